What follows belongs to an exercise in optimizing a design on an open flow for small area; a production flow would make more cautious choices. In this exercise RTL edits were held to simulation tests only and were not proved equivalent to the original. The runs stand in the order in which they began. Some may have run side by side, so a run need not build on the results above it, and the first need not be the original design. The series may have gaps, and a smaller design here may also do less where the tests do not look. Power and IR drop assume default switching activity. The flow treats the clock pin as an ideal source, which a real chip does not have.

### config.mk
export PLATFORM = sky130hd
export DESIGN_NAME = apb_slave_mem
export DESIGN_NICKNAME = apb_slave_mem
export VERILOG_FILES = /design/flow/design.v
export SDC_FILE = /design/flow/constraint.sdc
export NUM_CORES = 4
export LEC_CHECK = 0
export CAP_MARGIN = 20
export CORE_MARGIN = 2
export CORE_UTILIZATION = 40
export SLEW_MARGIN = 20
### constraint.sdc
create_clock -name core_clock -period 12.0 [get_ports {pclk}]
set_input_delay 2.4000 -clock core_clock [delete_from_list [all_inputs] [get_ports {pclk}]]
set_output_delay 2.4000 -clock core_clock [all_outputs]
set_load 0.01 [all_outputs]
### design.v
module apb_slave_mem #(
    parameter int unsigned DEPTH       = 256,
    parameter int unsigned WAIT_STATES = 2,
    parameter logic [31:0] BASE_ADDR   = 32'h0
) (
    input  logic        pclk,
    input  logic        rst_n,
    input  logic        psel,
    input  logic        penable,
    input  logic        pwrite,
    input  logic [31:0] paddr,
    input  logic [31:0] pwdata,
    output logic [31:0] prdata,
    output logic        pready,
    output logic        pslverr
);
    localparam int unsigned NR = 16;            
    localparam int unsigned RL = 16;            
    logic [3:0]  r_q;                           
    logic        clr_q;                         
    logic [NR-1:0][RL-1:0][31:0] ring_q;
    logic [3:0]  widx;                          
    logic [3:0]  ring_sel;
    logic        err;
    logic        hit_rd, hit_wr;
    logic        wr_en;
    assign widx     = paddr[5:2];
    assign ring_sel = paddr[9:6];
    assign err      = (paddr[31:10] != 22'h0) || (paddr[1:0] != 2'b00);
    assign hit_rd   = ((widx + r_q) == 4'd0);
    assign hit_wr   = ((widx + r_q) == 4'd15);
    assign wr_en    = psel && penable && pwrite && !err && hit_wr;
    always_ff @(posedge pclk or negedge rst_n) begin
        if (!rst_n) begin
            r_q   <= 4'd0;
            clr_q <= 1'b1;
        end else begin
            r_q   <= r_q + 4'd1;
            if (r_q == 4'd15) clr_q <= 1'b0;
        end
    end
    for (genvar j = 0; j < int'(NR); j++) begin : g_ring
        always_ff @(posedge pclk) begin
            if (wr_en && (ring_sel == 4'(j))) begin
                ring_q[j][0] <= pwdata;
            end else if (clr_q) begin
                ring_q[j][0] <= 32'h0;
            end else begin
                ring_q[j][0] <= ring_q[j][RL-1];
            end
            for (int k = 1; k < int'(RL); k++) begin
                ring_q[j][k] <= ring_q[j][k-1];
            end
        end
    end
    assign pready  = err || (pwrite ? hit_wr : hit_rd);
    assign pslverr = err;
    assign prdata  = ring_q[ring_sel][0];
endmodule
### run.sh
#!/bin/bash
# synth_recipe.tcl (not shown) runs the flow's synth.tcl, then flattens the netlist and writes it again
# the make line also repeats each setting of config.mk as NAME=value (left out here)
make -C /OpenROAD-flow-scripts/flow DESIGN_CONFIG=/design/flow/config.mk WORK_HOME=/design/flow/orfs CLKGATE_MAP_FILE= SYNTH_SCRIPT=/design/flow/synth_recipe.tcl finish
==> results of run 1 <==
-- per-layer routing --
metal / GRT usage / share of wire / vias to the layer above
li1: - / - / 31926
met1: 0.164 / 0.49 / 31632
met2: 0.186 / 0.44 / 992
met3: 0.0216 / 0.037 / 589
met4: 0.0394 / 0.028 / 8
met5: 0 / 0.00017 / -
-- final cells by class --
cell class | count | area, µm² | share of cell area
antenna | 11 | 27.5 | 0.000132
inverter | 6 | 22.5 | 0.000108
clock inverter | 241 | 2950 | 0.0141
tap | 5928 | 7420 | 0.0355
multi-input combinational | 1252 | 13500 | 0.0645
timing repair buffer | 138 | 1370 | 0.00653
sequential | 8197 | 164000 | 0.785
clock buffer | 974 | 19700 | 0.0942
-- sequential cells by signal, indices dropped and copies added, names as in the netlist --
register,cells
clr_q,1
r_q,4
ring_q,8192
-- worst min path at each step --
| stage | startpoint | slack (ns) | depth (start not counted) | end |
|---|---|---|---|---|
| 2_1_floorplan | ring_q[968] | 0.31 | 0 | ring_q[1000] |
| 3_3_place_gp | ring_q[3634] | 0.31 | 0 | ring_q[3666] |
| 3_5_place_dp | ring_q[1588] | 0.31 | 0 | ring_q[1620] |
| 4_1_cts | ring_q[2303] | 0.30 | 0 | ring_q[2335] |
| 5_1_grt | ring_q[307] | 0.31 | 0 | ring_q[339] |
| 6_report | ring_q[1393] | 0.31 | 0 | ring_q[1425] |
-- layout by cell type (no fill, tap or decap), drive strengths merged --
cell type and count:
clkinv 142, clkdlybuf4s50 98, or2 1, xnor2 2, nor2b 512, buf 39, nor2 4, dfrtp 4
fa 1, ha 4, nand2b 2, a31oi 1, dfstp 1, nand3b 2, nand3 5, nand2 1
a21oi 2, bufinv 45, clkbuf 975, clkinvlp 27, or3b 1, inv 33, and3b 1, xor2 2
nor4 11, and3 1, o2111ai 16, mux2 512, a311o 1, and4 2, mux4 160, dfxtp 8192
diode 11, nor3 8
-- synthesized netlist by cell type, drive strengths merged --
library cell  number  share of area
mux4             160          0.020
and3b              1       0.000049
ha                 4        0.00028
nor3               8        0.00022
dfxtp           8192           0.92
a31oi              1       0.000035
dfstp              1        0.00015
fa                 1        0.00011
a21oi              2       0.000077
dfrtp              4        0.00056
or2                1       0.000035
nand2b             2       0.000070
and3               1       0.000035
nor2b            512          0.018
clkbuf            99         0.0021
nor2               4       0.000084
o2111ai           16         0.0018
and4               2       0.000098
nand3b             2       0.000084
buf               84         0.0033
a311o              1       0.000056
mux2             512          0.033
nand2              1       0.000021
nor4              11        0.00039
xnor2              2       0.000098
or3b               1       0.000049
xor2               2       0.000098
inv                6        0.00013
nand3              5        0.00014
-- cells by family (layout without fill, tap and decap cells) --
kind of cell | Yosys count | count (layout) | share of synthesized area
xor gates and xnor gates | 4 | 4 | 0.000196
muxes | 672 | 672 | 0.0531
adders and majority gates | 5 | 5 | 0.000393
other | 0 | 11 | 0
AOI/OAI and AO/OA | 20 | 20 | 0.00193
DFF | 8197 | 8197 | 0.920
and+or+nand+nor | 551 | 551 | 0.0192
buffers and inverters | 189 | 1359 | 0.00555
-- per-stage QoR --
| step | hold WS [ns] | setup slack, ns | cells |
|---|---|---|---|
| floorplan | 0.310 | 5.52 | 9638 |
| global placement | 0.310 | 3.98 | 15520 |
| detailed placement | 0.312 | 3.95 | 15520 |
| CTS | 0.303 | 3.95 | 16735 |
| global route | 0.313 | 3.87 | 16737 |
| finish | 0.311 | 4.05 | 16747 |
-- critical path, delay by kind of cell --
kind	cells	cell delay, ns
buf+inv	3	1.66
mux	2	1.22
==> results.cfg, run 1 <==
[yosys]
ys_seq_area_frac = 0.920
syn_nets = 9712
yosys_register_bits = 8197
synthCells = 9638
syn_avg_cell_area_um2 = 18.5
yosysWarnings = 1
netlist-cell-type-count = 38
synth_area_um2 = 178000

[timing]
finalSetupTns_ns = 0
slew_viol_final = 0
slew_headroom = 0.265
skew_ns = 0.0232
fin_crit_sh = 0.662
finalSetupViolations = 0
fin_crit_ns = 7.95
rsz0062_at_grt = no
hold_viol_final = 0
max_freq_mhz = 126
worst_pin_slew_ns = 1.10

[floorplanning]
design.core.area_um2 = 445000
rows = 245
fp.dieArea_um2 = 452000
die_w_um = 672
io_pins = 103
die_h_um = 672
start_util = 0.401

[clocking]
post-cts-setup-buffers = 0
cts_hold_buffers = 0
clockBufferDepth = 4
h-tree-depth = 6
clock-sinks = 8197
cts_tree = done
numCtsBuffers = 671
cts_resized = 0
path_clk_slew_ns = 0.06
cts_root_buffer = clkbuf_16
worstSkewPairLatency_ns = 1.02

[setup_path]
worstPathCellList = buf_8 -> buf_12 -> mux4_2 -> mux4_2 -> clkdlybuf4s50_1
r2r_start = r_q[0]
critPathCapture = prdata[16]
worstReg2RegEnd = ring_q[7176]
ff2ff_path_depth = 9
slowest_delay_ns = 0.62
critPathArrivalTime_ns = 5.55
end_kind = output pin
cp_common_cell = mux4_2
crit_start = paddr[6]
worstSetupStartpointType = input port
slowest_stage = mux4_2
cp_max_fo = 72
setup.worst_path.class = in2out
rrSetupSlack_ns = 8.01
crit_required_ns = 9.60

[placed_design]
placed_area_um2 = 186000
portBuffers = 102
place_congestion = 0.753
dp_hpwl_um = 149000

[global_route]
grt_usage = 0.118
grt_pass1_wl_um = 410000
grt_max_degree = 136
grt.overflow.total = 0
antenna_found_initial = 52
first_global_vias = 67704

[routing]
final_antenna_net_count = 0
viasPerCell = 3.89
drc = 0
firstDrtPassIters = 4
routedWlPerCell_um = 16.1
routed_wirelength_um = 270000
drt_iter0_drc = 3116
routed-via-count = 65147

[layout]
area_growth_pct = 17.1
postLayoutCellArea_um2 = 209000
nNetsFinal = 10340
fillCellCount = 36547
final_util = 0.470
drive_above_1_share = 0.165

[min_path]
hold_class = reg2reg

[status]
status = timing/DRC/antenna clean

[run]
max_cap_viol_count = 0
Power of run 1 is not shown: the default activity estimate is doubtful for this run.
==> run 2, diff against run 1 <==
--- a/config.mk
+++ b/config.mk
@@ -7,5 +7,6 @@
 export LEC_CHECK = 0
 export CAP_MARGIN = 20
 export CORE_MARGIN = 2
-export CORE_UTILIZATION = 40
+export CORE_UTILIZATION = 70
+export PLACE_DENSITY = 0.8
 export SLEW_MARGIN = 20
==> run 2 against run 1 <==
Maximum frequency decreased by 3.8%. Wire length increased by 71%. Cell count decreased by 15%. Critical path type unchanged. Critical endpoint is now prdata[17]. Highest routed layer unchanged.
==> results.cfg, run 2 <==
[setup_path]
worstPathCellList = clkbuf_8 -> buf_4 -> mux4_2 -> mux4_2 -> clkdlybuf4s50_1
end_kind = output pin
slowest_delay_ns = 0.87
cp.depth = 5
cp_max_fo = 87
r2r_start = r_q[0]
rrSetupSlack_ns = 7.70
ff2ff_path_depth = 9
setup.worst_path.class = in2out
worstSetupStartpointType = input port
critPathCapture = prdata[17]
crit_required_ns = 9.60
critPathArrivalTime_ns = 5.86
cp_common_cell = mux4_2
crit_family = buffers and inverters
path_buf_inv = 3
worstReg2RegEnd = ring_q[6163]
crit_start = paddr[7]
slowest_stage = buf_4

[yosys]
synth_most_common_cell = dfxtp_1
synth-edff-count = 0
netlist.area_leader.share = 0.919
synth_top_area_cell = dfxtp_1
netlist-cell-type-count = 38
synth_commonest_cells = dfxtp_1, nor2b_1, mux2_2, mux4_2, clkbuf_1
yosysWarnings = 1
syn_avg_cell_area_um2 = 18.5
synth.area.top_cells = dfxtp_1, mux2_2, mux4_2
postSynth.asyncResetShare = 0.000610
synth_area_um2 = 178000
ys_seq_area_frac = 0.920
syn_nets = 9712
synthCells = 9638
synthFlopType = dfxtp_1
yosys_register_bits = 8197

[timing]
finalSetupTns_ns = 0
fin_crit_sh = 0.688
hold_viol_final = 0
max_freq_mhz = 121
skew_ns = 0.0617
rsz0062_at_grt = no
slew_viol_final = 0
slew_headroom = 0.0150
finalSetupViolations = 0
fin_crit_ns = 8.26
worst_pin_slew_ns = 1.48

[floorplanning]
design.core.area_um2 = 254000
rows = 185
die_w_um = 509
io_pins = 103
start_util = 0.703
fp.dieArea_um2 = 259000
die_h_um = 509

[clocking]
cts_hold_buffers = 0
cts_root_buffer = clkbuf_16
h-tree-depth = 6
clock-sinks = 8197
worstSkewPairLatency_ns = 1.04
clockBufferDepth = 4
cts_tree = done
numCtsBuffers = 678
post-cts-setup-buffers = 0
cts_resized = 0
path_clk_slew_ns = 0.08

[layout]
area_growth_pct = 15.5
mostFrequentLayoutCells = dfxtp_1, clkbuf_16, nor2b_1, mux2_2, clkbuf_8
reg.largest.list = ring_q: 8192 flops, r_q: 4 flops, clr_q: 1 flops
drive_above_1_share = 0.163
fillCellCount = 9568
final_common_cell = dfxtp_1
seq_area_um2 = 164000
multi_input_area_um2 = 13500
fin_cells = 14184
regMostFlops = ring_q
largest_reg_flops = 8192
nNetsFinal = 10344
final_util = 0.812

[global_route]
grt_usage = 0.310
grt_max_degree = 137
grt_pass1_wl_um = 581000
first_global_vias = 82221
grt.overflow.total = 0
antenna_found_initial = 45

[routing]
final_antenna_net_count = 0
drc = 0
drt_iter0_drc = 7084
viasPerCell = 5.37
routed-via-count = 76107
firstDrtPassIters = 5
routed_wirelength_um = 461000
routedWlPerCell_um = 32.5

[placed_design]
portBuffers = 102
dp.cells = 12952
place_congestion = 0.780
dp_hpwl_um = 158000

[run]
max_cap_viol_count = 0

[status]
status = timing/DRC/antenna clean

[min_path]
hold_start = ring_q[4735]
hold_class = reg2reg
-- run 2: cells by family (layout without fill, tap and decap cells) --
family | after synthesis | count (layout) | share of synthesized area
compound gates | 20 | 20 | 0.00193
flops | 8197 | 8197 | 0.920
mux | 672 | 672 | 0.0531
other cells | 0 | 26 | 0
xor+xnor | 4 | 4 | 0.000196
fa+ha+maj | 5 | 5 | 0.000393
buf+inv | 189 | 1343 | 0.00555
simple gates | 551 | 551 | 0.0192
-- run 2: area by class of cell --
cell class | instances | share of cell area
Sequential cell | 8197 | 0.797
Tap cell | 3366 | 0.0204
Multi-Input combinational cell | 1252 | 0.0654
Inverter | 6 | 0.000109
Antenna cell | 26 | 0.000316
Timing Repair Buffer | 135 | 0.00672
Clock inverter | 204 | 0.0131
Clock buffer | 998 | 0.0974
-- run 2: metrics by stage --
step	hold WS (ns)	instance area, µm²	worst slack [ns]
final	0.272	206000	3.74
after global routing	0.292	206000	3.75
after CTS	0.285	206000	3.86
after detailed placement	0.312	183000	4.02
after global placement	0.309	183000	4.08
after floorplan	0.310	178000	5.52
-- run 2: worst register-to-register path: cells and delay by family, from the launching register on --
family,cells,cell delay [ns]
buffers and inverters,3,1.20
AND/OR/NAND/NOR,2,0.51
adder cells (fa/ha/maj),2,0.75
multiplexers,1,0.44
AO/OA/AOI/OAI,1,0.81
flip-flops,1,0.46
-- run 2: routing by layer --
metal / track usage / part of all wire / wire (µm)
met5: 0 / 0.00036 / 168
met4: 0.145 / 0.070 / 32300
met3: 0.0584 / 0.056 / 25800
met2: 0.521 / 0.50 / 231000
met1: 0.390 / 0.37 / 172000
-- run 2: worst min path at each step --
stage | to | slack [ns] | cells past startpoint
3_3_place_gp | ring_q[5475] | 0.31 | 0
3_5_place_dp | ring_q[1016] | 0.31 | 0
5_1_grt | ring_q[4767] | 0.29 | 0
4_1_cts | ring_q[4767] | 0.29 | 0
6_report | ring_q[4767] | 0.27 | 0
2_1_floorplan | ring_q[1000] | 0.31 | 0
Power of run 2 is not shown: the default activity estimate is doubtful for this run.
==> run 3, diff against run 2 <==
--- a/design.v
+++ b/design.v
@@ -39,15 +39,16 @@
             if (r_q == 4'd15) clr_q <= 1'b0;
         end
     end
+    logic [NR-1:0] ld, keep;
+    logic [NR-1:0][31:0] port_d;
     for (genvar j = 0; j < int'(NR); j++) begin : g_ring
+        assign ld[j]   = wr_en && (ring_sel == 4'(j));
+        assign keep[j] = !ld[j] && !clr_q;
+        apb_slave_mem_port u_port (
+            .ld(ld[j]), .keep(keep[j]), .wdata(pwdata), .rdata(ring_q[j][RL-1]), .d(port_d[j])
+        );
         always_ff @(posedge pclk) begin
-            if (wr_en && (ring_sel == 4'(j))) begin
-                ring_q[j][0] <= pwdata;
-            end else if (clr_q) begin
-                ring_q[j][0] <= 32'h0;
-            end else begin
-                ring_q[j][0] <= ring_q[j][RL-1];
-            end
+            ring_q[j][0] <= port_d[j];
             for (int k = 1; k < int'(RL); k++) begin
                 ring_q[j][k] <= ring_q[j][k-1];
             end
@@ -55,5 +56,30 @@
     end
     assign pready  = err || (pwrite ? hit_wr : hit_rd);
     assign pslverr = err;
-    assign prdata  = ring_q[ring_sel][0];
+    logic [NR-1:0]       rsel;
+    logic [NR-1:0][31:0] rword;
+    for (genvar j = 0; j < int'(NR); j++) begin : g_rd
+        assign rsel[j]  = (ring_sel == 4'(j));
+        assign rword[j] = ring_q[j][0];
+    end
+    apb_slave_mem_rdmux u_rdmux (.sel(rsel), .word(rword), .q(prdata));
 endmodule
+module apb_slave_mem_port (
+    input  logic        ld,
+    input  logic        keep,
+    input  logic [31:0] wdata,
+    input  logic [31:0] rdata,
+    output logic [31:0] d
+);
+    assign d = (wdata & {32{ld}}) | (rdata & {32{keep}});
+endmodule
+module apb_slave_mem_rdmux (
+    input  logic [15:0]       sel,
+    input  logic [15:0][31:0] word,
+    output logic [31:0]       q
+);
+    always_comb begin
+        q = 32'h0;
+        for (int j = 0; j < 16; j++) q = q | (word[j] & {32{sel[j]}});
+    end
+endmodule
==> flow/run.sh (new file) <==
#!/bin/bash
# Standard layout, with clock tree synthesis that clusters more flip-flops per
# leaf buffer and inserts no dummy loads.
set -euo pipefail
export CTS_ARGS="-sink_clustering_enable -repair_clock_nets -dont_use_dummy_load -sink_clustering_size 24 -sink_clustering_max_diameter 60 "
bash standard.sh > standard.log 2>&1
==> standard.sh (new file) <==
#!/bin/bash
# synth_recipe.tcl (not shown) runs the flow's synth.tcl, then flattens the netlist and writes it again
# the make line also repeats each setting of config.mk as NAME=value (left out here)
make -C /OpenROAD-flow-scripts/flow DESIGN_CONFIG=/design/flow/config.mk WORK_HOME=/design/flow/orfs CLKGATE_MAP_FILE= SYNTH_SCRIPT=/design/flow/synth_recipe.tcl "${@:-finish}"
--- a/config.mk
+++ b/config.mk
@@ -7,6 +7,6 @@
 export LEC_CHECK = 0
 export CAP_MARGIN = 20
 export CORE_MARGIN = 2
-export CORE_UTILIZATION = 70
-export PLACE_DENSITY = 0.8
+export CORE_UTILIZATION = 40
 export SLEW_MARGIN = 20
+export SYNTH_HIERARCHICAL = 1
removed: run.sh
==> run 3 against run 2 <==
Still clean. Utilization decreased by 37 points. Global-route usage decreased by 18 points. Sequential cell count stayed put. Maximum frequency is 10% lower. Setup slack got worse by 0.92 ns.
==> results.cfg, run 3 <==
[setup_path]
ff2ff_path_depth = 10
cp_max_fo = 19
critPathCapture = prdata[3]
crit_start = paddr[9]
worstSetupStartpointType = input port
path_buf_inv = 3
worstPathCellList = clkdlybuf4s50_1 -> nand2_1 -> nor2_4 -> buf_4 -> a22o_1 -> a221oi_1 -> nand4_1 -> clkdlybuf4s50_1
end_kind = output pin
critPathArrivalTime_ns = 6.78
cp_common_cell = clkdlybuf4s50_1
r2r_start = r_q[0]
rrSetupSlack_ns = 7.83
crit_required_ns = 9.60
slowest_stage = clkdlybuf4s50_1
crit_family = buffers and inverters
setup.worst_path.class = in2out
slowest_delay_ns = 0.88
worstReg2RegEnd = ring_q[4096]
cp.depth = 8

[timing]
hold_viol_final = 0
hold_ws_ns = 0.233
finalSetupViolations = 0
rsz0062_at_grt = no
finalSetupTns_ns = 0
worst_pin_slew_ns = 1.17
fin_crit_sh = 0.765
skew_ns = 0.0855
max_freq_mhz = 109
slew_headroom = 0.217
layout_setup_ws_ns = 2.82
slew_viol_final = 0
fin_crit_ns = 9.18

[yosys]
synth_comb_area_leader = compound AO/OA/AOI/OAI gates
syn_nets = 9328
synth.area.top_cells = dfxtp_1, a22o_1, buf_6
synth_compound_area_frac = 0.0401
synth_fa_ha_area_frac = 0.000404
synthFlopType = dfxtp_1
synth-edff-count = 0
netlist-cell-type-count = 36
synthSimpleGateAreaFrac = 0.00344
muxShareOfSynthArea = 0
yosys_register_bits = 8197
synth_most_common_cell = dfxtp_1
ys_seq_area_frac = 0.947
synth_commonest_cells = dfxtp_1, a22o_1, a221oi_1, buf_6
yosysWarnings = 8
synth_area_um2 = 173000
synth_top_area_cell = dfxtp_1
netlist.area_leader.share = 0.946
postSynth.asyncResetShare = 0.000610
syn_avg_cell_area_um2 = 18.7
synthCells = 9254
synth_xor_area_frac = 0.000202

[layout]
regMostFlops = ring_q
drive_above_1_share = 0.0583
nNetsFinal = 9750
largest_reg_flops = 8192
area_growth_pct = 10.2
postLayoutCellArea_um2 = 191000
fin_cells = 15395
final_util = 0.443
reg.largest.list = ring_q: 8192 flops, r_q: 4 flops, clr_q: 1 flops
mostFrequentLayoutCells = dfxtp_1, a22o_1, clkbuf_16, a221oi_1, clkdlybuf4s50_1
final_common_cell = dfxtp_1

[min_path]
hold_start = ring_q[6888]
hold_class = reg2reg

[routing]
routed_wirelength_um = 296000
routedWlPerCell_um = 19.2
firstDrtPassIters = 6
drt_iter0_drc = 4096
viasPerCell = 4.14
routed-via-count = 63687
drc = 0
final_antenna_net_count = 0

[power]
power_mw = 40.7
ir_drop_mv = 0.126
power_density_nw_per_um2 = 213
power_leakage_nw = 74.4

[clocking]
path_clk_slew_ns = 0.08
clockBufferDepth = 4
worstSkewPairLatency_ns = 0.93
post-cts-setup-buffers = 0
cts_tree = done
h-tree-depth = 5
clock-sinks = 8197
cts_hold_buffers = 0
cts_resized = 0
numCtsBuffers = 396
cts_root_buffer = clkbuf_16

[placed_design]
dp.cells = 14988
placed_area_um2 = 181000
pre_cts_ws_ns = 2.77
dp_hpwl_um = 170000
place_congestion = 0.799
portBuffers = 102

[global_route]
antenna_found_initial = 30
grt_usage = 0.133
first_global_vias = 63994
grt_pass1_wl_um = 429000
grt.overflow.total = 0
grt_max_degree = 34

[floorplanning]
die_w_um = 662
die_h_um = 662
io_pins = 103
design.core.area_um2 = 431000
fp.dieArea_um2 = 439000
start_util = 0.402
rows = 241

[status]
status = timing/DRC/antenna clean

[run]
max_cap_viol_count = 0
-- run 3: changes by cell type after synthesis, moves of 16 or more --
cell      change
buf_2        -40
mux4_2      -160
a221oi_1    +126
mux2_4       -30
a22o_2       +34
nand4_1      +34
mux2_1       -30
clkbuf_1     -69
a22o_1      +606
mux2_2      -452
buf_6        +95
nor2b_1     -509
a31oi_1      +16
-- run 3: area by class of cell --
class / instances / area (µm²)
Antenna cell: 11 / 27.5
Clock buffer: 396 / 9910
Fill cell: 36588 / 240000
Inverter: 5 / 18.8
Multi-Input combinational cell: 897 / 8090
Sequential cell: 8197 / 164000
Tap cell: 5710 / 7140
Timing Repair Buffer: 179 / 1610
-- run 3: how the worst min path moves through the flow --
stage / endpoint / slack, ns / cells after the start
2_1_floorplan: ring_q[1000] / 0.31 / 0
3_3_place_gp: ring_q[1272] / 0.31 / 0
3_5_place_dp: ring_q[1653] / 0.31 / 0
4_1_cts: ring_q[6920] / 0.23 / 0
5_1_grt: ring_q[6920] / 0.22 / 0
6_report: ring_q[6920] / 0.23 / 0
-- run 3: per-layer routing --
| layer | wire, µm | global-route usage | up-vias |
|---|---|---|---|
| met2 | 133000 | 0.211 | 1380 |
| met1 | 137000 | 0.180 | 31176 |
| met5 | 44 | 0 | - |
| met4 | 12600 | 0.0533 | 6 |
| met3 | 13700 | 0.0232 | 621 |
| li1 | - | - | 30504 |
-- run 3: logic make-up after synthesis --
| kind of cell | after synthesis |
|---|---|
| AO/OA/AOI/OAI | 790 |
| XOR/XNOR | 4 |
| adder cells (fa/ha/maj) | 5 |
| buffers and inverters | 160 |
| flip-flops | 8197 |
| AND/OR/NAND/NOR | 98 |
-- run 3: worst reg2reg max path: stages (launching register included) --
cell	delay, ns
dfrtp_1	0.42
ha_1	0.22
inv_1	0.07
fa_1	0.40
xnor2_1	0.27
nand4_1	0.15
a2111o_1	0.41
buf_4	0.25
nor3_4	0.82
buf_4	0.73
a22o_2	0.37
-- run 3: report_power, final --
part	internal [mW]	switching [mW]	leakage [nW]
logic	0.0263	0.0975	3.47
clock network	5.88	7.55	4.88
registers	27.2	0.000000000985	66.0
-- run 3: per-module statistics from Yosys (local to each module, per instance) --
module	flops+latches	cell area, µm²
apb_slave_mem	8197	165000
apb_slave_mem_port	0	350
apb_slave_mem_rdmux	0	2830
==> run 4, diff against run 3 <==
==> flow/run.sh (replaced) <==
#!/bin/bash
# Standard layout, with clock tree synthesis that clusters more flip-flops per
# leaf buffer and inserts no dummy loads.
set -euo pipefail
export CTS_ARGS="-sink_clustering_enable -repair_clock_nets -dont_use_dummy_load -sink_clustering_size 22 -sink_clustering_max_diameter 60 -buf_list sky130_fd_sc_hd__buf_12 -root_buf sky130_fd_sc_hd__clkbuf_16"
bash standard.sh > standard.log 2>&1
==> run 4 against run 3 <==
Clock power is essentially flat. Global-route usage is essentially flat. Count of clock-buffer cells in the layout grew 26. Critical path depth is the same. Wire length is essentially flat. Via count grew 0.16%. Largest power group unchanged. Non-clock buffer count is the same. Utilization shrank 0.30 points. Die area is the same. Setup slack lost 0.027 ns. Sequential share of layout area grew 0.58 points.
==> results.cfg, run 4 <==
[setup_path]
rrSetupSlack_ns = 7.87
worstSetupStartpointType = input port
worstReg2RegEnd = ring_q[4099]
r2r_start = r_q[0]
crit_required_ns = 9.60
worstPathCellList = clkdlybuf4s50_1 -> nand2_1 -> nor2_4 -> buf_4 -> a22o_1 -> a221oi_1 -> nand4_1 -> clkdlybuf4s50_1
setup.worst_path.class = in2out
critPathArrivalTime_ns = 6.81
cp.depth = 8
end_kind = output pin
path_buf_inv = 3
crit_family = buffers and inverters
slowest_delay_ns = 0.93
cp_max_fo = 18
slowest_stage = nor2_4
cp_common_cell = clkdlybuf4s50_1
ff2ff_path_depth = 10

[layout]
regMostFlops = ring_q
final_common_cell = dfxtp_1
nNetsFinal = 9776
area_growth_pct = 9.43
fin_cells = 15426
drive_above_1_share = 0.0608
reg.largest.list = ring_q: 8192 flops, r_q: 4 flops, clr_q: 1 flops
mostFrequentLayoutCells = dfxtp_1, a22o_1, buf_12, a221oi_1, clkdlybuf4s50_1
fillCellCount = 36836
largest_reg_flops = 8192

[global_route]
grt.overflow.total = 0
grt_pass1_wl_um = 430000
grt_max_degree = 34
first_global_vias = 64272
antenna_found_initial = 26
grt_usage = 0.133

[timing]
hold_ws_ns = 0.232
fin_crit_ns = 9.21
fin_crit_sh = 0.767
hold_viol_final = 0
finalSetupTns_ns = 0
slew_headroom = 0.228
skew_ns = 0.0843
finalSetupViolations = 0
slew_viol_final = 0
worst_pin_slew_ns = 1.16
max_freq_mhz = 109
rsz0062_at_grt = no

[floorplanning]
rows = 241
start_util = 0.402
design.core.area_um2 = 431000
fp.dieArea_um2 = 439000
io_pins = 103
die_h_um = 662
die_w_um = 662

[yosys]
synthCells = 9254
synth.area.top_cells = dfxtp_1, a22o_1, buf_6
synth_area_um2 = 173000
netlist.area_leader.share = 0.946
synth_comb_area_leader = compound AO/OA/AOI/OAI gates
yosysWarnings = 8
synth_most_common_cell = dfxtp_1
synth-edff-count = 0
yosys_register_bits = 8197
synth_xor_area_frac = 0.000202
muxShareOfSynthArea = 0
synth_compound_area_frac = 0.0401
postSynth.asyncResetShare = 0.000610
ys_seq_area_frac = 0.947
synth_commonest_cells = dfxtp_1, a22o_1, a221oi_1, buf_6
syn_avg_cell_area_um2 = 18.7
synthFlopType = dfxtp_1
synth_fa_ha_area_frac = 0.000404
netlist-cell-type-count = 36
synth_top_area_cell = dfxtp_1
synthSimpleGateAreaFrac = 0.00344
syn_nets = 9328

[routing]
routed_wirelength_um = 296000
drt_iter0_drc = 4039
final_antenna_net_count = 0
routed-via-count = 63786
viasPerCell = 4.13
routedWlPerCell_um = 19.2
firstDrtPassIters = 6
drc = 0

[min_path]
hold_class = reg2reg
hold_end = ring_q[6920]
hold_start = ring_q[6888]
holdPathStages = 0

[clocking]
clock-sinks = 8197
cts_root_buffer = clkbuf_16
clockBufferDepth = 4
cts_tree = done
cts_hold_buffers = 0
numCtsBuffers = 422
worstSkewPairLatency_ns = 0.91
post-cts-setup-buffers = 0
path_clk_slew_ns = 0.08
cts_resized = 0
h-tree-depth = 5

[power]
power_density_nw_per_um2 = 214
ir_drop_mv = 0.138
power_mw = 40.6
power_leakage_nw = 73.5

[placed_design]
portBuffers = 102
dp.cells = 14988
place_congestion = 0.799
dp_hpwl_um = 170000

[run]
max_cap_viol_count = 0

[status]
status = timing/DRC/antenna clean
-- run 4: cell counts after synthesis --
No cell type changed its count.
-- run 4: worst max path at each step --
| stage | startpoint | end | slack (ns) |
|---|---|---|---|
| floorplan | paddr[6] | prdata[10] | 5.66 |
| global placement | paddr[9] | prdata[3] | 2.96 |
| detailed placement | paddr[9] | prdata[3] | 2.77 |
| CTS | paddr[9] | prdata[3] | 2.75 |
| global route | paddr[9] | prdata[3] | 2.78 |
| finish | paddr[9] | prdata[14] | 2.79 |
-- run 4: through the flow --
stage	cell area [µm²]	setup slack (ns)	utilization
2_1_floorplan	173000	5.66	-
3_3_place_gp	181000	2.96	0.420
3_5_place_dp	181000	2.77	0.420
4_1_cts	190000	2.75	0.440
5_1_grt	190000	2.78	0.440
6_report	190000	2.79	0.440
-- run 4: modules after synthesis (local to each module, per instance) --
module | area (µm²) | cells inside | flops+latches | times used
apb_slave_mem_port | 350 | 38 | 0 | 16
apb_slave_mem | 165000 | 8310 | 8197 | 1
apb_slave_mem_rdmux | 2830 | 336 | 0 | 1
-- run 4: where the power goes --
group          internal (mW)   switching, mW
logic                 0.0263          0.0979
clock network           5.51            7.78
registers               27.2  0.000000000985
total                   32.7            7.88
-- run 4: final cells by class --
| cell class | instances | area (µm²) | share of cell area |
|---|---|---|---|
| Antenna cell | 16 | 40.0 | 0.000211 |
| Clock buffer | 422 | 8610 | 0.0454 |
| Inverter | 5 | 18.8 | 0.0000990 |
| Multi-Input combinational cell | 897 | 8090 | 0.0427 |
| Sequential cell | 8197 | 164000 | 0.865 |
| Tap cell | 5710 | 7140 | 0.0377 |
| Timing Repair Buffer | 179 | 1610 | 0.00848 |
-- run 4: cell families (layout without fill, tap and decap cells) --
group,after synthesis,in the layout
compound gates,790,790
xor+xnor,4,4
fa+ha+maj,5,5
buf+inv,160,606
flops,8197,8197
other cells,0,16
simple gates,98,98
-- run 4: layer usage --
metal	track usage	vias up	part of all wire
met5	0	-	0.000078
met4	0.0543	4	0.045
met3	0.0231	639	0.044
met2	0.211	1329	0.45
met1	0.180	31247	0.46
li1	-	30567	-
-- run 4: worst register-to-register path: stages, from the launching register on --
cell	delay, ns
dfrtp_1	0.42
ha_1	0.21
inv_1	0.07
fa_1	0.40
xnor2_1	0.29
nand4_1	0.17
a2111o_1	0.42
buf_4	0.25
nor3_4	0.78
buf_4	0.72
a22o_1	0.36
==> run 5, diff against run 4 <==
--- a/design.v
+++ b/design.v
@@ -17,6 +17,7 @@
     localparam int unsigned NR = 16;            
     localparam int unsigned RL = 16;            
     logic [3:0]  r_q;                           
+    logic        e_q;                           
     logic        clr_q;                         
     logic [NR-1:0][RL-1:0][31:0] ring_q;
     logic [3:0]  widx;                          
@@ -33,19 +34,26 @@
     always_ff @(posedge pclk or negedge rst_n) begin
         if (!rst_n) begin
             r_q   <= 4'd0;
+            e_q   <= 1'b0;
             clr_q <= 1'b1;
         end else begin
             r_q   <= r_q + 4'd1;
-            if (r_q == 4'd15) clr_q <= 1'b0;
+            if (r_q == 4'd15) begin
+                e_q   <= !e_q;
+                clr_q <= 1'b0;
+            end
         end
     end
-    logic [NR-1:0] ld, keep;
+    logic [NR-1:0]       nld, nkeep;
     logic [NR-1:0][31:0] port_d;
+    logic [31:0]         wdata_n;               
+    assign wdata_n = pwdata ^ {32{!e_q}};
     for (genvar j = 0; j < int'(NR); j++) begin : g_ring
-        assign ld[j]   = wr_en && (ring_sel == 4'(j));
-        assign keep[j] = !ld[j] && !clr_q;
+        assign nld[j]   = !(wr_en && (ring_sel == 4'(j)));
+        assign nkeep[j] = !nld[j] || clr_q;
         apb_slave_mem_port u_port (
-            .ld(ld[j]), .keep(keep[j]), .wdata(pwdata), .rdata(ring_q[j][RL-1]), .d(port_d[j])
+            .nld(nld[j]), .nkeep(nkeep[j]), .wdata_n(wdata_n), .rdata(ring_q[j][RL-1]),
+            .d(port_d[j])
         );
         always_ff @(posedge pclk) begin
             ring_q[j][0] <= port_d[j];
@@ -54,24 +62,28 @@
             end
         end
     end
-    assign pready  = err || (pwrite ? hit_wr : hit_rd);
-    assign pslverr = err;
     logic [NR-1:0]       rsel;
     logic [NR-1:0][31:0] rword;
+    logic [31:0]         rraw;
+    logic                rpar;
     for (genvar j = 0; j < int'(NR); j++) begin : g_rd
         assign rsel[j]  = (ring_sel == 4'(j));
         assign rword[j] = ring_q[j][0];
     end
-    apb_slave_mem_rdmux u_rdmux (.sel(rsel), .word(rword), .q(prdata));
+    apb_slave_mem_rdmux u_rdmux (.sel(rsel), .word(rword), .q(rraw));
+    assign rpar = e_q ^ (r_q == 4'd0);
+    assign pready  = err || (pwrite ? hit_wr : hit_rd);
+    assign pslverr = err;
+    assign prdata  = rraw ^ {32{rpar}};
 endmodule
 module apb_slave_mem_port (
-    input  logic        ld,
-    input  logic        keep,
-    input  logic [31:0] wdata,
+    input  logic        nld,
+    input  logic        nkeep,
+    input  logic [31:0] wdata_n,
     input  logic [31:0] rdata,
     output logic [31:0] d
 );
-    assign d = (wdata & {32{ld}}) | (rdata & {32{keep}});
+    assign d = ~((wdata_n | {32{nld}}) & (rdata | {32{nkeep}}));
 endmodule
 module apb_slave_mem_rdmux (
     input  logic [15:0]       sel,
==> flow/run.sh (replaced) <==
#!/bin/bash
# Standard layout, with clock tree synthesis that clusters more flip-flops per
# leaf buffer and inserts no dummy loads, and the smallest buffer on each port.
set -euo pipefail
export CTS_ARGS="-sink_clustering_enable -repair_clock_nets -dont_use_dummy_load -sink_clustering_size 26 -sink_clustering_max_diameter 60 -buf_list sky130_fd_sc_hd__buf_12 -root_buf sky130_fd_sc_hd__clkbuf_16"
export BUFFER_PORTS_ARGS="-buffer_cell sky130_fd_sc_hd__buf_1"
bash standard.sh > standard.log 2>&1
==> run 5 against run 4 <==
Still clean on timing, DRC and antenna. Synthesized area is 0.56% lower. Hold slack worse by 0.034 ns. Sequential share of layout area is 0.71 points higher. First-iteration DRC count is 1.5% higher. Die area is 0.55% lower. Sequential power hardly changed. Clock power hardly changed. Wire length is 0.24% lower. Register-to-register slack worse by 0.05 ns. Cell area is 0.80% lower. Clock skew is 0.030 ns higher. Critical path depth is 1 higher. Critical endpoint is now prdata[16]. Largest power group unchanged.
==> results.cfg, run 5 <==
[yosys]
netlist-cell-type-count = 37
synth_area_um2 = 172000
syn_nets = 9402
yosys_register_bits = 8198
netlist.area_leader.share = 0.952
yosysWarnings = 8
synthFlopType = dfxtp_1
synth.area.top_cells = dfxtp_1, o22ai_1, a221oi_1
synth_most_common_cell = dfxtp_1
postSynth.asyncResetShare = 0.000732
synthCells = 9327
synth_commonest_cells = dfxtp_1, o22ai_1, a221oi_1, a22o_1, buf_6
syn_avg_cell_area_um2 = 18.5
synth_top_area_cell = dfxtp_1
ys_seq_area_frac = 0.953
synth-edff-count = 0

[placed_design]
place_congestion = 0.779
placed_area_um2 = 180000
dp_hpwl_um = 169000
pre_cts_ws_ns = 3.82
dp.cells = 15049
portBuffers = 102

[setup_path]
setup.worst_path.class = in2out
end_kind = output pin
worstPathCellList = buf_1 -> nand2_1 -> nor2_4 -> buf_4 -> a22o_1 -> a221oi_1 -> nand4_1 -> xnor2_1 -> buf_1
slowest_delay_ns = 0.79
cp_common_cell = buf_1
crit_required_ns = 9.60
worstSetupStartpointType = input port
slowest_stage = nor2_4
critPathArrivalTime_ns = 5.79
cp_max_fo = 18
ff2ff_path_depth = 9

[timing]
fin_crit_ns = 8.19
layout_setup_ws_ns = 3.81
hold_viol_final = 0
slew_viol_final = 0
hold_ws_ns = 0.198
max_freq_mhz = 122
fin_crit_sh = 0.683
slew_headroom = 0.238
worst_pin_slew_ns = 1.14
rsz0062_at_grt = no
finalSetupViolations = 0
skew_ns = 0.115
finalSetupTns_ns = 0

[floorplanning]
rows = 241
start_util = 0.401
die_h_um = 660
io_pins = 103
die_w_um = 660
design.core.area_um2 = 430000
fp.dieArea_um2 = 436000

[global_route]
grt_max_degree = 33
first_global_vias = 63321
grt_pass1_wl_um = 426000
grt.overflow.total = 0
antenna_found_initial = 18
grt_usage = 0.132

[routing]
viasPerCell = 4.13
routed_wirelength_um = 296000
drc = 0
routedWlPerCell_um = 19.1
drt_iter0_drc = 4101
firstDrtPassIters = 5
final_antenna_net_count = 0
routed-via-count = 63926

[power]
clockPowerShare = 0.323
power_mw = 40.3
power_density_nw_per_um2 = 214
ir_drop_mv = 0.129
power.internal_mw = 32.5
netSwitchingFraction = 0.195
power_switching_mw = 7.85
power_leakage_nw = 73.4
p_comb_frac = 0.003
seq_power_share = 0.674

[status]
status = timing/DRC/antenna clean

[layout]
postLayoutCellArea_um2 = 188000
reg.largest.list = ring_q: 8192 flops, r_q: 4 flops
regMostFlops = ring_q
fin_cells = 15477
largest_reg_flops = 8192
final_util = 0.438
mostFrequentLayoutCells = dfxtp_1, o22ai_1, buf_12, a22o_1, a221oi_1
nNetsFinal = 9820
final_common_cell = dfxtp_1
drive_above_1_share = 0.0579
area_growth_pct = 9.17

[clocking]
worstSkewPairLatency_ns = 0.91
h-tree-depth = 5
cts_tree = done
post-cts-setup-buffers = 0
cts_resized = 0
cts_root_buffer = clkbuf_16
clock-sinks = 8198
cts_hold_buffers = 0
path_clk_slew_ns = 0.07
numCtsBuffers = 403
clockBufferDepth = 4

[min_path]
hold_class = reg2reg
holdPathStages = 0

[run]
max_cap_viol_count = 0
==> run 5: changes by cell type in the layout (fill, tap and decap cells not counted), sizes merged, moves of 4 or more <==
cell	delta
clkdlybuf4s50	-100
xnor2	+64
o2111ai	+4
diode	+8
or2	+15
nor3	-10
o22ai	+512
o21ai	+17
a31oi	-17
buf	+70
a22o	-512
==> run 5: final timing paths <==
check                              from            to  slack (ns)
hold reg to reg            ring_q[1222]  ring_q[1254]        0.20
hold / removal             ring_q[1222]  ring_q[1254]        0.20
min in group asynchronous         rst_n        r_q[2]        1.37
setup reg to reg                 r_q[0]  ring_q[1545]        7.82
setup / recovery               paddr[9]    prdata[16]        3.81
max in group asynchronous         rst_n         clr_q       10.33
==> run 5: logic make-up after synthesis <==
logic type,Yosys count,share of synthesized area
adders and majority gates,6,0.000479
DFF,8198,0.953
and+or+nand+nor,102,0.00353
AOI/OAI and AO/OA,791,0.0326
buffers and inverters,160,0.00731
xor gates and xnor gates,70,0.00356
==> run 5: per-module statistics from Yosys (local to each module, per instance) <==
module,times used,flops+latches
apb_slave_mem,1,8198
apb_slave_mem_port,16,0
apb_slave_mem_rdmux,1,0
==> run 5: final cells by class <==
| type | instances | area, µm² |
|---|---|---|
| Fill cell | 37019 | 242000 |
| Sequential cell | 8198 | 164000 |
| Clock buffer | 403 | 8230 |
| Multi-Input combinational cell | 969 | 7630 |
| Tap cell | 5710 | 7140 |
| Timing Repair Buffer | 168 | 882 |
| Antenna cell | 24 | 60.1 |
| Inverter | 5 | 18.8 |
==> run 5: worst max-delay path, delay by kind of cell <==
family | cells | cell delay, ns
simple gates | 3 | 1.48
buf+inv | 3 | 1.27
xor+xnor | 1 | 0.33
compound gates | 2 | 0.26
==> run 5: power by group through the flow <==
stage	sequential, mW	clock, mW	combinational (mW)
floorplan	27.8	0	0.0437
global placement	27.8	0	0.123
detailed placement	27.8	0	0.127
CTS	27.2	13.3	0.127
global route	27.2	14.3	0.130
finish	27.2	13.0	0.128
==> run 5: per-layer routing <==
| layer | up-vias | wire length (µm) | global-route usage | part of all wire |
|---|---|---|---|---|
| met4 | 0 | 10600 | 0.0473 | 0.036 |
| met5 | - | 0 | 0 | 0 |
| met1 | 31401 | 142000 | 0.186 | 0.48 |
| li1 | 30757 | - | - | - |
| met2 | 1168 | 131000 | 0.208 | 0.44 |
| met3 | 600 | 11900 | 0.0209 | 0.040 |
==> run 6, diff against run 5 <==
==> flow/run.sh (replaced) <==
#!/bin/bash
# Standard layout, with clock tree synthesis that clusters more flip-flops per
# leaf buffer and inserts no dummy loads, and the smallest buffer on each port.
set -euo pipefail
export CTS_ARGS="-sink_clustering_enable -repair_clock_nets -dont_use_dummy_load -sink_clustering_size 28 -sink_clustering_max_diameter 60 -buf_list sky130_fd_sc_hd__buf_12 -root_buf sky130_fd_sc_hd__clkbuf_16"
export BUFFER_PORTS_ARGS="-buffer_cell sky130_fd_sc_hd__buf_1"
bash standard.sh > standard.log 2>&1
==> run 6 against run 5 <==
Synthesized cell count stayed put. Utilization about the same. Global-route usage barely moved. Hold slack improved by 0.017 ns. Count of clock-buffer cells in the layout is 8 lower. Power fell by 0.29%. Cell count hardly changed. Sequential cell count did not move.
==> results.cfg, run 6 <==
[clocking]
cts_hold_buffers = 0
cts_resized = 0
h-tree-depth = 5
cts_tree = done
clock-sinks = 8198
cts_root_buffer = clkbuf_16
clockBufferDepth = 4
path_clk_slew_ns = 0.09
worstSkewPairLatency_ns = 0.95
post-cts-setup-buffers = 0
numCtsBuffers = 395

[floorplanning]
fp.dieArea_um2 = 436000
rows = 241
die_w_um = 660
start_util = 0.401
design.core.area_um2 = 430000
io_pins = 103
die_h_um = 660

[power]
power_leakage_nw = 73.3
power_mw = 40.2
power_density_nw_per_um2 = 214
ir_drop_mv = 0.131

[setup_path]
crit_family = simple AND/OR/NAND/NOR gates
worstReg2RegEnd = ring_q[1548]
cp_max_fo = 18
slowest_stage = nor2_4
slowest_delay_ns = 0.79
rrSetupSlack_ns = 7.81
r2r_start = r_q[0]
cp_common_cell = buf_1
path_buf_inv = 3
setup.worst_path.class = in2out
end_kind = output pin
worstPathCellList = buf_1 -> nand2_1 -> nor2_4 -> buf_4 -> a22o_1 -> a221oi_1 -> nand4_1 -> xnor2_1 -> buf_1
crit_required_ns = 9.60
worstSetupStartpointType = input port
ff2ff_path_depth = 9
critPathArrivalTime_ns = 5.81

[layout]
mostFrequentLayoutCells = dfxtp_1, o22ai_1, buf_12, a22o_1, a221oi_1
fin_cells = 15463
final_common_cell = dfxtp_1
regMostFlops = ring_q
fillCellCount = 37001
largest_reg_flops = 8192
nNetsFinal = 9811
drive_above_1_share = 0.0570
reg.largest.list = ring_q: 8192 flops, r_q: 4 flops
area_growth_pct = 9.06
postLayoutCellArea_um2 = 188000

[timing]
worst_pin_slew_ns = 1.14
slew_viol_final = 0
finalSetupTns_ns = 0
layout_setup_ws_ns = 3.79
finalSetupViolations = 0
slew_headroom = 0.238
fin_crit_sh = 0.685
rsz0062_at_grt = no
fin_crit_ns = 8.21
hold_viol_final = 0
skew_ns = 0.146
max_freq_mhz = 122

[yosys]
synth_most_common_cell = dfxtp_1
synth_top_area_cell = dfxtp_1
syn_nets = 9402
synthCells = 9327
netlist-cell-type-count = 37
syn_avg_cell_area_um2 = 18.5
synth-edff-count = 0
synth_area_um2 = 172000
postSynth.asyncResetShare = 0.000732
ys_seq_area_frac = 0.953
synthFlopType = dfxtp_1
synth.area.top_cells = dfxtp_1, o22ai_1, a221oi_1
yosys_register_bits = 8198
netlist.area_leader.share = 0.952
synth_commonest_cells = dfxtp_1, o22ai_1, a221oi_1, a22o_1, buf_6
yosysWarnings = 8

[placed_design]
dp_hpwl_um = 169000
placed_area_um2 = 180000
portBuffers = 102
dp.cells = 15049
place_congestion = 0.779
pre_cts_ws_ns = 3.82

[routing]
viasPerCell = 4.13
drt_iter0_drc = 4248
firstDrtPassIters = 5
drc = 0
final_antenna_net_count = 0
routed-via-count = 63854
routed_wirelength_um = 296000
routedWlPerCell_um = 19.1

[min_path]
hold_end = ring_q[130]
hold_start = ring_q[98]
hold_class = reg2reg
holdPathStages = 0

[run]
max_cap_viol_count = 0

[global_route]
grt_pass1_wl_um = 427000
first_global_vias = 63413
grt.overflow.total = 0
grt_usage = 0.133
grt_max_degree = 33
antenna_found_initial = 20

[status]
status = timing/DRC/antenna clean
run 6: changes by cell type in the layout (fill, tap and decap cells not counted):
cell / change
diode_2: -5
buf_6: -1
buf_12: -8
run 6: Yosys stat by module, one instance, submodules excluded:
module	cell area, µm²	cells inside
apb_slave_mem	165000	8383
apb_slave_mem_port	251	38
apb_slave_mem_rdmux	2830	336
run 6: kinds of logic after synthesis:
group | after synthesis | share of synthesized area
buf+inv | 160 | 0.00731
simple gates | 102 | 0.00353
xor+xnor | 70 | 0.00356
fa+ha+maj | 6 | 0.000479
compound gates | 791 | 0.0326
flops | 8198 | 0.953
run 6: area by class of cell:
| type | count | area [µm²] | share of cell area |
|---|---|---|---|
| flip-flops and latches | 8198 | 164000 | 0.873 |
| clock buffers | 395 | 8070 | 0.0430 |
| inverters | 5 | 18.8 | 0.0000999 |
| diodes | 19 | 47.5 | 0.000253 |
| repair buffers | 167 | 871 | 0.00463 |
| multi-input cells | 969 | 7630 | 0.0406 |
| well taps | 5710 | 7140 | 0.0380 |
run 6: routing by layer:
layer | part of all wire | global-route usage | wire [µm] | vias to the layer above
met5 | 0 | 0 | 0 | -
li1 | - | - | - | 30731
met3 | 0.042 | 0.0202 | 12400 | 594
met1 | 0.48 | 0.187 | 142000 | 31269
met4 | 0.037 | 0.0476 | 11000 | 0
met2 | 0.44 | 0.208 | 131000 | 1260
run 6: how the worst max path moves through the flow:
stage | start | end | slack (ns) | cells after the start
floorplan | paddr[9] | prdata[10] | 5.72 | 8
global placement | paddr[9] | prdata[17] | 3.81 | 9
detailed placement | paddr[9] | prdata[17] | 3.82 | 9
CTS | paddr[9] | prdata[17] | 3.82 | 9
global route | paddr[9] | prdata[11] | 3.78 | 9
finish | paddr[9] | prdata[16] | 3.79 | 9
run 6: power by group:
group | internal [mW] | leakage [nW] | switching [mW]
clock | 5.17 | 3.81 | 7.73
sequential | 27.2 | 66.5 | 0.00000000199
combinational | 0.0218 | 2.97 | 0.105
total | 32.4 | 73.3 | 7.83
run 6: per-stage QoR:
step,hold slack (ns),util
floorplan,0.310,-
global placement,0.310,0.418
detailed placement,0.312,0.418
CTS,0.223,0.437
global route,0.234,0.437
finish,0.215,0.437
==> run 7, diff against run 6 <==
==> flow/run.sh (replaced) <==
#!/bin/bash
# Standard layout, with clock tree synthesis that clusters more flip-flops per
# leaf buffer and inserts no dummy loads, and the smallest buffer on each port.
set -euo pipefail
export CTS_ARGS="-sink_clustering_enable -repair_clock_nets -dont_use_dummy_load -sink_clustering_size 28 -sink_clustering_max_diameter 100 -buf_list sky130_fd_sc_hd__buf_12 -root_buf sky130_fd_sc_hd__clkbuf_16"
export BUFFER_PORTS_ARGS="-buffer_cell sky130_fd_sc_hd__buf_1"
bash standard.sh > standard.log 2>&1
==> run 7 against run 6 <==
Synthesized cell count did not move. Power decreased by 2.4%. Clock power down 8%. Clock skew shrank 0.054 ns. Largest cell class unchanged. Sequential power is essentially flat. Critical path type unchanged. Setup slack worse by 0.0057 ns. Largest power group unchanged.
==> results.cfg, run 7 <==
[yosys]
ys_seq_area_frac = 0.953
synth_commonest_cells = dfxtp_1, o22ai_1, a221oi_1, a22o_1, buf_6
yosysWarnings = 8
synth.area.top_cells = dfxtp_1, o22ai_1, a221oi_1
synth-edff-count = 0
synth_most_common_cell = dfxtp_1
synth_area_um2 = 172000
postSynth.asyncResetShare = 0.000732
netlist.area_leader.share = 0.952
syn_avg_cell_area_um2 = 18.5
syn_nets = 9402
synth_top_area_cell = dfxtp_1
yosys_register_bits = 8198
synthCells = 9327
synthFlopType = dfxtp_1
netlist-cell-type-count = 37

[timing]
rsz0062_at_grt = no
slew_headroom = 0.228
finalSetupViolations = 0
fin_crit_ns = 8.22
skew_ns = 0.0915
fin_crit_sh = 0.685
finalSetupTns_ns = 0
slew_viol_final = 0
max_freq_mhz = 122
layout_setup_ws_ns = 3.78
hold_viol_final = 0
worst_pin_slew_ns = 1.15

[clocking]
worstSkewPairLatency_ns = 0.92
h-tree-depth = 5
cts_root_buffer = clkbuf_16
clockBufferDepth = 4
post-cts-setup-buffers = 0
path_clk_slew_ns = 0.10
clock-sinks = 8198
numCtsBuffers = 333
cts_hold_buffers = 0
cts_tree = done
cts_resized = 0

[routing]
viasPerCell = 4.12
firstDrtPassIters = 5
drt_iter0_drc = 4138
routed-via-count = 63420
wl_met1_um = 143000
routedWlPerCell_um = 19.2
routed_wirelength_um = 295000
wl_met2_um = 130000
drc = 0
met3_length_um = 11200
highest_layer = met4
final_antenna_net_count = 0

[power]
netSwitchingFraction = 0.195
ir_drop_mv = 0.120
power.internal_mw = 31.6
power_density_nw_per_um2 = 210
power_switching_mw = 7.64
clockPowerShare = 0.304
power_mw = 39.3
power_leakage_nw = 72.7
seq_power_share = 0.692
p_comb_frac = 0.003

[floorplanning]
rows = 241
design.core.area_um2 = 430000
io_pins = 103
die_h_um = 660
die_w_um = 660
fp.dieArea_um2 = 436000
start_util = 0.401

[min_path]
hold_class = reg2reg
hold_start = ring_q[1222]
holdPathStages = 0
hold_end = ring_q[1254]

[placed_design]
dp.cells = 15049
dp_hpwl_um = 169000
pre_cts_ws_ns = 3.82
portBuffers = 102
place_congestion = 0.779

[run]
max_cap_viol_count = 0

[setup_path]
crit_required_ns = 9.60
worstReg2RegEnd = ring_q[1547]
critPathArrivalTime_ns = 5.82
slowest_stage = nor2_4
end_kind = output pin
r2r_start = r_q[0]
slowest_delay_ns = 0.78
ff2ff_path_depth = 9
worstPathCellList = buf_1 -> nand2_1 -> nor2_4 -> buf_4 -> a22o_1 -> a221oi_1 -> nand4_1 -> xnor2_1 -> buf_1
cp_common_cell = buf_1
setup.worst_path.class = in2out
cp_max_fo = 18
worstSetupStartpointType = input port
rrSetupSlack_ns = 7.82

[global_route]
grt.overflow.total = 0
grt_max_degree = 33
antenna_found_initial = 19
grt_pass1_wl_um = 425000
first_global_vias = 62818
grt_usage = 0.132

[layout]
final_common_cell = dfxtp_1
final_util = 0.434
area_growth_pct = 8.34
largest_reg_flops = 8192
mostFrequentLayoutCells = dfxtp_1, o22ai_1, buf_12, a22o_1, a221oi_1
regMostFlops = ring_q
fin_cells = 15403
drive_above_1_share = 0.0510
nNetsFinal = 9749
reg.largest.list = ring_q: 8192 flops, r_q: 4 flops

[status]
status = timing/DRC/antenna clean
[run 7: cell counts after synthesis]
Identical to the previous run, type by type.
[run 7: worst max-delay path by stage]
stage	from	endpoint	slack, ns	depth (start not counted)
5_1_grt	paddr[8]	prdata[13]	3.78	9
2_1_floorplan	paddr[9]	prdata[10]	5.72	8
3_3_place_gp	paddr[9]	prdata[17]	3.81	9
3_5_place_dp	paddr[9]	prdata[17]	3.82	9
6_report	paddr[9]	prdata[16]	3.78	9
4_1_cts	paddr[9]	prdata[17]	3.82	9
[run 7: logic make-up after synthesis]
| group | after synthesis | share of synthesized area |
|---|---|---|
| flip-flops | 8198 | 0.953 |
| AO/OA/AOI/OAI | 791 | 0.0326 |
| buffers and inverters | 160 | 0.00731 |
| AND/OR/NAND/NOR | 102 | 0.00353 |
| XOR/XNOR | 70 | 0.00356 |
| adder cells (fa/ha/maj) | 6 | 0.000479 |
[run 7: per-module statistics from Yosys (local to each module, per instance)]
module	flip-flops and latches	cell area, µm²	times used	cells
apb_slave_mem	8198	165000	1	8383
apb_slave_mem_port	0	251	16	38
apb_slave_mem_rdmux	0	2830	1	336
[run 7: critical path, delay by kind of cell]
family | cells | cell delay (ns)
AOI/OAI and AO/OA | 2 | 0.26
and+or+nand+nor | 3 | 1.47
buffers and inverters | 3 | 1.30
xor gates and xnor gates | 1 | 0.32
[run 7: routing by layer]
metal / GRT usage / up-vias
met4: 0.0478 / 0
li1: - / 30594
met5: 0 / -
met2: 0.207 / 1125
met3: 0.0198 / 525
met1: 0.186 / 31176
[run 7: final cells by class]
class | count | area [µm²]
flip-flops and latches | 8198 | 164000
fillers | 37105 | 243000
repair buffers | 167 | 871
inverters | 5 | 18.8
diodes | 21 | 52.6
multi-input cells | 969 | 7630
well taps | 5710 | 7140
clock buffers | 333 | 6830
[run 7: power by group through the flow]
stage / logic, mW / clock network (mW) / registers [mW]
2_1_floorplan: 0.0437 / 0 / 27.8
3_3_place_gp: 0.123 / 0 / 27.8
3_5_place_dp: 0.127 / 0 / 27.8
4_1_cts: 0.127 / 12.3 / 27.2
5_1_grt: 0.129 / 13.2 / 27.2
6_report: 0.127 / 11.9 / 27.2
[run 7: through the flow]
stage	hold WS, ns	instance area, µm²
after floorplan	0.310	172000
final	0.236	187000
after global placement	0.310	180000
after CTS	0.232	187000
after global routing	0.237	187000
after detailed placement	0.312	180000
==> run 8, diff against run 7 <==
--- a/config.mk
+++ b/config.mk
@@ -5,8 +5,8 @@
 export SDC_FILE = /design/flow/constraint.sdc
 export NUM_CORES = 4
 export LEC_CHECK = 0
-export CAP_MARGIN = 20
+export CAP_MARGIN = 5
 export CORE_MARGIN = 2
 export CORE_UTILIZATION = 40
-export SLEW_MARGIN = 20
+export SLEW_MARGIN = 5
 export SYNTH_HIERARCHICAL = 1
==> run 8 against run 7 <==
Die area did not move. Clock power is essentially flat. Largest power group unchanged. Utilization about the same. Critical endpoint unchanged. Cell area is essentially flat.
==> results.cfg, run 8 <==
[status]
status = timing/DRC/antenna clean

[timing]
fin_crit_ns = 8.19
rsz0062_at_grt = no
slew_headroom = 0.175
fin_crit_sh = 0.683
skew_ns = 0.0669
hold_ws_ns = 0.270
worst_pin_slew_ns = 1.23
max_freq_mhz = 122
finalSetupTns_ns = 0
slew_viol_final = 0
finalSetupViolations = 0
hold_viol_final = 0

[run]
max_cap_viol_count = 0

[clocking]
worstSkewPairLatency_ns = 0.90
clock-sinks = 8198
numCtsBuffers = 333
cts_hold_buffers = 0
path_clk_slew_ns = 0.10
clockBufferDepth = 4
cts_root_buffer = clkbuf_16
h-tree-depth = 5
cts_resized = 0
post-cts-setup-buffers = 0
cts_tree = done

[power]
power_leakage_nw = 72.7
power_density_nw_per_um2 = 210
ir_drop_mv = 0.120

[routing]
firstDrtPassIters = 6
viasPerCell = 4.11
drc = 0
routedWlPerCell_um = 19.2
routed_wirelength_um = 296000
final_antenna_net_count = 0
routed-via-count = 63306
drt_iter0_drc = 4387

[layout]
final_common_cell = dfxtp_1
regMostFlops = ring_q
multi_input_area_um2 = 7550
mostFrequentLayoutCells = dfxtp_1, o22ai_1, buf_12, a22o_1, a221oi_1
area_growth_pct = 8.29
seq_area_um2 = 164000
fillCellCount = 37213
nNetsFinal = 9750
reg.largest.list = ring_q: 8192 flops, r_q: 4 flops
largest_reg_flops = 8192
drive_above_1_share = 0.0511

[setup_path]
worstSetupStartpointType = input port
setup.worst_path.class = in2out
end_kind = output pin
critPathArrivalTime_ns = 5.79
cp_max_fo = 18
crit_required_ns = 9.60

[global_route]
grt_max_degree = 33
antenna_found_initial = 20
grt.overflow.total = 0
first_global_vias = 62884
grt_pass1_wl_um = 425000
grt_usage = 0.132

[yosys]
synth_top_area_cell = dfxtp_1
syn_avg_cell_area_um2 = 18.5
yosys_register_bits = 8198
synth_commonest_cells = dfxtp_1, o22ai_1, a221oi_1, a22o_1, buf_6
synthFlopType = dfxtp_1
synth-edff-count = 0
syn_nets = 9402
synth_most_common_cell = dfxtp_1
synth_area_um2 = 172000
postSynth.asyncResetShare = 0.000732
netlist-cell-type-count = 37
synthCells = 9327
yosysWarnings = 8
ys_seq_area_frac = 0.953
synth.area.top_cells = dfxtp_1, o22ai_1, a221oi_1
netlist.area_leader.share = 0.952

[floorplanning]
design.core.area_um2 = 430000
die_h_um = 660
rows = 241
start_util = 0.401
io_pins = 103
fp.dieArea_um2 = 436000
die_w_um = 660

[placed_design]
place_congestion = 0.779
dp_hpwl_um = 169000
portBuffers = 102

[min_path]
hold_class = reg2reg
## run 8: changes by cell type in the layout (fill, tap and decap cells not counted), sizes merged
cell	delta
diode	-6
buf	+1
## run 8: layer usage
layer | GRT usage | vias up | share of wire
met5 | 0 | - | 0.000074
met3 | 0.0221 | 577 | 0.042
met1 | 0.185 | 30966 | 0.48
met2 | 0.206 | 1158 | 0.44
li1 | - | 30601 | -
met4 | 0.0482 | 4 | 0.038
## run 8: worst paths after layout
path,from,to,slack (ns),cells after the start
max in group asynchronous,rst_n,clr_q,10.33,1
max reg2reg,r_q[0],ring_q[1043],7.86,9
min in group asynchronous,rst_n,r_q[3],1.38,1
min,ring_q[3023],ring_q[3055],0.27,0
max,paddr[9],prdata[16],3.81,9
min reg2reg,ring_q[3023],ring_q[3055],0.27,0
## run 8: cell type report
type                    instances  share of cell area
clock buffers                 333              0.0366
diodes                         15            0.000201
multi-input cells             969              0.0405
repair buffers                168             0.00473
well taps                    5710              0.0383
flip-flops and latches       8198               0.880
inverters                       5            0.000101
## run 8: where the power goes
part / switching [mW] / leakage, nW / internal (mW) / total [mW]
clock network: 7.54 / 3.23 / 4.41 / 12.0
registers: 0.00000000199 / 66.5 / 27.2 / 27.2
logic: 0.104 / 2.96 / 0.0209 / 0.125
total: 7.65 / 72.7 / 31.6 / 39.3
## run 8: kinds of logic (layout without fill, tap and decap cells)
family / count (synthesis) / in the layout / share of synthesized area
AND/OR/NAND/NOR: 102 / 102 / 0.00353
adder cells (fa/ha/maj): 6 / 6 / 0.000479
XOR/XNOR: 70 / 70 / 0.00356
AO/OA/AOI/OAI: 791 / 791 / 0.0326
other: 0 / 15 / 0
flip-flops: 8198 / 8198 / 0.953
buffers and inverters: 160 / 506 / 0.00731
## run 8: Yosys stat by module, one instance, submodules excluded
module | flip-flops and latches | times used
apb_slave_mem | 8198 | 1
apb_slave_mem_rdmux | 0 | 1
apb_slave_mem_port | 0 | 16
## run 8: through the flow
step | utilization | setup WS [ns] | cell area [µm²] | total power, mW | cells
CTS | 0.434 | 3.85 | 187000 | 39.6 | 15382
finish | 0.434 | 3.81 | 187000 | 39.3 | 15398
global placement | 0.418 | 3.81 | 180000 | 27.9 | 15049
detailed placement | 0.418 | 3.84 | 180000 | 27.9 | 15049
floorplan | - | 5.72 | 172000 | 27.9 | 9327
global route | 0.434 | 3.77 | 187000 | 40.5 | 15387
## run 8: worst max-delay path: stages
cell and delay (ns):
buf_1 0.41, nand2_1 0.39, nor2_4 0.79, buf_4 0.56, a22o_1 0.21, a221oi_1 0.06
nand4_1 0.29, xnor2_1 0.32, buf_1 0.30
==> run 9, diff against run 8 <==
==> flow/run.sh (replaced) <==
#!/bin/bash
# Standard layout, with clock tree synthesis that clusters more flip-flops per
# leaf buffer and inserts no dummy loads, and the smallest buffer on each port.
set -euo pipefail
export CTS_ARGS="-sink_clustering_enable -repair_clock_nets -dont_use_dummy_load -sink_clustering_size 28 -sink_clustering_max_diameter 100 -buf_list sky130_fd_sc_hd__buf_12 -root_buf sky130_fd_sc_hd__buf_12 -tree_buf sky130_fd_sc_hd__buf_8"
export BUFFER_PORTS_ARGS="-buffer_cell sky130_fd_sc_hd__buf_1"
bash standard.sh > standard.log 2>&1
==> run 9 against run 8 <==
Cell count hardly changed. Highest routed layer unchanged. Maximum frequency fell by 0.17%. Utilization barely moved. Largest cell class unchanged. Critical endpoint unchanged. Hold slack is essentially flat.
==> results.cfg, run 9 <==
[status]
status = timing/DRC/antenna clean

[global_route]
grt_usage = 0.132
grt.overflow.total = 0
antenna_found_initial = 20
grt_max_degree = 33
grt_pass1_wl_um = 425000
first_global_vias = 62931

[placed_design]
dp.cells = 15049
dp_hpwl_um = 169000
place_congestion = 0.779
portBuffers = 102
pre_cts_ws_ns = 3.84
placed_area_um2 = 180000

[yosys]
synth_commonest_cells = dfxtp_1, o22ai_1, a221oi_1, a22o_1, buf_6
synth_most_common_cell = dfxtp_1
synthFlopType = dfxtp_1
ys_seq_area_frac = 0.953
netlist.area_leader.share = 0.952
synthCells = 9327
synth-edff-count = 0
yosysWarnings = 8
syn_avg_cell_area_um2 = 18.5
synth_area_um2 = 172000
synth_top_area_cell = dfxtp_1
synth.area.top_cells = dfxtp_1, o22ai_1, a221oi_1
netlist-cell-type-count = 37
syn_nets = 9402
yosys_register_bits = 8198
postSynth.asyncResetShare = 0.000732

[routing]
viasPerCell = 4.12
firstDrtPassIters = 5
routed-via-count = 63410
routedWlPerCell_um = 19.2
drc = 0
final_antenna_net_count = 0
routed_wirelength_um = 296000
drt_iter0_drc = 4284

[floorplanning]
die_w_um = 660
rows = 241
start_util = 0.401
die_h_um = 660
design.core.area_um2 = 430000
fp.dieArea_um2 = 436000
io_pins = 103

[clocking]
clock-sinks = 8198
cts_hold_buffers = 0
clockBufferDepth = 4
cts_tree = done
cts_root_buffer = buf_12
path_clk_slew_ns = 0.10
post-cts-setup-buffers = 0
h-tree-depth = 5
cts_resized = 0
numCtsBuffers = 333
worstSkewPairLatency_ns = 0.91

[timing]
max_freq_mhz = 122
finalSetupViolations = 0
hold_viol_final = 0
slew_headroom = 0.139
finalSetupTns_ns = 0
worst_pin_slew_ns = 1.29
layout_setup_ws_ns = 3.79
rsz0062_at_grt = no
fin_crit_sh = 0.684
slew_viol_final = 0
skew_ns = 0.0598
fin_crit_ns = 8.21

[setup_path]
crit_family = simple AND/OR/NAND/NOR gates
worstPathCellList = buf_1 -> nand2b_1 -> nor2_4 -> buf_4 -> a22o_1 -> a221oi_1 -> nand4_1 -> xnor2_1 -> buf_1
crit_required_ns = 9.60
cp_max_fo = 17
setup.worst_path.class = in2out
path_buf_inv = 3
end_kind = output pin
critPathArrivalTime_ns = 5.81
slowest_stage = nor2_4
cp_common_cell = buf_1
slowest_delay_ns = 0.78
worstSetupStartpointType = input port

[layout]
drive_above_1_share = 0.0511
reg.largest.list = ring_q: 8192 flops, r_q: 4 flops
fin_cells = 15400
largest_reg_flops = 8192
postLayoutCellArea_um2 = 186000
nNetsFinal = 9750
mostFrequentLayoutCells = dfxtp_1, o22ai_1, buf_12, a22o_1, a221oi_1
final_common_cell = dfxtp_1
area_growth_pct = 8.19
regMostFlops = ring_q

[power]
ir_drop_mv = 0.135
power_density_nw_per_um2 = 210
power_leakage_nw = 72.6

[run]
max_cap_viol_count = 0

[min_path]
hold_class = reg2reg
==> run 9: cell count changes in the layout (fill, tap and decap cells not counted) <==
cell / before / now
buf_12: 300 / 329
diode_2: 15 / 17
clkbuf_16: 33 / 0
buf_8: 0 / 4
==> run 9: kinds of logic after synthesis <==
kind of cell	share of synthesized area
XOR/XNOR	0.00356
AO/OA/AOI/OAI	0.0326
AND/OR/NAND/NOR	0.00353
buffers and inverters	0.00731
flip-flops	0.953
adder cells (fa/ha/maj)	0.000479
==> run 9: final timing paths <==
path	startpoint	end	slack, ns	depth (start not counted)
setup / recovery	paddr[8]	prdata[16]	3.79	9
hold / removal	ring_q[3023]	ring_q[3055]	0.27	0
setup reg to reg	r_q[0]	ring_q[1033]	7.87	9
hold reg to reg	ring_q[3023]	ring_q[3055]	0.27	0
max in group asynchronous	rst_n	clr_q	10.33	1
min in group asynchronous	rst_n	r_q[3]	1.37	1
==> run 9: layout make-up <==
class	instances	area [µm²]
flip-flops and latches	8198	164000
fillers	37234	244000
clock buffers	333	6650
multi-input cells	969	7550
inverters	5	18.8
repair buffers	168	882
well taps	5710	7140
diodes	17	42.5
==> run 9: layer usage <==
metal | GRT usage | part of all wire | routed length, µm | vias up
met5 | 0 | 0.000091 | 27 | -
met3 | 0.0220 | 0.045 | 13300 | 567
met4 | 0.0482 | 0.040 | 11700 | 4
li1 | - | - | - | 30604
met2 | 0.206 | 0.44 | 129000 | 1226
met1 | 0.185 | 0.48 | 141000 | 31009
==> run 9: modules after synthesis, one instance, submodules excluded <==
module | times used | flops+latches | area, µm² | cells inside
apb_slave_mem_port | 16 | 0 | 251 | 38
apb_slave_mem | 1 | 8198 | 165000 | 8383
apb_slave_mem_rdmux | 1 | 0 | 2830 | 336
==> run 9: per-stage QoR <==
step | hold WS (ns) | util | total power [mW]
floorplan | 0.310 | - | 27.9
global placement | 0.310 | 0.418 | 27.9
detailed placement | 0.312 | 0.418 | 27.9
CTS | 0.273 | 0.433 | 39.5
global route | 0.274 | 0.434 | 40.4
finish | 0.270 | 0.434 | 39.2
==> run 9: where the power goes <==
| part | leakage, nW | switching [mW] | total, mW | internal (mW) |
|---|---|---|---|---|
| combinational | 2.96 | 0.104 | 0.125 | 0.0209 |
| sequential | 66.5 | 0.00000000198 | 27.2 | 27.2 |
| clock | 3.12 | 7.55 | 11.9 | 4.32 |
| total | 72.6 | 7.65 | 39.2 | 31.5 |
==> run 10, diff against run 9 <==
==> flow/run.sh (replaced) <==
#!/bin/bash
# Standard layout, with clock tree synthesis that clusters more flip-flops per
# leaf buffer and inserts no dummy loads, and the smallest buffer on each port.
set -euo pipefail
export CTS_ARGS="-sink_clustering_enable -repair_clock_nets -dont_use_dummy_load -sink_clustering_size 28 -sink_clustering_max_diameter 100 -buf_list sky130_fd_sc_hd__buf_12"
export BUFFER_PORTS_ARGS="-buffer_cell sky130_fd_sc_hd__buf_1"
bash standard.sh > standard.log 2>&1
==> run 10 against run 9 <==
Sequential share of layout area about the same. Count of clock-buffer cells in the layout unchanged. First-iteration DRC count down 1.7%. Critical path type unchanged. Register-to-register slack about the same. Sequential cell count unchanged. Hold slack about the same. Synthesized cell count unchanged. Clock power about the same. Critical path depth unchanged.
==> results.cfg, run 10 <==
[clocking]
cts_root_buffer = buf_12
clockBufferDepth = 4
numCtsBuffers = 333
cts_hold_buffers = 0
cts_tree = done
worstSkewPairLatency_ns = 0.87
clock-sinks = 8198
cts_resized = 0
post-cts-setup-buffers = 0
h-tree-depth = 5
path_clk_slew_ns = 0.10

[global_route]
grt_pass1_wl_um = 425000
first_global_vias = 62909
grt.overflow.total = 0
antenna_found_initial = 20
grt_max_degree = 33
grt_usage = 0.132

[yosys]
synth_area_um2 = 172000
synth-edff-count = 0
netlist.area_leader.share = 0.952
netlist-cell-type-count = 37
synth_most_common_cell = dfxtp_1
syn_nets = 9402
synthCells = 9327
synth_commonest_cells = dfxtp_1, o22ai_1, a221oi_1, a22o_1, buf_6
synth_top_area_cell = dfxtp_1
synthFlopType = dfxtp_1
ys_seq_area_frac = 0.953
synth.area.top_cells = dfxtp_1, o22ai_1, a221oi_1
syn_avg_cell_area_um2 = 18.5
yosysWarnings = 8
yosys_register_bits = 8198
postSynth.asyncResetShare = 0.000732

[layout]
drive_above_1_share = 0.0511
area_growth_pct = 8.20
regMostFlops = ring_q
largest_reg_flops = 8192
nNetsFinal = 9750
postLayoutCellArea_um2 = 186000
fillCellCount = 37237
multi_input_area_um2 = 7550
reg.largest.list = ring_q: 8192 flops, r_q: 4 flops
final_common_cell = dfxtp_1
mostFrequentLayoutCells = dfxtp_1, o22ai_1, buf_12, a22o_1, a221oi_1
seq_area_um2 = 164000
final_util = 0.434

[timing]
finalSetupViolations = 0
fin_crit_ns = 8.20
worst_pin_slew_ns = 1.23
hold_ws_ns = 0.270
skew_ns = 0.0607
hold_viol_final = 0
fin_crit_sh = 0.683
rsz0062_at_grt = no
slew_viol_final = 0
max_freq_mhz = 122
finalSetupTns_ns = 0
slew_headroom = 0.175

[setup_path]
crit_start = paddr[9]
setup.worst_path.class = in2out
worstReg2RegEnd = ring_q[1033]
crit_required_ns = 9.60
ff2ff_path_depth = 9
end_kind = output pin
worstSetupStartpointType = input port
critPathCapture = prdata[16]
cp_max_fo = 18
r2r_start = r_q[0]
critPathArrivalTime_ns = 5.80
rrSetupSlack_ns = 7.88

[routing]
drt_iter0_drc = 4210
firstDrtPassIters = 5
routed_wirelength_um = 295000
routed-via-count = 63443
routedWlPerCell_um = 19.2
drc = 0
final_antenna_net_count = 0
viasPerCell = 4.12

[floorplanning]
start_util = 0.401
die_h_um = 660
design.core.area_um2 = 430000
rows = 241
die_w_um = 660
io_pins = 103
fp.dieArea_um2 = 436000

[power]
power_leakage_nw = 72.6
ir_drop_mv = 0.135
power_mw = 39.2
power_density_nw_per_um2 = 210

[min_path]
hold_class = reg2reg

[placed_design]
dp_hpwl_um = 169000
place_congestion = 0.779
placed_area_um2 = 180000
portBuffers = 102

[run]
max_cap_viol_count = 0

[status]
status = timing/DRC/antenna clean
==> run 10: changes by cell type in the layout (fill, tap and decap cells not counted) <==
| cell | change |
|---|---|
| diode_2 | -1 |
| buf_8 | -4 |
| buf_12 | +4 |
==> run 10: Yosys stat by module, one instance, submodules excluded <==
module,area (µm²),cells inside,times used,flops+latches
apb_slave_mem,165000,8383,1,8198
apb_slave_mem_port,251,38,16,0
apb_slave_mem_rdmux,2830,336,1,0
==> run 10: worst min path at each step <==
stage / from / endpoint / depth (start not counted)
after floorplan: ring_q[968] / ring_q[1000] / 0
after global placement: ring_q[2640] / ring_q[2672] / 0
after detailed placement: ring_q[1148] / ring_q[1180] / 0
after CTS: ring_q[3023] / ring_q[3055] / 0
after global routing: ring_q[3023] / ring_q[3055] / 0
final: ring_q[3023] / ring_q[3055] / 0
==> run 10: worst max-delay path, cell delays in order <==
cell      delay (ns)
buf_1           0.41
nand2_1         0.40
nor2_4          0.78
buf_4           0.57
a22o_1          0.21
a221oi_1        0.06
nand4_1         0.29
xnor2_1         0.32
buf_1           0.30
==> run 10: through the flow <==
step | worst slack [ns] | std cells
6_report | 3.80 | 15399
3_3_place_gp | 3.81 | 15049
4_1_cts | 3.85 | 15382
5_1_grt | 3.77 | 15387
3_5_place_dp | 3.84 | 15049
2_1_floorplan | 5.72 | 9327
==> run 10: cells by family after synthesis <==
| logic type | count (synthesis) | share of synthesized area |
|---|---|---|
| AOI/OAI and AO/OA | 791 | 0.0326 |
| xor gates and xnor gates | 70 | 0.00356 |
| and+or+nand+nor | 102 | 0.00353 |
| adders and majority gates | 6 | 0.000479 |
| DFF | 8198 | 0.953 |
| buffers and inverters | 160 | 0.00731 |
==> run 10: layer usage <==
| layer | GRT usage | wire length (µm) | vias up |
|---|---|---|---|
| met2 | 0.206 | 129000 | 1221 |
| met1 | 0.185 | 142000 | 31055 |
| met3 | 0.0220 | 13000 | 565 |
| met5 | 0 | 27 | - |
| li1 | - | - | 30598 |
| met4 | 0.0480 | 11100 | 4 |
==> run 10: layout make-up <==
type,instances,share of cell area
antenna,16,0.000215
sequential,8198,0.880
clock buffer,333,0.0358
inverter,5,0.000101
multi-input combinational,969,0.0405
tap,5710,0.0383
timing repair buffer,168,0.00473
==> run 10: power by group <==
group,switching [mW],total [mW],internal (mW)
Clock,7.56,11.9,4.34
Sequential,0.00000000199,27.2,27.2
Combinational,0.104,0.125,0.0209
Total,7.66,39.2,31.5
==> run 11, diff against run 10 <==
==> flow/run.sh (replaced) <==
#!/bin/bash
# Standard layout, with clock tree synthesis that clusters more flip-flops per
# leaf buffer and inserts no dummy loads, and the smallest buffer on each port.
set -euo pipefail
export CTS_ARGS="-sink_clustering_enable -repair_clock_nets -dont_use_dummy_load -sink_clustering_size 30 -sink_clustering_max_diameter 100 -buf_list sky130_fd_sc_hd__buf_12 -root_buf sky130_fd_sc_hd__buf_12 -tree_buf sky130_fd_sc_hd__buf_8"
export BUFFER_PORTS_ARGS="-buffer_cell sky130_fd_sc_hd__buf_1"
bash standard.sh > standard.log 2>&1
==> run 11 against run 10 <==
Global-route usage down 0.060 points. First-iteration DRC count down 0.40%. Count of clock-buffer cells in the layout down 19. Critical path type unchanged. Largest cell class unchanged.
==> results.cfg, run 11 <==
[status]
status = timing/DRC/antenna clean

[global_route]
first_global_vias = 62686
grt.overflow.total = 0
grt_usage = 0.131
grt_max_degree = 33
grt_pass1_wl_um = 423000
antenna_found_initial = 22

[timing]
skew_ns = 0.0650
max_freq_mhz = 122
fin_crit_sh = 0.685
slew_headroom = 0.178
worst_pin_slew_ns = 1.23
rsz0062_at_grt = no
hold_viol_final = 0
finalSetupViolations = 0
fin_crit_ns = 8.22
slew_viol_final = 0
finalSetupTns_ns = 0
hold_ws_ns = 0.262

[routing]
firstDrtPassIters = 6
viasPerCell = 4.13
drc = 0
routedWlPerCell_um = 19.1
final_antenna_net_count = 0
routed_wirelength_um = 294000
drt_iter0_drc = 4193
routed-via-count = 63436

[setup_path]
cp_max_fo = 18
worstSetupStartpointType = input port
end_kind = output pin
critPathArrivalTime_ns = 5.82
setup.worst_path.class = in2out
crit_required_ns = 9.60

[clocking]
worstSkewPairLatency_ns = 0.90
h-tree-depth = 5
cts_root_buffer = buf_12
numCtsBuffers = 314
cts_tree = done
post-cts-setup-buffers = 0
cts_hold_buffers = 0
clockBufferDepth = 4
path_clk_slew_ns = 0.10
clock-sinks = 8198
cts_resized = 0

[yosys]
ys_seq_area_frac = 0.953
synth_commonest_cells = dfxtp_1, o22ai_1, a221oi_1, a22o_1, buf_6
synthFlopType = dfxtp_1
syn_avg_cell_area_um2 = 18.5
netlist.area_leader.share = 0.952
yosysWarnings = 8
netlist-cell-type-count = 37
synthCells = 9327
synth-edff-count = 0
synth_area_um2 = 172000
postSynth.asyncResetShare = 0.000732
syn_nets = 9402
yosys_register_bits = 8198
synth_most_common_cell = dfxtp_1
synth.area.top_cells = dfxtp_1, o22ai_1, a221oi_1
synth_top_area_cell = dfxtp_1

[layout]
largest_reg_flops = 8192
fillCellCount = 37248
drive_above_1_share = 0.0492
fin_cells = 15375
reg.largest.list = ring_q: 8192 flops, r_q: 4 flops
final_common_cell = dfxtp_1
mostFrequentLayoutCells = dfxtp_1, o22ai_1, buf_12, a22o_1, a221oi_1
nNetsFinal = 9731
area_growth_pct = 7.96
postLayoutCellArea_um2 = 186000
regMostFlops = ring_q

[placed_design]
placed_area_um2 = 180000
dp_hpwl_um = 169000
place_congestion = 0.779
dp.cells = 15049
portBuffers = 102

[floorplanning]
rows = 241
io_pins = 103
fp.dieArea_um2 = 436000
die_h_um = 660
die_w_um = 660
design.core.area_um2 = 430000
start_util = 0.401

[power]
power_density_nw_per_um2 = 209
ir_drop_mv = 0.121
seq_power_share = 0.700
power_leakage_nw = 72.4
clockPowerShare = 0.297
power_switching_mw = 7.57
p_comb_frac = 0.003
power.internal_mw = 31.3
netSwitchingFraction = 0.195

[min_path]
hold_class = reg2reg

[run]
max_cap_viol_count = 0
==> run 11: metal layers <==
metal  global-route usage  wire, µm
met1                0.185    142000
met4               0.0450     10500
met2                0.205    129000
met3               0.0228     13200
met5                    0        13
==> run 11: worst paths after layout <==
kind                                   start      endpoint  slack, ns  cells past startpoint
worst max-delay path                paddr[9]    prdata[16]       3.78                      9
worst min-delay path            ring_q[3023]  ring_q[3055]       0.26                      0
worst max register to register        r_q[0]  ring_q[1543]       7.80                      9
worst min register to register  ring_q[3023]  ring_q[3055]       0.26                      0
max in group asynchronous              rst_n         clr_q      10.35                      1
min in group asynchronous              rst_n        r_q[3]       1.36                      1
==> run 11: cell families after synthesis <==
family | count (synthesis) | share of synthesized area
simple gates | 102 | 0.00353
buf+inv | 160 | 0.00731
xor+xnor | 70 | 0.00356
compound gates | 791 | 0.0326
fa+ha+maj | 6 | 0.000479
flops | 8198 | 0.953
==> run 11: per-stage QoR <==
stage / total power [mW] / setup slack, ns / util
final: 38.9 / 3.78 / 0.433
after global placement: 27.9 / 3.81 / 0.418
after detailed placement: 27.9 / 3.84 / 0.418
after CTS: 39.2 / 3.85 / 0.433
after floorplan: 27.9 / 5.72 / -
after global routing: 40.1 / 3.77 / 0.433
==> run 11: final cells by class <==
| type | instances | area [µm²] | area share |
|---|---|---|---|
| diodes | 11 | 27.5 | 0.000148 |
| clock buffers | 314 | 6270 | 0.0337 |
| inverters | 5 | 18.8 | 0.000101 |
| multi-input cells | 969 | 7550 | 0.0406 |
| flip-flops and latches | 8198 | 164000 | 0.882 |
| well taps | 5710 | 7140 | 0.0384 |
| repair buffers | 168 | 886 | 0.00476 |
==> run 11: power by group through the flow <==
stage	logic, mW	clock network [mW]	registers, mW
finish	0.126	11.5	27.2
global route	0.128	12.8	27.2
detailed placement	0.125	0	27.8
CTS	0.125	11.9	27.2
global placement	0.123	0	27.8
floorplan	0.0437	0	27.8
==> run 11: per-module statistics from Yosys, one instance, submodules excluded <==
module / times used / cell area (µm²) / cells inside / flip-flops and latches
apb_slave_mem: 1 / 165000 / 8383 / 8198
apb_slave_mem_rdmux: 1 / 2830 / 336 / 0
apb_slave_mem_port: 16 / 251 / 38 / 0
==> run 11: worst max-delay path, stage by stage <==
cell and delay [ns]:
buf_1 0.42, nand2_1 0.40, nor2_4 0.77, buf_4 0.57, a22o_1 0.21, a221oi_1 0.06
nand4_1 0.29, xnor2_1 0.33, buf_1 0.30
==> run 12, diff against run 11 <==
==> flow/run.sh (replaced) <==
#!/bin/bash
# Standard layout, with clock tree synthesis that clusters more flip-flops per
# leaf buffer and inserts no dummy loads, and the smallest buffer on each port.
set -euo pipefail
export CTS_ARGS="-sink_clustering_enable -repair_clock_nets -dont_use_dummy_load -sink_clustering_size 29 -sink_clustering_max_diameter 100 -buf_list sky130_fd_sc_hd__buf_12 -root_buf sky130_fd_sc_hd__buf_12 -tree_buf sky130_fd_sc_hd__buf_8"
export BUFFER_PORTS_ARGS="-buffer_cell sky130_fd_sc_hd__buf_1"
bash standard.sh > standard.log 2>&1
==> run 12 against run 11 <==
Still clean. Maximum frequency rose by 0.90%. Clock power is essentially flat. Via count decreased by 0.37%. Setup slack improved by 0.073 ns. Synthesized cell count is the same. Critical path depth unchanged. Count of clock-buffer cells in the layout rose by 9. Hold slack improved by 0.0060 ns. Register-to-register slack gained 0.05 ns. Sequential share of layout area is 0.087 points lower. Die area stayed put. Cell area barely moved. Critical path type unchanged. Largest cell class unchanged.
==> results.cfg, run 12 <==
[clocking]
numCtsBuffers = 323
post-cts-setup-buffers = 0
clock-sinks = 8198
cts_hold_buffers = 0
cts_root_buffer = buf_12
cts_resized = 0
h-tree-depth = 5
path_clk_slew_ns = 0.10
cts_tree = done
clockBufferDepth = 4
worstSkewPairLatency_ns = 0.94

[yosys]
synth_comb_area_leader = compound AO/OA/AOI/OAI gates
yosys_register_bits = 8198
synthCells = 9327
muxShareOfSynthArea = 0
ys_seq_area_frac = 0.953
syn_nets = 9402
synthFlopType = dfxtp_1
synth_commonest_cells = dfxtp_1, o22ai_1, a221oi_1, a22o_1, buf_6
synth_xor_area_frac = 0.00356
syn_avg_cell_area_um2 = 18.5
synth_top_area_cell = dfxtp_1
netlist.area_leader.share = 0.952
synthSimpleGateAreaFrac = 0.00353
synth-edff-count = 0
synth_compound_area_frac = 0.0326
synth_area_um2 = 172000
postSynth.asyncResetShare = 0.000732
netlist-cell-type-count = 37
synth.area.top_cells = dfxtp_1, o22ai_1, a221oi_1
synth_fa_ha_area_frac = 0.000479
yosysWarnings = 8
synth_most_common_cell = dfxtp_1

[layout]
drive_above_1_share = 0.0501
final_util = 0.433
fillCellCount = 37231
fin_cells = 15387
nNetsFinal = 9740
area_growth_pct = 8.07
largest_reg_flops = 8192
reg.largest.list = ring_q: 8192 flops, r_q: 4 flops
postLayoutCellArea_um2 = 186000
final_common_cell = dfxtp_1
mostFrequentLayoutCells = dfxtp_1, o22ai_1, buf_12, a22o_1, a221oi_1
regMostFlops = ring_q

[global_route]
use_met1 = 0.186
grt_max_degree = 33
grt_usage = 0.132
grt_pass1_wl_um = 425000
met3_usage = 0.0217
antenna_found_initial = 23
first_global_vias = 62806
grt_use_met2 = 0.205
top_usage_layer = met2
grt.overflow.total = 0

[routing]
routed_wirelength_um = 295000
routed-via-count = 63200
final_antenna_net_count = 0
firstDrtPassIters = 5
drc = 0
drt_iter0_drc = 4147
routedWlPerCell_um = 19.1
viasPerCell = 4.11

[power]
power_density_nw_per_um2 = 210
power_leakage_nw = 72.5
ir_drop_mv = 0.137

[timing]
finalSetupViolations = 0
rsz0062_at_grt = no
hold_ws_ns = 0.268
fin_crit_ns = 8.14
finalSetupTns_ns = 0
hold_viol_final = 0
worst_pin_slew_ns = 1.22
fin_crit_sh = 0.679
slew_viol_final = 0
max_freq_mhz = 123
skew_ns = 0.0734
slew_headroom = 0.180

[floorplanning]
design.core.area_um2 = 430000
fp.dieArea_um2 = 436000
start_util = 0.401
io_pins = 103
rows = 241
die_h_um = 660
die_w_um = 660

[setup_path]
end_kind = output pin
worstReg2RegEnd = ring_q[5634]
setup.worst_path.class = in2out
critPathArrivalTime_ns = 5.74
cp_max_fo = 18
ff2ff_path_depth = 9
cp_common_cell = buf_1
slowest_stage = nor2_4
worstPathCellList = buf_1 -> nand2_1 -> nor2_4 -> buf_4 -> a22o_1 -> a221oi_1 -> nand4_1 -> xnor2_1 -> buf_1
r2r_start = r_q[0]
rrSetupSlack_ns = 7.85
slowest_delay_ns = 0.77
worstSetupStartpointType = input port
crit_required_ns = 9.60

[min_path]
hold_class = reg2reg
holdPathStages = 0
hold_end = ring_q[3719]
hold_start = ring_q[3687]

[status]
status = timing/DRC/antenna clean

[placed_design]
placed_area_um2 = 180000
dp_hpwl_um = 169000
dp.cells = 15049
portBuffers = 102
place_congestion = 0.779

[run]
max_cap_viol_count = 0
==> run 12: cell counts after synthesis <==
No cell type changed its count.
==> run 12: final cells by class <==
class                      count  area, µm²  share of cell area
sequential                  8198     164000               0.881
inverter                       5       18.8            0.000101
multi-input combinational    969       7550              0.0406
antenna                       14       35.0            0.000188
timing repair buffer         168        882             0.00474
clock buffer                 323       6450              0.0346
tap                         5710       7140              0.0384
==> run 12: report_power, final <==
group / leakage (nW) / internal [mW] / switching [mW]
Sequential: 66.5 / 27.2 / 0.00000000198
Clock: 3.03 / 4.20 / 7.53
Combinational: 2.96 / 0.0209 / 0.104
Total: 72.5 / 31.4 / 7.63
==> run 12: metrics by stage <==
| stage | worst slack, ns | power [mW] |
|---|---|---|
| floorplan | 5.72 | 27.9 |
| global placement | 3.81 | 27.9 |
| detailed placement | 3.84 | 27.9 |
| CTS | 3.85 | 39.3 |
| global route | 3.77 | 40.3 |
| finish | 3.86 | 39.0 |
==> run 12: worst max-delay path: cells and delay by family <==
kind	cells	cell delay, ns
compound gates	2	0.27
xor+xnor	1	0.32
buf+inv	3	1.23
simple gates	3	1.45
==> run 12: worst max path at each step <==
stage / slack, ns / to / startpoint
finish: 3.86 / prdata[16] / paddr[9]
global route: 3.77 / prdata[11] / paddr[8]
CTS: 3.85 / prdata[17] / paddr[9]
detailed placement: 3.84 / prdata[17] / paddr[9]
global placement: 3.81 / prdata[17] / paddr[9]
floorplan: 5.72 / prdata[10] / paddr[9]
==> run 12: Yosys stat by module (local to each module, per instance) <==
module | copies in the design | cell area, µm² | cells | flops+latches
apb_slave_mem | 1 | 165000 | 8383 | 8198
apb_slave_mem_rdmux | 1 | 2830 | 336 | 0
apb_slave_mem_port | 16 | 251 | 38 | 0
==> run 12: logic make-up (layout without fill, tap and decap cells) <==
kind of cell               count (synthesis)  in the layout
buffers and inverters                    160            496
and+or+nand+nor                          102            102
xor gates and xnor gates                  70             70
other                                      0             14
adders and majority gates                  6              6
DFF                                     8198           8198
AOI/OAI and AO/OA                        791            791
==> run 12: per-layer routing <==
metal	vias to the layer above	part of all wire	wire length, µm
met2	1151	0.44	129000
met3	516	0.045	13400
met4	4	0.037	11000
li1	30559	-	-
met5	-	0.000078	23
met1	30970	0.48	141000
==> run 13, diff against run 12 <==
==> flow/run.sh (replaced) <==
#!/bin/bash
# Standard layout, with clock tree synthesis that clusters more flip-flops per
# leaf buffer and inserts no dummy loads, and the smallest buffer on each port.
set -euo pipefail
export CTS_ARGS="-sink_clustering_enable -repair_clock_nets -dont_use_dummy_load -sink_clustering_size 32 -sink_clustering_max_diameter 100 -buf_list sky130_fd_sc_hd__buf_12 -root_buf sky130_fd_sc_hd__buf_12 -tree_buf sky130_fd_sc_hd__buf_8"
export BUFFER_PORTS_ARGS="-buffer_cell sky130_fd_sc_hd__buf_1"
bash standard.sh > standard.log 2>&1
==> run 13 against run 12 <==
Largest cell class unchanged. Still clean. Die area is the same. Sequential power is essentially flat. Power decreased by 1.1%.
==> results.cfg, run 13 <==
[routing]
final_antenna_net_count = 0
viasPerCell = 4.11
wl_met1_um = 142000
drt_iter0_drc = 4257
drc = 0
met3_length_um = 12100
routed-via-count = 63112
highest_layer = met5
wl_met2_um = 129000
firstDrtPassIters = 5
routedWlPerCell_um = 19.2
routed_wirelength_um = 294000

[timing]
finalSetupTns_ns = 0
finalSetupViolations = 0
slew_viol_final = 0
fin_crit_sh = 0.686
hold_ws_ns = 0.253
max_freq_mhz = 122
slew_headroom = 0.160
rsz0062_at_grt = no
hold_viol_final = 0
worst_pin_slew_ns = 1.25
skew_ns = 0.0687
fin_crit_ns = 8.23

[clocking]
cts_resized = 0
worstSkewPairLatency_ns = 0.87
cts_hold_buffers = 0
post-cts-setup-buffers = 0
clockBufferDepth = 4
cts_root_buffer = buf_12
cts_tree = done
path_clk_slew_ns = 0.11
clock-sinks = 8198
h-tree-depth = 5
numCtsBuffers = 296

[global_route]
first_global_vias = 62604
grt_usage = 0.131
grt.overflow.total = 0
antenna_found_initial = 21
grt_max_degree = 33
grt_pass1_wl_um = 423000

[placed_design]
portBuffers = 102
place_congestion = 0.779
dp_hpwl_um = 169000
dp.cells = 15049

[setup_path]
r2r_start = r_q[0]
ff2ff_path_depth = 9
worstSetupStartpointType = input port
crit_required_ns = 9.60
end_kind = output pin
critPathArrivalTime_ns = 5.83
rrSetupSlack_ns = 7.88
cp_max_fo = 18
worstReg2RegEnd = ring_q[1547]
setup.worst_path.class = in2out

[yosys]
syn_nets = 9402
synth_commonest_cells = dfxtp_1, o22ai_1, a221oi_1, a22o_1, buf_6
synthCells = 9327
synth_top_area_cell = dfxtp_1
synth_most_common_cell = dfxtp_1
yosysWarnings = 8
synthFlopType = dfxtp_1
synth-edff-count = 0
syn_avg_cell_area_um2 = 18.5
ys_seq_area_frac = 0.953
synth_area_um2 = 172000
postSynth.asyncResetShare = 0.000732
netlist.area_leader.share = 0.952
yosys_register_bits = 8198
synth.area.top_cells = dfxtp_1, o22ai_1, a221oi_1
netlist-cell-type-count = 37

[layout]
nNetsFinal = 9713
fillCellCount = 37272
mostFrequentLayoutCells = dfxtp_1, o22ai_1, buf_12, a22o_1, a221oi_1
largest_reg_flops = 8192
regMostFlops = ring_q
reg.largest.list = ring_q: 8192 flops, r_q: 4 flops
fin_cells = 15358
final_common_cell = dfxtp_1
drive_above_1_share = 0.0474
area_growth_pct = 7.75

[power]
power_switching_mw = 7.52
power.internal_mw = 31.1
p_comb_frac = 0.003
netSwitchingFraction = 0.195
seq_power_share = 0.704
clockPowerShare = 0.292
power_density_nw_per_um2 = 208
ir_drop_mv = 0.142
power_leakage_nw = 72.3

[floorplanning]
die_h_um = 660
fp.dieArea_um2 = 436000
die_w_um = 660
rows = 241
design.core.area_um2 = 430000
start_util = 0.401
io_pins = 103

[min_path]
hold_class = reg2reg
holdPathStages = 0
hold_end = ring_q[3719]
hold_start = ring_q[3687]

[status]
status = timing/DRC/antenna clean

[run]
max_cap_viol_count = 0
run 13: cell counts after synthesis:
No cell type changed its count.
run 13: kinds of logic (layout without fill, tap and decap cells):
| group | count (synthesis) | count (layout) | share of synthesized area |
|---|---|---|---|
| AO/OA/AOI/OAI | 791 | 791 | 0.0326 |
| XOR/XNOR | 70 | 70 | 0.00356 |
| adder cells (fa/ha/maj) | 6 | 6 | 0.000479 |
| buffers and inverters | 160 | 469 | 0.00731 |
| flip-flops | 8198 | 8198 | 0.953 |
| other | 0 | 12 | 0 |
| AND/OR/NAND/NOR | 102 | 102 | 0.00353 |
run 13: power by group through the flow:
| stage | Sequential (mW) | Clock (mW) | Combinational [mW] |
|---|---|---|---|
| floorplan | 27.8 | 0 | 0.0437 |
| global placement | 27.8 | 0 | 0.123 |
| detailed placement | 27.8 | 0 | 0.125 |
| CTS | 27.2 | 11.6 | 0.125 |
| global route | 27.2 | 12.5 | 0.128 |
| finish | 27.2 | 11.3 | 0.125 |
run 13: per-module statistics from Yosys (local to each module, per instance):
module / cell area [µm²] / times used / cells inside
apb_slave_mem_port: 251 / 16 / 38
apb_slave_mem: 165000 / 1 / 8383
apb_slave_mem_rdmux: 2830 / 1 / 336
run 13: layout make-up:
type                            instances  area [µm²]  share of cell area
Antenna cell                           12        30.0            0.000162
Clock buffer                          296        5910              0.0318
Inverter                                5        18.8            0.000101
Multi-Input combinational cell        969        7550              0.0407
Sequential cell                      8198      164000               0.884
Tap cell                             5710        7140              0.0385
Timing Repair Buffer                  168         886             0.00477
run 13: metrics by stage:
| step | power, mW | area [µm²] | utilization | setup WS, ns |
|---|---|---|---|---|
| finish | 38.6 | 186000 | 0.432 | 3.77 |
| global route | 39.8 | 186000 | 0.432 | 3.77 |
| CTS | 38.9 | 186000 | 0.432 | 3.85 |
| detailed placement | 27.9 | 180000 | 0.418 | 3.84 |
| global placement | 27.9 | 180000 | 0.418 | 3.81 |
| floorplan | 27.9 | 172000 | - | 5.72 |
run 13: critical path, stage by stage:
cell and delay, ns:
buf_1 0.43, nand2_1 0.40, nor2_4 0.79, buf_4 0.57
a22o_1 0.21, a221oi_1 0.06, nand4_1 0.30, xnor2_1 0.31
buf_1 0.30
run 13: per-layer routing:
metal  vias to the layer above  global-route usage
met5                         -                   0
li1                      30496                   -
met1                     30957               0.185
met4                         2              0.0469
met2                      1137               0.206
met3                       520              0.0203
run 13: worst max path at each step:
stage / startpoint / end
after floorplan: paddr[9] / prdata[10]
after global placement: paddr[9] / prdata[17]
after detailed placement: paddr[9] / prdata[17]
after CTS: paddr[9] / prdata[17]
after global routing: paddr[8] / prdata[11]
final: paddr[9] / prdata[16]
==> run 14, diff against run 13 <==
==> flow/run.sh (replaced) <==
#!/bin/bash
# Standard layout, with clock tree synthesis that clusters more flip-flops per
# leaf buffer and inserts no dummy loads, and the smallest buffer on each port.
set -euo pipefail
export CTS_ARGS="-sink_clustering_enable -repair_clock_nets -dont_use_dummy_load -sink_clustering_size 30 -sink_clustering_max_diameter 100 -buf_list sky130_fd_sc_hd__buf_12 -root_buf sky130_fd_sc_hd__buf_12 -tree_buf sky130_fd_sc_hd__buf_8"
export BUFFER_PORTS_ARGS="-buffer_cell sky130_fd_sc_hd__buf_1"
bash standard.sh > standard.log 2>&1
--- a/config.mk
+++ b/config.mk
@@ -8,5 +8,6 @@
 export CAP_MARGIN = 5
 export CORE_MARGIN = 2
 export CORE_UTILIZATION = 40
+export GPL_TIMING_DRIVEN = 0
 export SLEW_MARGIN = 5
 export SYNTH_HIERARCHICAL = 1
==> run 14 against run 13 <==
Via count fell by 0.22%. Non-clock buffer count grew 144. Cell area up 0.77%. Count of clock-buffer cells in the layout up 17. Clock power barely moved. Synthesized cell count is the same. Die area is the same. Synthesized area is the same. Global-route usage decreased by 0.88 points. First-iteration DRC count is 8.6% lower.
==> results.cfg, run 14 <==
[power]
power_density_nw_per_um2 = 207
ir_drop_mv = 0.143
power_leakage_nw = 73.2

[setup_path]
end_kind = output pin
worstSetupStartpointType = input port
critPathCapture = prdata[15]
slowest_stage = a221oi_1
slowest_delay_ns = 1.21
cp_common_cell = buf_1
path_buf_inv = 3
crit_family = compound AO/OA/AOI/OAI gates
crit_start = paddr[6]
critPathArrivalTime_ns = 6.19
setup.worst_path.class = in2out
worstPathCellList = buf_1 -> nand2b_1 -> nor2_1 -> clkbuf_1 -> a221oi_1 -> nand4_1 -> xnor2_1 -> buf_1
rrSetupSlack_ns = 7.84
ff2ff_path_depth = 9
worstReg2RegEnd = ring_q[2068]
r2r_start = r_q[0]
cp.depth = 8
cp_max_fo = 10
crit_required_ns = 9.60

[floorplanning]
fp.dieArea_um2 = 436000
rows = 241
design.core.area_um2 = 430000
io_pins = 103
start_util = 0.401
die_w_um = 660
die_h_um = 660

[timing]
skew_ns = 0.114
fin_crit_ns = 8.59
max_freq_mhz = 116
slew_headroom = 0.126
fin_crit_sh = 0.715
rsz0062_at_grt = no
hold_viol_final = 0
finalSetupTns_ns = 0
finalSetupViolations = 0
worst_pin_slew_ns = 1.30
slew_viol_final = 0

[clocking]
cts_tree = done
worstSkewPairLatency_ns = 0.92
cts_root_buffer = buf_12
path_clk_slew_ns = 0.11
cts_hold_buffers = 0
clockBufferDepth = 4
numCtsBuffers = 313
h-tree-depth = 5
clock-sinks = 8198
cts_resized = 0
post-cts-setup-buffers = 0

[layout]
postLayoutCellArea_um2 = 187000
nNetsFinal = 9874
regMostFlops = ring_q
reg.largest.list = ring_q: 8192 flops, r_q: 4 flops
final_common_cell = dfxtp_1
mostFrequentLayoutCells = dfxtp_1, o22ai_1, buf_12, a22o_1, a221oi_1
drive_above_1_share = 0.0564
largest_reg_flops = 8192
fin_cells = 15516
fillCellCount = 37180
area_growth_pct = 8.58

[routing]
routed_wirelength_um = 272000
routedWlPerCell_um = 17.6
viasPerCell = 4.06
drt_iter0_drc = 3892
routed-via-count = 62974
firstDrtPassIters = 5
drc = 0
final_antenna_net_count = 0

[global_route]
antenna_found_initial = 17
grt_usage = 0.123
grt.overflow.total = 0
grt_pass1_wl_um = 405000
first_global_vias = 63679
grt_max_degree = 31

[yosys]
synth_area_um2 = 172000
postSynth.asyncResetShare = 0.000732
synth_most_common_cell = dfxtp_1
synth.area.top_cells = dfxtp_1, o22ai_1, a221oi_1
synth_commonest_cells = dfxtp_1, o22ai_1, a221oi_1, a22o_1, buf_6
yosys_register_bits = 8198
synth-edff-count = 0
synthCells = 9327
netlist.area_leader.share = 0.952
synthFlopType = dfxtp_1
syn_avg_cell_area_um2 = 18.5
syn_nets = 9402
synth_top_area_cell = dfxtp_1
yosysWarnings = 8
ys_seq_area_frac = 0.953
netlist-cell-type-count = 37

[placed_design]
dp_hpwl_um = 173000
portBuffers = 102
placed_area_um2 = 181000
dp.cells = 15194
place_congestion = 0.801

[status]
status = timing/DRC/antenna clean

[min_path]
hold_class = reg2reg

[run]
max_cap_viol_count = 0
run 14: stage by stage:
step	utilization	hold slack (ns)	power, mW	setup slack (ns)
floorplan	-	0.310	27.9	5.72
global placement	0.418	0.310	27.9	2.83
detailed placement	0.421	0.312	28.0	3.38
CTS	0.435	0.220	39.2	3.38
global route	0.435	0.234	40.1	3.32
finish	0.435	0.214	38.8	3.41
run 14: cells by family (layout without fill, tap and decap cells):
logic type | count (synthesis) | count (layout) | share of synthesized area
compound gates | 791 | 791 | 0.0326
other cells | 0 | 9 | 0
flops | 8198 | 8198 | 0.953
simple gates | 102 | 102 | 0.00353
xor+xnor | 70 | 70 | 0.00356
buf+inv | 160 | 630 | 0.00731
fa+ha+maj | 6 | 6 | 0.000479
run 14: final cells by class:
cell class,instances,area (µm²),area share
sequential,8198,164000,0.877
multi-input combinational,969,7200,0.0385
tap,5710,7140,0.0382
clock buffer,313,6250,0.0334
buffer,155,1240,0.00663
timing repair buffer,157,1100,0.00588
antenna,9,22.5,0.000120
inverter,5,18.8,0.000100
run 14: worst min-delay path by stage:
stage	from	to	slack, ns	cells after the start
detailed placement	ring_q[989]	ring_q[1021]	0.31	0
global route	ring_q[453]	ring_q[485]	0.23	0
CTS	ring_q[7026]	ring_q[7058]	0.22	0
global placement	ring_q[442]	ring_q[474]	0.31	0
floorplan	ring_q[968]	ring_q[1000]	0.31	0
finish	ring_q[453]	ring_q[485]	0.21	0
run 14: worst reg2reg max path, cell delays in order, from the launching register on:
cell       delay, ns
dfrtp_1         0.42
ha_1            0.19
inv_1           0.06
fa_1            0.39
xor2_1          0.23
nor4_1          0.35
o2111ai_2       0.48
o21ai_0         1.18
buf_2           0.52
o22ai_1         0.12
run 14: report_power, final:
part	internal (mW)	switching, mW
registers	27.2	0.00000000175
clock network	4.07	7.41
logic	0.0383	0.114
total	31.3	7.52
run 14: modules after synthesis (local to each module, per instance):
module,flip-flops and latches,copies in the design
apb_slave_mem,8198,1
apb_slave_mem_rdmux,0,1
apb_slave_mem_port,0,16
run 14: metal layers:
layer,track usage,share of wire,vias up
met5,0,0,-
met4,0.0416,0.034,0
met3,0.0170,0.036,459
met2,0.190,0.43,930
met1,0.176,0.50,30804
li1,-,-,30781

afterwards: timing with drivers on the ports:
The flow's constraints put no driver on any port. The routed layouts listed below were extracted and timed again, unchanged, in two steps. Step 1 sets driving cells, clkbuf_16 on the clock port and buf_2 on the other inputs (assumed; they add their load-dependent delay and slew). Step 2 moves the port delays by t, midway between the first and last clock arrival at a register: inputs arrive t later, outputs are due t later. That takes back most of the time a late clock gives input paths. Three values: ideal, step 1, step 2; two values: the first two.
run	t (ns)	setup WS [ns]	worst hold slack (ns)	worst setup path after step 2	worst register clock-pin slew, ns
run 1	1.117	4.054 / 3.984 / 3.984	0.311 / 0.311 / 0.311	input to output	0.07 / 0.07
run 2	1.113	3.739 / 3.671 / 3.671	0.272 / 0.272 / 0.272	input to output	0.09 / 0.09
run 3	1.018	2.821 / 2.665 / 2.665	0.233 / 0.233 / 0.233	input to output	0.09 / 0.09
run 4	0.990	2.793 / 2.648 / 2.648	0.232 / 0.232 / 0.232	input to output	0.09 / 0.09
run 5	0.992	3.807 / 3.696 / 3.696	0.198 / 0.198 / 0.198	input to output	0.10 / 0.10
run 6	0.991	3.785 / 3.678 / 3.678	0.215 / 0.215 / 0.215	input to output	0.11 / 0.11
run 7	0.977	3.780 / 3.657 / 3.657	0.236 / 0.236 / 0.236	input to output	0.11 / 0.11
run 8	0.988	3.806 / 3.696 / 3.696	0.270 / 0.270 / 0.270	input to output	0.11 / 0.11
run 9	0.994	3.792 / 3.690 / 3.690	0.270 / 0.270 / 0.270	input to output	0.11 / 0.11
run 10	0.951	3.803 / 3.708 / 3.708	0.270 / 0.270 / 0.270	input to output	0.11 / 0.11
run 11	0.995	3.784 / 3.686 / 3.686	0.262 / 0.262 / 0.262	input to output	0.11 / 0.11
run 12	0.998	3.857 / 3.754 / 3.754	0.268 / 0.268 / 0.268	input to output	0.11 / 0.11
run 13	0.976	3.773 / 3.679 / 3.679	0.253 / 0.253 / 0.253	input to output	0.12 / 0.12
run 14	0.965	3.414 / 3.271 / 3.271	0.214 / 0.214 / 0.214	input to output	0.11 / 0.11
After both steps every run listed still meets setup and hold. For run 3, which loses most, drivers alone change the setup slack by -0.156 ns; drivers and shift together by -0.156 ns.
